Source: an optimization exercise on an open RTL-to-GDS flow (aim: small area, a short achievable clock period and few clock cycles per item). Production flows keep margins and buffers that such runs may drop.
Function was checked by simulation only, so behaviour that the tests miss may differ from the original.
The runs stand in the order in which they began. Some may have run side by side, so a run need not build on the results above it, and the first need not be the original design.
Not every run is shown, and edits may drop behaviour that the tests do not exercise.

==> flow/design.v <==
`default_nettype none
package plle_pkg;
    localparam int POOL_DEPTH  = 64;
    localparam int VALUE_WIDTH = 32;
    localparam int ADDR_W      = (POOL_DEPTH > 1) ? $clog2(POOL_DEPTH) : 1;
    localparam int IDX_W       = 7;
    localparam logic [IDX_W-1:0] NIL_IDX = 7'h7F;
    localparam logic [2:0] CMD_CLEAR = 3'd0;
    localparam logic [2:0] CMD_HEAD  = 3'd1;
    localparam logic [2:0] CMD_TAIL  = 3'd2;
    localparam logic [2:0] CMD_POS   = 3'd3;
    localparam logic [2:0] CMD_REM   = 3'd4;
    localparam logic [2:0] CMD_DUMP  = 3'd5;
    localparam logic [1:0] ST_OK    = 2'd0;
    localparam logic [1:0] ST_FULL  = 2'd1;
    localparam logic [1:0] ST_EMPTY = 2'd2;
    localparam logic [1:0] ST_RANGE = 2'd3;
    typedef logic signed [VALUE_WIDTH-1:0] t_val;
    typedef logic [IDX_W-1:0] t_idx;
    typedef struct packed {
        logic [2:0] cmd;
        t_val       value;
        logic [6:0] pos;
    } t_cmd;
    typedef struct packed {
        t_idx len;
        t_idx alloc;
    } t_bstat;
endpackage
`default_nettype wire
`default_nettype none
module plle_front (
    input  wire                  i_clk,
    input  wire                  i_rst_n,
    input  wire                  i_in_valid,
    output logic                 o_in_ready,
    input  wire  [2:0]           i_command,
    input  wire  signed [31:0]   i_value,
    input  wire  [6:0]           i_position,
    output logic                 o_q_valid,
    input  wire                  i_q_ready,
    output plle_pkg::t_cmd       o_q_cmd
);
    logic [41:0] r_mem [0:1];
    logic       r_wp, r_rp;
    logic [1:0] r_cnt, n_cnt;
    logic       push, pop;
    plle_pkg::t_cmd       in_cmd;
    assign o_in_ready = (r_cnt != 2'd2);
    assign o_q_valid  = (r_cnt != 2'd0);
    assign o_q_cmd    = r_mem[r_rp];
    assign push = i_in_valid && o_in_ready && (i_command <= plle_pkg::CMD_DUMP);
    assign pop  = o_q_valid && i_q_ready;
    assign in_cmd = {i_command, plle_pkg::VALUE_WIDTH'(i_value), i_position};
    assign n_cnt  = r_cnt + {1'b0, push} - {1'b0, pop};
    always_ff @(posedge i_clk) begin
        if (!i_rst_n) begin
            r_wp  <= 1'b0;
            r_rp  <= 1'b0;
            r_cnt <= 2'd0;
        end else begin
            r_cnt <= n_cnt;
            if (push) r_wp <= ~r_wp;
            if (pop)  r_rp <= ~r_rp;
        end
    end
    always_ff @(posedge i_clk) begin
        if (push) r_mem[r_wp] <= in_cmd;
    end
endmodule
`default_nettype wire
`default_nettype none
module plle_back (
    input  wire                  i_clk,
    input  wire                  i_rst_n,
    input  wire                  i_q_valid,
    output logic                 o_q_ready,
    input  wire plle_pkg::t_cmd  i_q_cmd,
    output logic                 o_out_valid,
    input  wire                  i_out_ready,
    output logic signed [31:0]   o_item_value,
    output logic                 o_last,
    output logic                 o_empty_res,
    output logic [1:0]           o_status,
    output plle_pkg::t_bstat     o_stat
);
    localparam logic [2:0] S_IDLE  = 3'd0;
    localparam logic [2:0] S_WALK  = 3'd1;
    localparam logic [2:0] S_INS_A = 3'd2;
    localparam logic [2:0] S_INS_B = 3'd3;
    localparam logic [2:0] S_RSCAN = 3'd4;
    localparam logic [2:0] S_DUMP  = 3'd5;
    localparam logic [2:0] S_RESP  = 3'd6;
    plle_pkg::t_val mem_val  [0:plle_pkg::POOL_DEPTH-1];
    plle_pkg::t_idx mem_link [0:plle_pkg::POOL_DEPTH-1];
    plle_pkg::t_val m_val;
    plle_pkg::t_idx m_link;
    logic [2:0] r_state, n_state;
    plle_pkg::t_idx r_head, n_head, r_alloc, n_alloc, r_len, n_len;
    plle_pkg::t_idx r_p, n_p, r_prev, n_prev, r_cnt, n_cnt;
    logic [2:0] r_op, n_op;
    plle_pkg::t_val r_v, n_v;
    logic r_hd, n_hd, r_first, n_first, r_emp, n_emp;
    logic [1:0] r_st, n_st;
    logic r_ovalid, n_ovalid, r_olast, n_olast, r_oemp, n_oemp;
    logic signed [31:0] r_oval, n_oval;
    logic [1:0] r_ost, n_ost;
    logic slot_free;
    logic we_val, we_link;
    plle_pkg::t_idx wa_val, wa_link;
    plle_pkg::t_idx wd_link;
    assign slot_free    = !r_ovalid || i_out_ready;
    assign o_q_ready    = (r_state == S_IDLE);
    assign o_out_valid  = r_ovalid;
    assign o_item_value = r_oval;
    assign o_last       = r_olast;
    assign o_empty_res  = r_oemp;
    assign o_status     = r_ost;
    assign o_stat.len   = r_len;
    assign o_stat.alloc = r_alloc;
    always_comb begin
        n_state = r_state; n_head = r_head; n_alloc = r_alloc; n_len = r_len;
        n_p = r_p; n_prev = r_prev; n_cnt = r_cnt; n_op = r_op; n_v = r_v;
        n_hd = r_hd; n_first = r_first; n_emp = r_emp; n_st = r_st;
        n_ovalid = r_ovalid && !i_out_ready;
        n_oval = r_oval; n_olast = r_olast; n_oemp = r_oemp; n_ost = r_ost;
        we_val = 1'b0; we_link = 1'b0;
        wa_val = r_alloc; wa_link = r_alloc; wd_link = plle_pkg::NIL_IDX;
        case (r_state)
            S_IDLE: begin
                n_p = r_head;
                if (i_q_valid) begin
                    n_op = i_q_cmd.cmd; n_v = i_q_cmd.value;
                    n_emp = 1'b0; n_st = plle_pkg::ST_OK; n_first = 1'b1;
                    n_state = S_RESP;
                    case (i_q_cmd.cmd)
                        plle_pkg::CMD_CLEAR: begin
                            n_head = plle_pkg::NIL_IDX; n_alloc = '0; n_len = '0;
                        end
                        plle_pkg::CMD_HEAD, plle_pkg::CMD_TAIL, plle_pkg::CMD_POS: begin
                            if ({1'b0, r_alloc} >= (plle_pkg::IDX_W+1)'(plle_pkg::POOL_DEPTH)) begin
                                n_st = plle_pkg::ST_FULL;
                            end else if (i_q_cmd.cmd == plle_pkg::CMD_POS &&
                                         (i_q_cmd.pos == 7'd0 ||
                                          {1'b0, i_q_cmd.pos} > {1'b0, r_len} + 8'd1)) begin
                                n_st = plle_pkg::ST_RANGE;
                            end else if (i_q_cmd.cmd == plle_pkg::CMD_HEAD || r_head == plle_pkg::NIL_IDX ||
                                         (i_q_cmd.cmd == plle_pkg::CMD_POS && i_q_cmd.pos == 7'd1)) begin
                                n_hd = 1'b1; n_state = S_INS_A;
                            end else begin
                                n_hd = 1'b0; n_state = S_WALK;
                                n_cnt = (i_q_cmd.cmd == plle_pkg::CMD_TAIL) ? r_len - 7'd1
                                                                  : i_q_cmd.pos - 7'd2;
                            end
                        end
                        plle_pkg::CMD_REM: begin
                            if (r_len == '0) n_st = plle_pkg::ST_EMPTY;
                            else             n_state = S_RSCAN;
                        end
                        plle_pkg::CMD_DUMP: begin
                            if (r_len == '0) begin
                                n_st = plle_pkg::ST_EMPTY; n_emp = 1'b1;
                            end else begin
                                n_cnt = r_len; n_state = S_DUMP;
                            end
                        end
                        default: n_state = S_IDLE;
                    endcase
                end
            end
            S_WALK: begin
                if (r_cnt == '0) begin
                    n_state = S_INS_A;
                end else begin
                    n_p = m_link; n_cnt = r_cnt - 7'd1;
                end
            end
            S_INS_A: begin
                we_val = 1'b1; we_link = 1'b1;
                if (r_op == plle_pkg::CMD_TAIL) wd_link = plle_pkg::NIL_IDX;
                else if (r_hd)        wd_link = r_head;
                else                  wd_link = m_link;
                if (r_hd) begin
                    n_head = r_alloc; n_alloc = r_alloc + 7'd1; n_len = r_len + 7'd1;
                    n_state = S_RESP;
                end else begin
                    n_state = S_INS_B;
                end
            end
            S_INS_B: begin
                we_link = 1'b1; wa_link = r_p; wd_link = r_alloc;
                n_alloc = r_alloc + 7'd1; n_len = r_len + 7'd1;
                n_state = S_RESP;
            end
            S_RSCAN: begin
                if (m_val == r_v) begin
                    if (r_first) n_head = m_link;
                    else begin
                        we_link = 1'b1; wa_link = r_prev; wd_link = m_link;
                    end
                    n_len = r_len - 7'd1; n_st = plle_pkg::ST_OK; n_state = S_RESP;
                end else if (m_link == plle_pkg::NIL_IDX) begin
                    n_st = plle_pkg::ST_EMPTY; n_state = S_RESP;
                end else begin
                    n_prev = r_p; n_p = m_link; n_first = 1'b0;
                end
            end
            S_DUMP: begin
                if (slot_free) begin
                    n_ovalid = 1'b1; n_oval = 32'(m_val); n_olast = (r_cnt == 7'd1);
                    n_oemp = 1'b0; n_ost = plle_pkg::ST_OK;
                    n_p = m_link; n_cnt = r_cnt - 7'd1;
                    if (r_cnt == 7'd1) n_state = S_IDLE;
                end
            end
            S_RESP: begin
                if (slot_free) begin
                    n_ovalid = 1'b1; n_oval = '0; n_olast = 1'b1;
                    n_oemp = r_emp; n_ost = r_st;
                    n_state = S_IDLE;
                end
            end
            default: n_state = S_IDLE;
        endcase
    end
    always_ff @(posedge i_clk) begin
        if (!i_rst_n) begin
            r_state  <= S_IDLE;
            r_head   <= plle_pkg::NIL_IDX;
            r_alloc  <= '0;
            r_len    <= '0;
            r_ovalid <= 1'b0;
        end else begin
            r_state  <= n_state;
            r_head   <= n_head;
            r_alloc  <= n_alloc;
            r_len    <= n_len;
            r_ovalid <= n_ovalid;
        end
    end
    always_ff @(posedge i_clk) begin
        r_p <= n_p; r_prev <= n_prev; r_cnt <= n_cnt; r_op <= n_op; r_v <= n_v;
        r_hd <= n_hd; r_first <= n_first; r_emp <= n_emp; r_st <= n_st;
        r_oval <= n_oval; r_olast <= n_olast; r_oemp <= n_oemp; r_ost <= n_ost;
    end
    always_ff @(posedge i_clk) begin
        if (we_val)  mem_val[wa_val[plle_pkg::ADDR_W-1:0]]   <= r_v;
        if (we_link) mem_link[wa_link[plle_pkg::ADDR_W-1:0]] <= wd_link;
        m_val  <= mem_val[n_p[plle_pkg::ADDR_W-1:0]];
        m_link <= mem_link[n_p[plle_pkg::ADDR_W-1:0]];
    end
endmodule
`default_nettype wire
`default_nettype none
module pool_linked_list_engine_unit (
    input  wire                 i_clk,
    input  wire                 i_rst_n,
    input  wire                 i_in_valid,
    output logic                o_in_ready,
    input  wire  [2:0]          i_command,
    input  wire  signed [31:0]  i_value,
    input  wire  [6:0]          i_position,
    output logic                o_out_valid,
    input  wire                 i_out_ready,
    output logic signed [31:0]  o_item_value,
    output logic                o_last,
    output logic                o_empty_res,
    output logic [1:0]          o_status
);
    logic   q_valid, q_ready;
    plle_pkg::t_cmd   q_cmd;
    plle_pkg::t_bstat stat;
    plle_front u_front (
        .i_clk(i_clk), .i_rst_n(i_rst_n),
        .i_in_valid(i_in_valid), .o_in_ready(o_in_ready),
        .i_command(i_command), .i_value(i_value), .i_position(i_position),
        .o_q_valid(q_valid), .i_q_ready(q_ready), .o_q_cmd(q_cmd)
    );
    plle_back u_back (
        .i_clk(i_clk), .i_rst_n(i_rst_n),
        .i_q_valid(q_valid), .o_q_ready(q_ready), .i_q_cmd(q_cmd),
        .o_out_valid(o_out_valid), .i_out_ready(i_out_ready),
        .o_item_value(o_item_value), .o_last(o_last),
        .o_empty_res(o_empty_res), .o_status(o_status), .o_stat(stat)
    );
endmodule
`default_nettype wire
==> flow/run.sh <==
#!/bin/bash
# synth_recipe.tcl (not shown) runs the flow's synth.tcl, then flattens the netlist and writes it again
# the make line also repeats each setting of config.mk as NAME=value (left out here)
make -C /OpenROAD-flow-scripts/flow DESIGN_CONFIG=/design/flow/config.mk WORK_HOME=/design/flow/orfs CLKGATE_MAP_FILE= SYNTH_SCRIPT=/design/flow/synth_recipe.tcl finish
==> flow/config.mk <==
export PLATFORM = sky130hd
export DESIGN_NAME = pool_linked_list_engine_unit
export DESIGN_NICKNAME = pool_linked_list_engine_unit
export VERILOG_FILES = /design/flow/design.v
export SDC_FILE = /design/flow/constraint.sdc
export NUM_CORES = 4
export LEC_CHECK = 0
export CAP_MARGIN = 20
export CORE_MARGIN = 2
export CORE_UTILIZATION = 40
export PLACE_DENSITY = 0.6
export SLEW_MARGIN = 20
==> flow/constraint.sdc <==
create_clock -name core_clock -period 9.0 [get_ports {i_clk}]
set_input_delay 1.8000 -clock core_clock [delete_from_list [all_inputs] [get_ports {i_clk}]]
set_output_delay 1.8000 -clock core_clock [all_outputs]
set_load 0.01 [all_outputs]
==> results of run 1 <==
-- worst min-delay path, cell delays in order, from the launching register on --
cell	delay, ps
dfxtp_1	330
nand2_1	60
o211ai_1	80
-- registers in the layout, indices dropped and copies added (netlist names), 3 cells and up, named ones only --
| register | cells |
|---|---|
| u_back.mem_val | 2048 |
| u_back.mem_link | 448 |
| u_front.r_mem | 84 |
| u_back.m_val | 32 |
| u_back.r_oval | 32 |
| u_back.r_v | 32 |
| u_back.m_link | 7 |
| u_back.r_alloc | 7 |
| u_back.r_cnt | 7 |
| u_back.r_head | 7 |
| u_back.r_len | 7 |
| u_back.r_p | 6 |
| u_back.r_prev | 6 |
| u_back.r_op | 3 |
| u_back.r_state | 3 |
-- stage by stage --
stage	setup slack (ps)	util	area (um2)	hold WS [ps]	std cells
finish	1570	0.4521	124700	519.1	12070
floorplan	3251	-	110600	448.7	8171
global placement	1626	0.4205	116000	498.5	11590
CTS	1819	0.4519	124600	513.9	12060
global route	1563	0.4520	124700	526.4	12070
detailed placement	1817	0.4207	116000	501.5	11590
-- kinds of logic (layout without fill, tap and decap cells) --
group | count (synthesis) | after routing | synth area share
AND/OR/NAND/NOR | 3293 | 3293 | 0.1284
XOR/XNOR | 54 | 54 | 0.004277
flip-flops | 2744 | 2744 | 0.7384
AO/OA/AOI/OAI | 1270 | 1270 | 0.08099
buffers and inverters | 620 | 807 | 0.02539
multiplexers | 174 | 174 | 0.02069
adder cells (fa/ha/maj) | 16 | 16 | 0.001811
other | 0 | 7 | 0
-- path summary, 6_finish.rpt --
path / from / to / slack [ps] / depth (start not counted)
setup / recovery: u_back.r_v[31] / u_back.m_val[17] / 1570 / 14
hold / removal: u_back.r_head[6] / u_back.r_head[6] / 520 / 2
setup reg to reg: u_back.r_v[31] / u_back.m_val[17] / 1570 / 14
hold reg to reg: u_back.r_head[6] / u_back.r_head[6] / 520 / 2
-- synth_stat cells, types with 117 or more instances --
library cell  instances  share of area
a211oi_1            118         0.0080
a21oi_1             301          0.014
a221oi_1            199          0.016
a311oi_1            117         0.0093
a31oi_1             120         0.0068
buf_2               236          0.011
clkbuf_1            271         0.0092
edfxtp_1           2669           0.72
nand2_1            1889          0.064
nand3_1            1032          0.047
nor2_1              170         0.0058
o21ai_0             124         0.0056
-- area by class of cell --
cell class | instances | area share
clock buffer | 349 | 0.05983
inverter | 31 | 0.001154
multi-input combinational | 4807 | 0.2147
antenna | 7 | 0.0001405
tap | 3705 | 0.03718
clock inverter | 126 | 0.009223
timing repair buffer | 301 | 0.02280
sequential | 2744 | 0.6549
-- metal layers --
layer | GRT usage | up-vias | share of wire
met4 | 0.08996 | 10 | 0.040
met2 | 0.3672 | 4140 | 0.46
met3 | 0.04204 | 688 | 0.10
met5 | 0 | - | 0.00018
met1 | 0.3233 | 36410 | 0.40
li1 | - | 30960 | -
-- cells in the final DEF (no fill, tap or decap), types with 17 or more instances in the layout --
cell type,netlist,final
nor2_1,170,100
a221oi_1,199,199
edfxtp_1,2669,2669
o2111ai_1,38,38
clkbuf_16,0,282
a21oi_1,301,298
xor2_1,40,40
a311oi_1,117,117
inv_1,27,27
o32ai_1,39,39
clkdlybuf4s50_1,0,83
mux2_2,46,46
nor2_4,1,71
clkinv_1,0,48
buf_4,35,188
clkinv_2,0,36
mux2i_1,89,89
a32oi_1,40,40
dfxtp_1,75,74
a22o_1,43,43
a31oi_1,120,114
clkbuf_1,271,52
a211oi_1,118,118
nand2_1,1889,1888
buf_12,0,30
mux4_2,39,39
nor4_1,54,52
o21ai_1,27,27
and2_1,44,42
o21ai_0,124,124
nand3_1,1032,1031
o211ai_1,49,49
bufinv_16,0,17
==> results.rst, run 1 <==
.. list-table::
   :header-rows: 1

   * - Metric
     - Value
   * - Clock slew seen by the registers of the worst setup and hold paths
     - 70 ps
   * - Finish-stage setup viols
     - 0
   * - Remaining routing DRC violations
     - 0
   * - Area enclosed by the die boundary
     - 280700 um2
   * - Routed wire length
     - 337.3 mm
   * - Setup repair after global routing missed its margin
     - no
   * - Mapped cell area
     - 110600 um2
   * - Storage cell area
     - 81650 um2
   * - Average cell area after synthesis
     - 13.53 um2
   * - Resized Gates After CTS
     - 0
   * - Port Buf Inserts
     - 83
   * - Final sum of negative setup slack
     - 0 ps
   * - Primary flip-flop cell chosen by synthesis mapping
     - edfxtp_1
   * - Final Skew
     - 54.87 ps
   * - Hold-fix buffer count after cts
     - 0
   * - Clock sink count
     - 2744
   * - DIE HEIGHT
     - 529.8 um
   * - Pin count of the biggest net entering global routing
     - 172
   * - Setup Buffers After CTS
     - 0
   * - Dpl hpwl
     - 182.5 mm
   * - DRC violation total after the first TritonRoute iteration
     - 10470
   * - Required time worst endpoint
     - 9760 ps
   * - Clock insertion delay at the later pin of the skew report
     - 860 ps
   * - Clk Tree Root Cell
     - clkbuf_16
   * - Die width
     - 529.8 um
   * - Detailed-router iteration count before antenna repair
     - 8
   * - CTS tree
     - built
   * - Outcome
     - complete, no violations
   * - Number of enable-type register cells in the synthesized netlist
     - 2669
   * - Count of antenna-violating nets left after detailed routing
     - 0
   * - First-pass GRT wire length
     - 482.6 mm
   * - Min-delay worst type
     - flip-flop to flip-flop
   * - Area Overhead vs Synth
     - 12.75%
   * - Ratio of cells with drive above 1 in the final layout
     - 0.09608
   * - Max-slew violation count
     - 0
   * - Starting density of the core
     - 0.4010
   * - Cell row count
     - 193
   * - Gate Count Post-Synth
     - 8171
   * - Final estimated routing congestion in global placement
     - 0.8557
   * - Final hold violation count
     - 0
   * - Crit path max fanout
     - 104
   * - Core Region
     - 275800 um2
   * - Filler cells
     - 24270
   * - Cell family contributing the most delay on the critical path
     - simple AND/OR/NAND/NOR gates
   * - Type of the worst setup path
     - flip-flop to flip-flop
   * - Startpoint type of the worst setup path
     - flip-flop
   * - Nets
     - 8223
   * - Number of vias in the routed layout
     - 72210
   * - Portion of the clock cycle consumed by the worst path in the final layout
     - 0.8255
   * - Via count of the first global-routing pass
     - 69360
   * - Total of max-cap violations
     - 0
   * - Proportion of register bits with asynchronous set or reset after synthesis
     - 0
   * - Arrival time of data at the critical path endpoint
     - 8190 ps
   * - Slowest cell delay on critical path
     - 1090 ps
   * - Cells along the critical path
     - buf_4 -> xor2_1 -> nor4_1 -> nand4_1 -> nor4_1 -> o31ai_4 -> inv_8 -> buf_4 -> nand2_1 -> a311oi_1 -> a31oi_1 -> o32ai_1 -> a31oi_1 -> a311oi_1
   * - Crit path time final
     - 7430 ps
   * - Max-slew headroom at the worst pin
     - 0.09611
   * - Sequential area share after synthesis
     - 0.7384
   * - CTS H-Tree Depth
     - 5
   * - Register bit total from synthesis
     - 2744
   * - Count of unique library cells instantiated by Yosys
     - 78
   * - Count of synthesis-stage warnings from yosys
     - 2
   * - Detail-routed net length per standard cell
     - 27.95 um
   * - Area occupied by multi-input gates
     - 26770 um2
   * - Global-route congestion overflow total
     - 0
   * - Crit end category
     - flip-flop
   * - Buffers from clock root to sink, at most
     - 4
   * - Number of antenna violations at the first check in global routing
     - 18
   * - Via count normalized by instance count
     - 5.982
   * - Tot GR Track Use
     - 0.2338
   * - Worst-margin pin slew
     - 1352 ps
   * - Slowest cell on the critical path
     - o32ai_1
   * - Highest attainable clock frequency
     - 134.6 MHz
   * - Buffers plus inverters on the worst setup path
     - 3
   * - Number of clock buffers inserted by TritonCTS
     - 276
   * - Top-Level Pins
     - 84
Testbench counts, summed over its fixed seeds: cycles 70,717, commands 5,600.
Power of run 1 is not shown: the default activity estimate is doubtful for this run.
==> inputs of run 2 (changes only) <==
==> flow/design.v (replaced) <==
`default_nettype none
package plle_pkg;
    localparam int POOL_DEPTH  = 64;
    localparam int VALUE_WIDTH = 32;
    localparam int IDX_W       = 7;
    localparam logic [2:0] CMD_CLEAR = 3'd0;
    localparam logic [2:0] CMD_HEAD  = 3'd1;
    localparam logic [2:0] CMD_TAIL  = 3'd2;
    localparam logic [2:0] CMD_POS   = 3'd3;
    localparam logic [2:0] CMD_REM   = 3'd4;
    localparam logic [2:0] CMD_DUMP  = 3'd5;
    localparam logic [1:0] ST_OK    = 2'd0;
    localparam logic [1:0] ST_FULL  = 2'd1;
    localparam logic [1:0] ST_EMPTY = 2'd2;
    localparam logic [1:0] ST_RANGE = 2'd3;
endpackage
`default_nettype wire
`default_nettype none
module plle_front (
    input  wire         i_clk,
    input  wire         i_rst_n,
    input  wire         i_in_valid,
    output logic        o_in_ready,
    input  wire  [2:0]  i_command,
    input  wire  [31:0] i_value,
    input  wire  [6:0]  i_position,
    output logic        o_q_valid,
    input  wire         i_q_take,
    input  wire         i_q_take_next,
    output logic [5:0]  o_q_cmd,
    output logic [31:0] o_q_val,
    output logic [6:0]  o_q_pos
);
    logic load, n_valid, r_rdy;
    assign o_in_ready = r_rdy;
    assign load       = i_in_valid && r_rdy;
    assign n_valid    = !i_rst_n ? 1'b0 :
                        r_rdy ? (i_in_valid && (i_command <= plle_pkg::CMD_DUMP)) : o_q_valid;
    always_ff @(posedge i_clk) begin
        o_q_valid <= n_valid;
        r_rdy     <= !n_valid || i_q_take_next;
    end
    always_ff @(posedge i_clk) begin
        if (load) begin
            o_q_cmd <= 6'b1 << i_command;
            o_q_val <= i_value;
            o_q_pos <= i_position;
        end
    end
endmodule
`default_nettype wire
`default_nettype none
module plle_slot (
    input  wire         i_clk,
    input  wire         i_new_n,
    input  wire         i_prev,
    input  wire         i_next,
    input  wire  [32:0] i_self,
    input  wire  [32:0] i_newv_n,
    input  wire  [32:0] i_left,
    input  wire  [32:0] i_right,
    output logic [32:0] o_q
);
    logic hold;
    assign hold = i_new_n && !i_prev && !i_next;
    always_ff @(posedge i_clk) begin
        o_q <= ~(~(({33{hold}} & i_self) | ({33{i_prev}} & i_left) | ({33{i_next}} & i_right)) &
                 (i_newv_n | {33{i_new_n}}));
    end
endmodule
module plle_back (
    input  wire                  i_clk,
    input  wire                  i_rst_n,
    input  wire                  i_q_valid,
    output logic                 o_q_take,
    output logic                 o_q_take_next,
    input  wire  [5:0]           i_q_cmd,
    input  wire  [31:0]          i_q_val,
    input  wire  [6:0]           i_q_pos,
    output logic                 o_out_valid,
    input  wire                  i_out_ready,
    output logic signed [31:0]   o_item_value,
    output logic                 o_last,
    output logic                 o_empty_res,
    output logic [1:0]           o_status
);
    localparam int N = plle_pkg::POOL_DEPTH;
    logic [N-1:0][32:0] sl;      
    logic [N-1:0][32:0] base;    
    logic [N-1:0] r_lent;
    logic [6:0]  r_len, r_alloc, r_dcnt;
    logic        r_dump;
    logic        e_valid;
    logic [5:0]  e_cmd;
    logic [31:0] e_val;
    logic [6:0]  e_pos;
    logic [N-1:0] e_post;
    logic        r_ov, r_sv;
    logic [35:0] r_od, r_sd;
    logic c_clear, c_head, c_tail, c_pos, c_rem, c_dump;
    logic ins_arr, n_evalid, n_dump, n_sv;
    logic exec, e_load, dstep, dfirst, full, pos_bad, ins_go, ok_ins, found, len0;
    logic [N-1:0] lt, post, match, ge_m, lent1;
    logic [31:0] newv;
    logic        newm;
    logic        res_valid;
    logic [35:0] res_data;
    logic [1:0]  ins_st;
    assign {c_dump, c_rem, c_pos, c_tail, c_head, c_clear} = e_cmd;
    assign exec     = e_valid && !r_dump && !r_sv;
    assign e_load   = !e_valid || exec;
    assign o_q_take = e_load;
    assign len0    = !r_lent[0];
    assign full    = r_alloc[6];
    assign pos_bad = (e_pos == 7'd0) || ({1'b0, e_pos} > {1'b0, r_len} + 8'd1);
    assign ins_st  = full ? plle_pkg::ST_FULL :
                     (c_pos && pos_bad) ? plle_pkg::ST_RANGE : plle_pkg::ST_OK;
    assign ok_ins  = !full && !(c_pos && pos_bad);
    assign ins_go  = exec && (c_head || c_tail || c_pos) && ok_ins;
    assign ins_arr = exec && (c_head || c_tail || c_pos) && !full && !(c_pos && e_pos == 7'd0);
    assign dfirst  = exec && c_dump && !len0;
    assign dstep   = dfirst || (r_dump && !r_sv);
    genvar i, k;
    generate
        for (i = 0; i < N; i++) begin : g_dec
            assign post[i]  = i_q_cmd[3] && (8'(i) < {1'b0, i_q_pos} - 8'd1) && (i_q_pos != 7'd0);
            assign lent1[i] = (i == N - 1) ? 1'b0 : r_lent[(i == N - 1) ? i : i+1];
            assign lt[i]    = (r_dump || c_dump) ? lent1[i] :
                              c_tail ? r_lent[i] : e_post[i];
            assign match[i] = r_lent[i] && sl[i][32];
        end
    endgenerate
    logic [N-1:0] pf [0:6];
    assign pf[0] = match;
    generate
        for (k = 0; k < 6; k++) begin : g_pf
            for (i = 0; i < N; i++) begin : g_b
                if ((i >> k) & 1)
                    assign pf[k+1][i] = pf[k][i] | pf[k][((i >> k) << k) - 1];
                else
                    assign pf[k+1][i] = pf[k][i];
            end
        end
    endgenerate
    assign ge_m  = pf[6];
    assign found = ge_m[N-1];
    assign newv = (r_dump || c_dump) ? sl[0][31:0] : e_val;
    assign newm = e_load ? (newv == i_q_val) : (newv == e_val);
    generate
        for (i = 0; i < N; i++) begin : g_slot
            logic s_new, s_prev, s_next, ltm1;
            assign base[i] = {e_load ? (sl[i][31:0] == i_q_val) : sl[i][32], sl[i][31:0]};
            assign ltm1    = (i == 0) ? 1'b1 : lt[(i == 0) ? 0 : i-1];
            assign s_new   = (ins_arr || dstep) && !lt[i] && ltm1;
            assign s_prev  = ins_arr && !ltm1;
            assign s_next  = (exec && c_rem && ge_m[i]) || (dstep && lt[i]);
            plle_slot u_slot (
                .i_clk(i_clk), .i_new_n(!s_new), .i_prev(s_prev), .i_next(s_next),
                .i_self(base[i]),
                .i_newv_n(~{newm, newv}),
                .i_left((i == 0) ? 33'd0 : base[(i == 0) ? 0 : i-1]),
                .i_right((i == N - 1) ? 33'd0 : base[(i == N - 1) ? i : i+1]),
                .o_q(sl[i])
            );
        end
    endgenerate
    always_comb begin
        res_valid = exec || dstep;
        res_data  = {32'd0, 1'b1, 1'b0, plle_pkg::ST_OK};
        if (dstep) begin
            res_data = {sl[0][31:0], (r_dump ? (r_dcnt == 7'd1) : (r_len == 7'd1)),
                        1'b0, plle_pkg::ST_OK};
        end else if (c_head || c_tail || c_pos) begin
            res_data[1:0] = ins_st;
        end else if (c_rem) begin
            res_data[1:0] = found ? plle_pkg::ST_OK : plle_pkg::ST_EMPTY;
        end else if (c_dump) begin
            res_data[2]   = 1'b1;
            res_data[1:0] = plle_pkg::ST_EMPTY;
        end
    end
    always_ff @(posedge i_clk) begin
        if (!i_rst_n) begin
            r_len   <= 7'd0;
            r_lent  <= '0;
            r_alloc <= 7'd0;
            r_dcnt  <= 7'd0;
        end else begin
            if (exec && c_clear) begin
                r_len   <= 7'd0;
                r_lent  <= '0;
                r_alloc <= 7'd0;
            end else if (ins_go) begin
                r_len   <= r_len + 7'd1;
                r_lent  <= {r_lent[N-2:0], 1'b1};
                r_alloc <= r_alloc + 7'd1;
            end else if (exec && c_rem && found) begin
                r_len   <= r_len - 7'd1;
                r_lent  <= {1'b0, r_lent[N-1:1]};
            end
            if (dfirst)     r_dcnt <= r_len - 7'd1;
            else if (dstep) r_dcnt <= r_dcnt - 7'd1;
        end
    end
    assign n_evalid = !i_rst_n ? 1'b0 : e_load ? i_q_valid : e_valid;
    assign n_dump   = !i_rst_n ? 1'b0 : dfirst ? (r_len != 7'd1) :
                      dstep ? (r_dcnt != 7'd1) : r_dump;
    assign n_sv     = !i_rst_n ? 1'b0 : (!r_ov || i_out_ready) ? 1'b0 :
                      res_valid ? 1'b1 : r_sv;
    assign o_q_take_next = !n_evalid || (!n_dump && !n_sv);
    always_ff @(posedge i_clk) begin
        e_valid <= n_evalid;
        r_dump  <= n_dump;
        r_sv    <= n_sv;
    end
    always_ff @(posedge i_clk) begin
        if (e_load) begin
            e_cmd <= i_q_cmd;
            e_val <= i_q_val;
            e_pos <= i_q_pos;
            e_post <= post;
        end
    end
    always_ff @(posedge i_clk) begin
        if (!i_rst_n)                 r_ov <= 1'b0;
        else if (!r_ov || i_out_ready) r_ov <= r_sv || res_valid;
    end
    always_ff @(posedge i_clk) begin
        if (!r_ov || i_out_ready) r_od <= r_sv ? r_sd : res_data;
        else if (res_valid)       r_sd <= res_data;
    end
    assign o_out_valid  = r_ov;
    assign o_item_value = r_od[35:4];
    assign o_last       = r_od[3];
    assign o_empty_res  = r_od[2];
    assign o_status     = r_od[1:0];
endmodule
`default_nettype wire
`default_nettype none
module pool_linked_list_engine_unit (
    input  wire                 i_clk,
    input  wire                 i_rst_n,
    input  wire                 i_in_valid,
    output logic                o_in_ready,
    input  wire  [2:0]          i_command,
    input  wire  signed [31:0]  i_value,
    input  wire  [6:0]          i_position,
    output logic                o_out_valid,
    input  wire                 i_out_ready,
    output logic signed [31:0]  o_item_value,
    output logic                o_last,
    output logic                o_empty_res,
    output logic [1:0]          o_status
);
    logic        q_valid, q_take, q_take_next;
    logic [5:0]  q_cmd;
    logic [31:0] q_val;
    logic [6:0]  q_pos;
    plle_front u_front (
        .i_clk(i_clk), .i_rst_n(i_rst_n),
        .i_in_valid(i_in_valid), .o_in_ready(o_in_ready),
        .i_command(i_command), .i_value(i_value), .i_position(i_position),
        .o_q_valid(q_valid), .i_q_take(q_take), .i_q_take_next(q_take_next),
        .o_q_cmd(q_cmd), .o_q_val(q_val), .o_q_pos(q_pos)
    );
    plle_back u_back (
        .i_clk(i_clk), .i_rst_n(i_rst_n),
        .i_q_valid(q_valid), .o_q_take(q_take), .o_q_take_next(q_take_next),
        .i_q_cmd(q_cmd), .i_q_val(q_val), .i_q_pos(q_pos),
        .o_out_valid(o_out_valid), .i_out_ready(i_out_ready),
        .o_item_value(o_item_value), .o_last(o_last),
        .o_empty_res(o_empty_res), .o_status(o_status)
    );
endmodule
`default_nettype wire
--- a/flow/config.mk
+++ b/flow/config.mk
@@ -5,8 +5,12 @@
 export SDC_FILE = /design/flow/constraint.sdc
 export NUM_CORES = 4
 export LEC_CHECK = 0
+export ABC_CLOCK_PERIOD_IN_PS = 3500
 export CAP_MARGIN = 20
 export CORE_MARGIN = 2
-export CORE_UTILIZATION = 40
-export PLACE_DENSITY = 0.6
+export CORE_UTILIZATION = 35
+export PLACE_DENSITY = 0.55
+export SETUP_SLACK_MARGIN = 5
 export SLEW_MARGIN = 20
+export SYNTH_HIERARCHICAL = 1
+export SYNTH_MINIMUM_KEEP_SIZE = 0
==> run 2 against run 1 <==
Against the previous run:
- synthesized cell count rose by 50%
- maximum frequency increased by 83%
- register-to-register slack improved by 3400 ps
- largest cell class is now multi-input gates
- die area grew 34%
- routed wire length grew 70%
- global-route usage increased by 5.3 points
- critical path depth decreased by 6
- critical endpoint is now u_back.g_slot[39].u_slot.o_q[32]
- still clean
==> results.rst, run 2 <==
.. list-table::
   :header-rows: 1

   * - Metric
     - Value
   * - Nets
     - 11900 (+45%)
   * - Global-route congestion overflow total
     - 0 (unchanged)
   * - Area occupied by multi-input gates
     - 72950 um2 (+170%)
   * - Register bit total from synthesis
     - 2429 (-11%)
   * - Slowest cell on the critical path
     - buf_4
   * - Detailed-router iteration count before antenna repair
     - 8 (unchanged)
   * - Clk Tree Root Cell
     - clkbuf_16
   * - Crit path max fanout
     - 38 (-63%)
   * - Max-slew headroom at the worst pin
     - 0.1528 (+0.05665)
   * - Commonest cells after routing, fill and taps aside
     - 2202 x dfxtp_1, 2112 x o2bb2ai_1, 2112 x a221o_1
   * - Tot GR Track Use
     - 0.2864 (+0.05257)
   * - Detail-routed net length per standard cell
     - 33.60 um (+20%)
   * - R2R cell count
     - 8 (-6)
   * - Highest attainable clock frequency
     - 246.4 MHz (+83%)
   * - CP endpoint
     - u_back.g_slot[39].u_slot.o_q[32]
   * - Top-Level Pins
     - 84 (unchanged)
   * - Portion of the clock cycle consumed by the worst path in the final layout
     - 0.4510 (-0.3745)
   * - Count of antenna-violating nets left after detailed routing
     - 0 (unchanged)
   * - Startpoint type of the worst setup path
     - flip-flop
   * - Synth area leaders
     - dfxtp_1 34%, a221o_1 16%, o2bb2ai_1 14%
   * - Crit path time final
     - 4059 ps (-3371 ps)
   * - Average cell area after synthesis
     - 10.63 um2 (-21%)
   * - Number of enable-type register cells in the synthesized netlist
     - 226 (-92%)
   * - Cell with the most instances after synthesis
     - dfxtp_1
   * - Primary flip-flop cell chosen by synthesis mapping
     - dfxtp_1
   * - Via count normalized by instance count
     - 6.814 (+14%)
   * - Crit end category
     - flip-flop
   * - Clock slew seen by the registers of the worst setup and hold paths
     - 60 ps (about the same)
   * - Number of clock buffers inserted by TritonCTS
     - 284 (+2.9%)
   * - Dpl hpwl
     - 386.9 mm (+110%)
   * - Number of antenna violations at the first check in global routing
     - 17 (-1)
   * - Max reg flops
     - 2112 (+3.1%)
   * - Filler cells
     - 36190 (+49%)
   * - Cells along the critical path
     - buf_4 -> buf_6 -> xor2_1 -> nor4_1 -> nand4_1 -> o31ai_1 -> o2bb2ai_1 -> a221o_1
   * - Finish-stage setup viols
     - 0 (unchanged)
   * - Mapped cell area
     - 130300 um2 (+18%)
   * - Worst Setup SP
     - u_front.o_q_val[2]
   * - Post-route worst hold slack
     - 416.3 ps (-102.8 ps)
   * - Mux cell area share after synthesis
     - 0.009563 (-0.01112)
   * - DIE HEIGHT
     - 614.2 um (+16%)
   * - Final hold violation count
     - 0 (unchanged)
   * - CTS H-Tree Depth
     - 5 (unchanged)
   * - Area after DPL
     - 134100 um2 (+16%)
   * - Remaining routing DRC violations
     - 0 (unchanged)
   * - Critical R2R Launch
     - u_front.o_q_val[2]
   * - Terminus of the critical flop-to-flop path
     - u_back.g_slot[39].u_slot.o_q[32]
   * - Final std cell area, no fill
     - 144500 um2 (+16%)
   * - Final Skew
     - 68.02 ps (+13.15 ps)
   * - Via count of the first global-routing pass
     - 112600 (+62%)
   * - Ratio of cells with drive above 1 in the final layout
     - 0.09916 (+0.003087)
   * - Starting density of the core
     - 0.3509 (-0.05005)
   * - Total of max-cap violations
     - 0 (unchanged)
   * - Hold-fix buffer count after cts
     - 0 (unchanged)
   * - Cell type contributing the most total cell area after synthesis
     - dfxtp_1
   * - Arrival time of data at the critical path endpoint
     - 4930 ps (-3260 ps)
   * - Clock insertion delay at the later pin of the skew report
     - 970 ps (+110 ps)
   * - Reg2reg setup slack
     - 4940 ps (+3370 ps)
   * - Port Buf Inserts
     - 83 (unchanged)
   * - Area fraction in compound gates after synthesis
     - 0.3326 (+0.2516)
   * - Final standard cell count with taps included and fillers excluded
     - 17050 (+41%)
   * - Storage cell area
     - 50890 um2 (-38%)
   * - Synthesized-area fraction occupied by adder cells
     - 0.001440 (-0.0003702)
   * - Area enclosed by the die boundary
     - 377200 um2 (+34%)
   * - Min-delay worst type
     - flip-flop to flip-flop
   * - Share of the synthesized area in the top cell type
     - 0.3384 (-0.3864)
   * - Final estimated routing congestion in global placement
     - 0.9162 (+7.1%)
   * - First-pass GRT wire length
     - 826.8 mm (+71%)
   * - Final sum of negative setup slack
     - 0 ps (unchanged)
   * - DRC violation total after the first TritonRoute iteration
     - 14870 (+42%)
   * - Cell row count
     - 224 (+16%)
   * - Worst-margin pin slew
     - 1244 ps (-107.4 ps)
   * - Simple-gate share of the synthesized area
     - 0.06421 (-0.06422)
   * - Die width
     - 614.2 um (+16%)
   * - Slowest cell delay on critical path
     - 850 ps (-240 ps)
   * - Largest family of logic cells by synthesized area
     - compound AO/OA/AOI/OAI gates
   * - Proportion of register bits with asynchronous set or reset after synthesis
     - 0 (unchanged)
   * - Clock sink count
     - 2429 (-11%)
   * - Gate Count Post-Synth
     - 12260 (+50%)
   * - Placed cells
     - 16460 (+42%)
   * - Routed wire length
     - 572.9 mm (+70%)
   * - Type of the worst setup path
     - flip-flop to flip-flop
   * - Most numerous cell types in the synthesized netlist
     - 2203 x dfxtp_1, 2112 x a221o_1, 2112 x o2bb2ai_1
   * - Required time worst endpoint
     - 9870 ps (+110 ps)
   * - Post-synthesis share of cell area spent on xor and xnor gates
     - 0.1414 (+0.1371)
   * - Number of vias in the routed layout
     - 116200 (+61%)
   * - Count of unique library cells instantiated by Yosys
     - 75 (-3.8%)
   * - Setup repair after global routing missed its margin
     - no
   * - CTS tree
     - built
   * - Buffers from clock root to sink, at most
     - 4 (unchanged)
   * - Outcome
     - complete, no violations
   * - Most common cell after layout, fill and taps aside
     - dfxtp_1
   * - Pin count of the biggest net entering global routing
     - 94 (-45%)
   * - Area Overhead vs Synth
     - 10.91%
   * - Core Region
     - 371400 um2 (+35%)
   * - Sequential area share after synthesis
     - 0.3905 (-0.3479)
   * - Count of synthesis-stage warnings from yosys
     - 10 (+8)
   * - Max-slew violation count
     - 0 (unchanged)
run 2: cell types whose count changed after synthesis, moves of 396 or more:
cell       delta
nand2_1    -1584
a221o_1    +2112
nor4_1      +396
nand3_1     -935
dfxtp_1    +2128
edfxtp_1   -2443
o2bb2ai_1  +2110
xor2_1     +1718
run 2: final cells by class:
type / instances / share of cell area
multi-input cells: 8533 / 0.5048
flip-flops and latches: 2429 / 0.3521
clock buffers: 409 / 0.05832
well taps: 4972 / 0.04304
repair buffers: 563 / 0.03305
clock inverters: 99 / 0.007584
inverters: 28 / 0.0008311
diodes: 15 / 0.0002597
run 2: critical path, delay by kind of cell (launching register included):
family | cells | cell delay (ps)
compound gates | 3 | 850
simple gates | 2 | 1130
flops | 1 | 320
xor+xnor | 1 | 150
buf+inv | 2 | 1520
run 2: modules after synthesis (local to each module, per instance), a selection:
module	flops+latches	copies in the design
plle_back	270	1
plle_front	47	1
plle_slot	33	64
run 2: what timing repair did:
item                       4_1_cts  5_1_grt
gates resized for setup         34       29
setup buffers                   18       37
setup endpoints to repair     2079      904
pin swaps                       11       15
cloned                           7        3
run 2: layer usage:
metal | vias up | part of all wire | GRT usage
li1 | 48830 | - | -
met3 | 1562 | 0.082 | 0.04672
met2 | 6815 | 0.45 | 0.4490
met1 | 58960 | 0.41 | 0.3733
met5 | - | 0.000066 | 0
met4 | 6 | 0.064 | 0.1612
run 2: how the worst min path moves through the flow:
stage                            start               to  cells after the start
floorplan           u_front.o_q_cmd[0]  u_back.e_cmd[0]                      0
global placement    u_front.o_q_cmd[1]  u_back.e_cmd[1]                      0
detailed placement  u_front.o_q_cmd[5]  u_back.e_cmd[5]                      0
CTS                 u_front.o_q_cmd[2]  u_back.e_cmd[2]                      0
global route        u_front.o_q_cmd[5]  u_back.e_cmd[5]                      0
finish              u_front.o_q_cmd[2]  u_back.e_cmd[2]                      0
run 2: logic make-up after synthesis:
group | Yosys count
AO/OA/AOI/OAI | 4802
XOR/XNOR | 2104
AND/OR/NAND/NOR | 1411
flip-flops | 2429
adder cells (fa/ha/maj) | 15
multiplexers | 124
other | 1
buffers and inverters | 1376
run 2: per-stage QoR:
step                setup WS, ps  utilization
global route                5009       0.3892
floorplan                   4499            -
detailed placement          4006       0.3611
global placement            3768       0.3607
CTS                         4984       0.3879
finish                      4941       0.3892
Testbench counts for the RTL of run 2, summed over its fixed seeds: cycles 16,195, commands 5,600.
Power of run 2 is not shown: the default activity estimate is doubtful for this run.
==> inputs of run 3 (changes only) <==
--- a/flow/design.v
+++ b/flow/design.v
@@ -89,7 +89,7 @@
     logic [N-1:0][32:0] base;    
     logic [N-1:0] r_lent;
     logic [6:0]  r_len, r_alloc, r_dcnt;
-    logic        r_dump;
+    logic        r_dump, r_free;
     logic        e_valid;
     logic [5:0]  e_cmd;
     logic [31:0] e_val;
@@ -102,13 +102,13 @@
     logic exec, e_load, dstep, dfirst, full, pos_bad, ins_go, ok_ins, found, len0;
     logic [N-1:0] lt, post, match, ge_m, lent1;
     logic [31:0] newv;
-    logic        newm;
+    logic        newm, cmp0, eq_fe, dsel;
     logic        res_valid;
     logic [35:0] res_data;
     logic [1:0]  ins_st;
     assign {c_dump, c_rem, c_pos, c_tail, c_head, c_clear} = e_cmd;
-    assign exec     = e_valid && !r_dump && !r_sv;
-    assign e_load   = !e_valid || exec;
+    assign exec     = e_valid && r_free;
+    assign e_load   = !e_valid || r_free;
     assign o_q_take = e_load;
     assign len0    = !r_lent[0];
     assign full    = r_alloc[6];
@@ -144,12 +144,19 @@
     endgenerate
     assign ge_m  = pf[6];
     assign found = ge_m[N-1];
-    assign newv = (r_dump || c_dump) ? sl[0][31:0] : e_val;
-    assign newm = e_load ? (newv == i_q_val) : (newv == e_val);
+    assign newv = dsel ? sl[0][31:0] : e_val;
+    assign cmp0  = (sl[0][31:0] == i_q_val);
+    assign eq_fe = (e_val == i_q_val);
+    assign dsel  = r_dump || c_dump;
+    assign newm  = e_load ? (dsel ? cmp0 : eq_fe) : (dsel ? sl[0][32] : 1'b1);
     generate
         for (i = 0; i < N; i++) begin : g_slot
             logic s_new, s_prev, s_next, ltm1;
-            assign base[i] = {e_load ? (sl[i][31:0] == i_q_val) : sl[i][32], sl[i][31:0]};
+            if (i == 0) begin : g_b0
+                assign base[i] = {e_load ? cmp0 : sl[i][32], sl[i][31:0]};
+            end else begin : g_bi
+                assign base[i] = {e_load ? (sl[i][31:0] == i_q_val) : sl[i][32], sl[i][31:0]};
+            end
             assign ltm1    = (i == 0) ? 1'b1 : lt[(i == 0) ? 0 : i-1];
             assign s_new   = (ins_arr || dstep) && !lt[i] && ltm1;
             assign s_prev  = ins_arr && !ltm1;
@@ -212,6 +219,7 @@
         e_valid <= n_evalid;
         r_dump  <= n_dump;
         r_sv    <= n_sv;
+        r_free  <= !n_dump && !n_sv;
     end
     always_ff @(posedge i_clk) begin
         if (e_load) begin
--- a/flow/config.mk
+++ b/flow/config.mk
@@ -5,11 +5,10 @@
 export SDC_FILE = /design/flow/constraint.sdc
 export NUM_CORES = 4
 export LEC_CHECK = 0
-export ABC_CLOCK_PERIOD_IN_PS = 3500
 export CAP_MARGIN = 20
 export CORE_MARGIN = 2
-export CORE_UTILIZATION = 35
-export PLACE_DENSITY = 0.55
+export CORE_UTILIZATION = 50
+export PLACE_DENSITY = 0.65
 export SETUP_SLACK_MARGIN = 5
 export SLEW_MARGIN = 20
 export SYNTH_HIERARCHICAL = 1
==> run 3 against run 2 <==
Against the previous run:
- synthesized area is 0.30% lower
- global-route usage is 9.8 points higher
- sequential cell count is 1 higher
- routed wire length is 7.3% lower
- first-iteration DRC count is 14% higher
- worst setup slack worse by 18 ps
- utilization is 16 points higher
- cell count is 9.6% lower
- largest cell class unchanged
- highest routed layer unchanged
==> results.rst, run 3 <==
.. list-table::
   :header-rows: 1

   * - Metric
     - Value
   * - Tot GR Track Use
     - 0.3840 (+0.09759)
   * - Detailed-router iteration count before antenna repair
     - 8 (unchanged)
   * - CTS tree
     - built
   * - Average cell area after synthesis
     - 10.63 um2 (about the same)
   * - Final sum of negative setup slack
     - 0 ps (unchanged)
   * - Port Buf Inserts
     - 83 (unchanged)
   * - Primary flip-flop cell chosen by synthesis mapping
     - dfxtp_1
   * - CTS H-Tree Depth
     - 5 (unchanged)
   * - Detail-routed net length per standard cell
     - 34.45 um (+2.5%)
   * - Commonest cells after routing, fill and taps aside
     - 2203 x dfxtp_1, 2114 x o2bb2ai_1, 2113 x a221o_1
   * - Global-route congestion overflow total
     - 0 (unchanged)
   * - Count of synthesis-stage warnings from yosys
     - 10 (unchanged)
   * - Area enclosed by the die boundary
     - 263900 um2 (-30%)
   * - R2R cell count
     - 11 (+3)
   * - Count of antenna-violating nets left after detailed routing
     - 0 (unchanged)
   * - Pre-CTS setup slack
     - 3715 ps (-291.2 ps)
   * - Final Skew
     - 48.01 ps (-20.00 ps)
   * - Mapped cell area
     - 129900 um2 (-0.30%)
   * - Final estimated routing congestion in global placement
     - 0.9489 (+3.6%)
   * - Most repeated library cell on the critical path
     - buf_6
   * - Area Overhead vs Synth
     - 9.238%
   * - Max-slew violation count
     - 0 (unchanged)
   * - Crit end category
     - flip-flop
   * - Portion of the clock cycle consumed by the worst path in the final layout
     - 0.4529 (+0.001964)
   * - Routed wire length
     - 531.1 mm (-7.3%)
   * - Critical R2R Launch
     - u_front.o_q_val[27]
   * - Met2 global-route usage
     - 0.5878 (+0.1388)
   * - Worst Hold End
     - u_back.e_cmd[4]
   * - Arrival time of data at the critical path endpoint
     - 4880 ps (-50 ps)
   * - Slowest cell delay on critical path
     - 620 ps (-230 ps)
   * - Final hold violation count
     - 0 (unchanged)
   * - Most common cell after layout, fill and taps aside
     - dfxtp_1
   * - Slowest cell on the critical path
     - edfxtp_1
   * - Core Region
     - 259000 um2 (-30%)
   * - Worst-margin pin slew
     - 1140 ps (-104.7 ps)
   * - Crit path time final
     - 4077 ps (+17.68 ps)
   * - Worst hold stages
     - 0 (unchanged)
   * - Clock insertion delay at the later pin of the skew report
     - 870 ps (-100 ps)
   * - Most used routing layer
     - met2
   * - Share of the synthesized area in the top cell type
     - 0.3396 (+0.001174)
   * - Synth area leaders
     - dfxtp_1 34%, a221o_1 16%, o2bb2ai_1 14%
   * - Dpl hpwl
     - 357.6 mm (-7.6%)
   * - Sequential area share after synthesis
     - 0.3919 (+0.001331)
   * - Placed cells
     - 14850 (-9.8%)
   * - Max reg flops
     - 2112 (unchanged)
   * - Number of enable-type register cells in the synthesized netlist
     - 226 (unchanged)
   * - Reg2reg setup slack
     - 4920 ps (-20 ps)
   * - Clk Tree Root Cell
     - clkbuf_16
   * - Top-Level Pins
     - 84 (unchanged)
   * - Number of clock buffers inserted by TritonCTS
     - 278 (-2.1%)
   * - Finish-stage setup viols
     - 0 (unchanged)
   * - Crit path max fanout
     - 37 (-2.6%)
   * - Startpoint type of the worst setup path
     - flip-flop
   * - Die width
     - 513.7 um (-16%)
   * - Count of unique library cells instantiated by Yosys
     - 69 (-8.0%)
   * - Max-slew headroom at the worst pin
     - 0.2403 (+0.08754)
   * - Ratio of cells with drive above 1 in the final layout
     - 0.09777 (-0.001394)
   * - DIE HEIGHT
     - 513.7 um (-16%)
   * - Number of vias in the routed layout
     - 117000 (+0.76%)
   * - Final worst slack
     - 4923 ps (-17.68 ps)
   * - Clock slew seen by the registers of the worst setup and hold paths
     - 60 ps (about the same)
   * - Total of max-cap violations
     - 0 (unchanged)
   * - Startpoint of the worst hold path
     - u_front.o_q_cmd[4]
   * - Cell row count
     - 187 (-17%)
   * - Nets
     - 11870 (-0.28%)
   * - Cell with the most instances after synthesis
     - dfxtp_1
   * - Number of antenna violations at the first check in global routing
     - 7 (-10)
   * - Via count normalized by instance count
     - 7.593 (+11%)
   * - Most numerous cell types in the synthesized netlist
     - 2204 x dfxtp_1, 2114 x o2bb2ai_1, 2113 x a221o_1
   * - First-pass GRT wire length
     - 780.0 mm (-5.7%)
   * - DRC violation total after the first TritonRoute iteration
     - 16970 (+14%)
   * - Proportion of register bits with asynchronous set or reset after synthesis
     - 0 (unchanged)
   * - Post-route worst hold slack
     - 420.6 ps (+4.282 ps)
   * - Via count of the first global-routing pass
     - 112700 (+0.067%)
   * - Outcome
     - complete, no violations
   * - Gate Count Post-Synth
     - 12230 (-0.29%)
   * - Starting density of the core
     - 0.5016 (+0.1507)
   * - Pin count of the biggest net entering global routing
     - 127 (+35%)
   * - Clock sink count
     - 2430 (+0.041%)
   * - Highest attainable clock frequency
     - 245.3 MHz (-0.43%)
   * - Required time worst endpoint
     - 9800 ps (-70 ps)
   * - Final standard cell count with taps included and fillers excluded
     - 15420 (-9.6%)
   * - Buffers from clock root to sink, at most
     - 4 (unchanged)
   * - Cells along the critical path
     - buf_6 -> buf_6 -> xnor2_1 -> nand4_1 -> nor4_1 -> nand2_1 -> o21ai_0 -> o32ai_4 -> buf_4 -> o2bb2ai_1 -> a221o_1
   * - Setup repair after global routing missed its margin
     - yes
   * - Met1 track demand over resource
     - 0.4906 (+0.1172)
   * - Register bit total from synthesis
     - 2430 (+0.041%)
   * - Cell type contributing the most total cell area after synthesis
     - dfxtp_1
   * - Terminus of the critical flop-to-flop path
     - u_back.g_slot[19].u_slot.o_q[32]
   * - Remaining routing DRC violations
     - 0 (unchanged)
   * - Min-delay worst type
     - flip-flop to flip-flop
   * - Met3 layer usage reported by global route
     - 0.06902 (+0.02230)
   * - Type of the worst setup path
     - flip-flop to flip-flop
run 3: cell count changes after synthesis, moves of 59 or more:
| cell | previous run | this run |
|---|---|---|
| xor2_1 | 1758 | 1006 |
| xnor2_1 | 346 | 1087 |
| nand3_1 | 97 | 306 |
| nor4_1 | 450 | 270 |
| nand4_1 | 197 | 322 |
| a31oi_1 | 75 | 15 |
| nand2_1 | 305 | 246 |
run 3: timing repair:
item                                    in CTS  in global routing
gates resized for setup                     30                 18
hold buffers                                 0                  0
cloned                                      12                  0
pin swaps                                   14                  7
endpoints found under the setup margin    2066                804
setup buffers                               27                 36
run 3: Yosys stat by module, one instance, submodules excluded, excerpt:
| module | cell area [um2] | flops+latches | cells inside | copies in the design |
|---|---|---|---|---|
| plle_front | 1479 | 47 | 59 | 1 |
| plle_slot | 1396 | 33 | 115 | 64 |
| plle_back | 39070 | 271 | 4807 | 1 |
run 3: kinds of logic after synthesis:
family,count (synthesis),synth area share
buffers and inverters,1361,0.05992
DFF,2430,0.3919
AOI/OAI and AO/OA,4638,0.3247
and+or+nand+nor,1554,0.07030
muxes,134,0.01066
adders and majority gates,15,0.001445
other,1,0.00002886
xor gates and xnor gates,2093,0.1411
run 3: metrics by stage:
stage / instance area [um2] / utilization
after floorplan: 130500 / -
after global placement: 131600 / 0.5081
after detailed placement: 132000 / 0.5096
after CTS: 141500 / 0.5463
after global routing: 141900 / 0.5479
final: 141900 / 0.5479
run 3: critical path: cells and delay by family (launching register included):
family | cells | cell delay, ps
AOI/OAI and AO/OA | 4 | 940
xor gates and xnor gates | 1 | 210
buffers and inverters | 3 | 1370
DFF | 1 | 620
and+or+nand+nor | 3 | 760
run 3: how the worst max path moves through the flow:
stage                                            end  slack (ps)  cells past startpoint                start
floorplan             u_back.g_slot[0].u_slot.o_q[0]        4530                      7        u_back.r_dump
global placement    u_back.g_slot[15].u_slot.o_q[17]        3880                      8          u_back.r_sv
detailed placement  u_back.g_slot[14].u_slot.o_q[31]        3720                      8          u_back.r_sv
CTS                 u_back.g_slot[19].u_slot.o_q[32]        5020                     12  u_front.o_q_val[15]
global route         u_back.g_slot[7].u_slot.o_q[32]        4910                      7       u_back.e_valid
finish              u_back.g_slot[19].u_slot.o_q[32]        4920                     11  u_front.o_q_val[27]
run 3: layout make-up:
class	count	area (um2)
fill	22510	117100
sequential	2430	50910
inverter	29	121.4
timing repair buffer	554	4957
multi-input combinational	8513	72680
clock inverter	66	735.7
tap	3402	4257
clock buffer	416	8244
antenna	5	12.51
run 3: layer usage:
metal | wire (um) | part of all wire
met2 | 232600 | 0.44
met3 | 51660 | 0.097
met4 | 42390 | 0.080
met1 | 204400 | 0.38
met5 | 28 | 0.000053
Testbench counts for the RTL of run 3, summed over its fixed seeds: cycles 16,195, commands 5,600.
Power of run 3 is not shown: the default activity estimate is doubtful for this run.
==> inputs of run 4 (changes only) <==
==> flow/flow/run.sh (new file) <==
#!/bin/bash
set -euo pipefail
bash standard.sh SETUP_SLACK_MARGIN=5.6 finish > standard_flow.log 2>&1
==> flow/standard.sh (new file) <==
#!/bin/bash
# synth_recipe.tcl (not shown) runs the flow's synth.tcl, then flattens the netlist and writes it again
# the make line also repeats each setting of config.mk as NAME=value (left out here)
make -C /OpenROAD-flow-scripts/flow DESIGN_CONFIG=/design/flow/config.mk WORK_HOME=/design/flow/orfs CLKGATE_MAP_FILE= SYNTH_SCRIPT=/design/flow/synth_recipe.tcl "${@:-finish}"
--- a/flow/config.mk
+++ b/flow/config.mk
@@ -9,7 +9,6 @@
 export CORE_MARGIN = 2
 export CORE_UTILIZATION = 50
 export PLACE_DENSITY = 0.65
-export SETUP_SLACK_MARGIN = 5
 export SLEW_MARGIN = 20
 export SYNTH_HIERARCHICAL = 1
 export SYNTH_MINIMUM_KEEP_SIZE = 0
removed: flow/run.sh
==> run 4 against run 3 <==
Against the previous run:
- still clean on timing, DRC and antenna
- critical path depth up 2
- utilization up 0.58 points
- die area unchanged
- synthesized area unchanged
- cell count up 0.47%
- routed wire length up 0.47%
- design area up 1.1%
- sequential share of layout area down 0.37 points
- critical path type unchanged
- critical endpoint is now u_back.r_od[1]
- largest cell class unchanged
==> results.rst, run 4 <==
.. list-table::
   :header-rows: 1

   * - Metric
     - Value
   * - DIE HEIGHT
     - 513.7 um (unchanged)
   * - Global-route congestion overflow total
     - 0 (unchanged)
   * - Top-Level Pins
     - 84 (unchanged)
   * - Slowest cell delay on critical path
     - 560 ps (-60 ps)
   * - Starting density of the core
     - 0.5016 (unchanged)
   * - Cell with the most instances after synthesis
     - dfxtp_1
   * - Final estimated routing congestion in global placement
     - 0.9656 (+1.8%)
   * - Final Skew
     - 56.01 ps (+7.995 ps)
   * - Met3 layer usage reported by global route
     - 0.08260 (+0.01358)
   * - Cells along the critical path
     - ha_2 -> nand3_1 -> nor2_1 -> xnor2_1 -> ha_1 -> and3_1 -> o2111ai_1 -> a211oi_4 -> buf_4 -> nor2_1 -> nor2_1 -> o21ai_0 -> o31ai_4
   * - Max reg flops
     - 2112 (unchanged)
   * - Routed wire length
     - 533.6 mm (+0.47%)
   * - Final hold violation count
     - 0 (unchanged)
   * - Core Region
     - 259000 um2 (unchanged)
   * - Crit path max fanout
     - 7 (-81%)
   * - First-pass GRT wire length
     - 779.9 mm (about the same)
   * - Met2 global-route usage
     - 0.5851 (-0.002736)
   * - Clock slew seen by the registers of the worst setup and hold paths
     - 70 ps (about the same)
   * - Number of vias in the routed layout
     - 117700 (+0.52%)
   * - Most used routing layer
     - met2
   * - Buffers plus inverters on the worst setup path
     - 1 (-2)
   * - Detail-routed net length per standard cell
     - 34.45 um (about the same)
   * - Filler cells
     - 22220 (-1.3%)
   * - Nets
     - 11950 (+0.72%)
   * - Dpl hpwl
     - 355.7 mm (-0.53%)
   * - Cell family contributing the most delay on the critical path
     - compound AO/OA/AOI/OAI gates
   * - Max-slew violation count
     - 0 (unchanged)
   * - Clock sink count
     - 2430 (unchanged)
   * - Sequential area share after synthesis
     - 0.3919 (unchanged)
   * - Final sum of negative setup slack
     - 0 ps (unchanged)
   * - DRC violation total after the first TritonRoute iteration
     - 17270 (+1.7%)
   * - Via count of the first global-routing pass
     - 112300 (-0.29%)
   * - Clk Tree Root Cell
     - clkbuf_16
   * - Buffers from clock root to sink, at most
     - 4 (unchanged)
   * - Total of max-cap violations
     - 0 (unchanged)
   * - Remaining routing DRC violations
     - 0 (unchanged)
   * - Cell type contributing the most total cell area after synthesis
     - dfxtp_1
   * - Pre-CTS setup slack
     - 4116 ps (+400.4 ps)
   * - Count of unique library cells instantiated by Yosys
     - 69 (unchanged)
   * - Detailed-router iteration count before antenna repair
     - 9 (+1)
   * - Register bit total from synthesis
     - 2430 (unchanged)
   * - Number of enable-type register cells in the synthesized netlist
     - 226 (unchanged)
   * - Number of antenna violations at the first check in global routing
     - 12 (+5)
   * - Synth area leaders
     - dfxtp_1 34%, a221o_1 16%, o2bb2ai_1 14%
   * - Area enclosed by the die boundary
     - 263900 um2 (unchanged)
   * - Required time worst endpoint
     - 9620 ps (-180 ps)
   * - Met1 track demand over resource
     - 0.4853 (-0.005269)
   * - CTS tree
     - built
   * - Number of clock buffers inserted by TritonCTS
     - 275 (-1.1%)
   * - Share of the synthesized area in the top cell type
     - 0.3396 (unchanged)
   * - Clock insertion delay at the later pin of the skew report
     - 890 ps (+20 ps)
   * - Via count normalized by instance count
     - 7.597 (about the same)
   * - Slowest cell on the critical path
     - o31ai_4
   * - Commonest cells after routing, fill and taps aside
     - 2193 x dfxtp_1, 2114 x o2bb2ai_1, 2113 x a221o_1
   * - Arrival time of data at the critical path endpoint
     - 4160 ps (-720 ps)
   * - Area Overhead vs Synth
     - 10.40%
   * - Final worst slack
     - 5457 ps (+533.4 ps)
   * - Hold-fix buffer count after cts
     - 0 (unchanged)
   * - Outcome
     - complete, no violations
   * - Gate Count Post-Synth
     - 12230 (unchanged)
   * - Min-delay worst type
     - flip-flop to flip-flop
   * - Pin count of the biggest net entering global routing
     - 100 (-21%)
   * - Max-slew headroom at the worst pin
     - 0.3004 (+0.06015)
   * - Count of antenna-violating nets left after detailed routing
     - 0 (unchanged)
   * - Portion of the clock cycle consumed by the worst path in the final layout
     - 0.3937 (-0.05926)
   * - Most repeated library cell on the critical path
     - nor2_1
   * - Setup repair after global routing missed its margin
     - yes
   * - Ratio of cells with drive above 1 in the final layout
     - 0.1072 (+0.009398)
   * - Crit end category
     - flip-flop
   * - Tot GR Track Use
     - 0.3830 (-0.0009343)
   * - Crit path time final
     - 3543 ps (-533.4 ps)
   * - Most common cell after layout, fill and taps aside
     - dfxtp_1
   * - Most numerous cell types in the synthesized netlist
     - 2204 x dfxtp_1, 2114 x o2bb2ai_1, 2113 x a221o_1
   * - CTS H-Tree Depth
     - 5 (unchanged)
   * - Startpoint type of the worst setup path
     - flip-flop
   * - Port Buf Inserts
     - 83 (unchanged)
   * - Type of the worst setup path
     - flip-flop to flip-flop
   * - Reg2reg setup slack
     - 5460 ps (+530 ps)
   * - Primary flip-flop cell chosen by synthesis mapping
     - dfxtp_1
   * - Average cell area after synthesis
     - 10.63 um2 (unchanged)
   * - Proportion of register bits with asynchronous set or reset after synthesis
     - 0 (unchanged)
   * - Finish-stage setup viols
     - 0 (unchanged)
   * - Die width
     - 513.7 um (unchanged)
   * - Cell row count
     - 187 (unchanged)
   * - Worst-margin pin slew
     - 1038 ps (-101.2 ps)
   * - Highest attainable clock frequency
     - 282.2 MHz (+15%)
   * - Count of synthesis-stage warnings from yosys
     - 10 (unchanged)
   * - Mapped cell area
     - 129900 um2 (unchanged)
run 4: changes by cell type in the layout (fill, tap and decap cells not counted), sizes merged, moves of 6 or more:
cell / before / now
clkdlybuf4s15: 0 / 11
clkdlybuf4s50: 83 / 45
clkbuf: 416 / 403
nor3b: 77 / 71
dlygate4sd2: 0 / 27
clkinv: 39 / 53
buf: 471 / 549
run 4: through the flow:
stage               cells    util  hold WS (ps)  cell area [um2]
CTS                 15420  0.5489         419.7           142200
detailed placement  14870  0.5094         411.7           131900
global placement    14840  0.5082         403.1           131600
floorplan           12290       -         400.3           130600
global route        15490  0.5538         435.0           143400
finish              15490  0.5538         417.9           143400
run 4: cell families after synthesis:
| group | synth area share |
|---|---|
| AOI/OAI and AO/OA | 0.3247 |
| xor gates and xnor gates | 0.1411 |
| adders and majority gates | 0.001445 |
| buffers and inverters | 0.05992 |
| DFF | 0.3919 |
| muxes | 0.01066 |
| other | 0.00002886 |
| and+or+nand+nor | 0.07030 |
run 4: routing by layer:
| metal | vias to the layer above | part of all wire |
|---|---|---|
| met4 | 12 | 0.079 |
| met1 | 58260 | 0.38 |
| li1 | 48720 | - |
| met5 | - | 0.00019 |
| met2 | 8535 | 0.44 |
| met3 | 2135 | 0.10 |
run 4: Yosys stat by module (local to each module, per instance), excerpt:
module	area (um2)	copies in the design	cells	flip-flops and latches
plle_back	39070	1	4807	271
plle_front	1479	1	59	47
plle_slot	1396	64	115	33
run 4: worst register-to-register path: stages, from the launching register on:
cell and delay [ps]:
dfxtp_2 400, ha_2 240, nand3_1 160, nor2_1 170, xnor2_1 120, ha_1 350, and3_1 210, o2111ai_1 180
a211oi_4 420, buf_4 190, nor2_1 40, nor2_1 80, o21ai_0 170, o31ai_4 560
run 4: worst paths after layout:
path / to / start / cells past startpoint
max: u_back.r_od[1] / u_back.r_len[0] / 13
min: u_back.e_cmd[5] / u_front.o_q_cmd[5] / 0
max reg2reg: u_back.r_od[1] / u_back.r_len[0] / 13
min reg2reg: u_back.e_cmd[5] / u_front.o_q_cmd[5] / 0
run 4: what timing repair did:
item                        CTS  global route
cloned                       11            12
setup endpoints to repair  2272          1691
pin swaps                    34            23
setup buffers                78            50
resized for setup           223           132
run 4: cell type report:
type                            instances  area, um2  area share
Antenna cell                            2      5.005  0.00003489
Clock buffer                          391       7859     0.05479
Clock inverter                         79      853.3    0.005949
Inverter                               29      117.6   0.0008200
Multi-Input combinational cell       8508      72930      0.5085
Sequential cell                      2430      50930      0.3551
Tap cell                             3402       4257     0.02968
Timing Repair Buffer                  647       6479     0.04517
Power of run 4 is not shown: the default activity estimate is doubtful for this run.
==> inputs of run 5 (changes only) <==
--- a/flow/design.v
+++ b/flow/design.v
@@ -112,7 +112,7 @@
     assign o_q_take = e_load;
     assign len0    = !r_lent[0];
     assign full    = r_alloc[6];
-    assign pos_bad = (e_pos == 7'd0) || ({1'b0, e_pos} > {1'b0, r_len} + 8'd1);
+    assign pos_bad = (e_pos == 7'd0) || |(e_post & ~r_lent);
     assign ins_st  = full ? plle_pkg::ST_FULL :
                      (c_pos && pos_bad) ? plle_pkg::ST_RANGE : plle_pkg::ST_OK;
     assign ok_ins  = !full && !(c_pos && pos_bad);
@@ -143,7 +143,7 @@
         end
     endgenerate
     assign ge_m  = pf[6];
-    assign found = ge_m[N-1];
+    assign found = |match;
     assign newv = dsel ? sl[0][31:0] : e_val;
     assign cmp0  = (sl[0][31:0] == i_q_val);
     assign eq_fe = (e_val == i_q_val);
==> flow/flow/run.sh (replaced) <==
#!/bin/bash
set -euo pipefail
bash standard.sh SETUP_SLACK_MARGIN=5.8 finish > standard_flow.log 2>&1
==> run 5 against run 4 <==
Against the previous run:
- critical path depth is 4 lower
- largest cell class unchanged
- still clean on timing, DRC and antenna
- sequential cell count stayed put
- synthesized area is 0.32% higher
- count of clock-buffer cells in the layout decreased by 1
==> results.rst, run 5 <==
.. list-table::
   :header-rows: 1

   * - Metric
     - Value
   * - Simple-gate share of the synthesized area
     - 0.06301 (-0.007289)
   * - Setup repair after global routing missed its margin
     - yes
   * - Cell with the most instances after synthesis
     - dfxtp_1
   * - Count of synthesis-stage warnings from yosys
     - 10 (unchanged)
   * - Largest family of logic cells by synthesized area
     - compound AO/OA/AOI/OAI gates
   * - Routed wire length
     - 567.5 mm (+6.4%)
   * - Final hold violation count
     - 0 (unchanged)
   * - Worst Setup SP
     - u_back.e_post[41]
   * - DRC violation total after the first TritonRoute iteration
     - 19410 (+12%)
   * - Dpl hpwl
     - 356.7 mm (+0.28%)
   * - Total of max-cap violations
     - 0 (unchanged)
   * - Register bit total from synthesis
     - 2430 (unchanged)
   * - Proportion of register bits with asynchronous set or reset after synthesis
     - 0 (unchanged)
   * - Starting density of the core
     - 0.5023 (+0.0006915)
   * - Portion of the clock cycle consumed by the worst path in the final layout
     - 0.3794 (-0.01424)
   * - Sequential area share after synthesis
     - 0.3906 (-0.001245)
   * - Area occupied by multi-input gates
     - 73930 um2 (+1.4%)
   * - Most numerous cell types in the synthesized netlist
     - 2204 x dfxtp_1, 2113 x a221o_1, 2112 x o2bb2ai_1
   * - Number of antenna violations at the first check in global routing
     - 10 (-2)
   * - Cell family contributing the most delay on the critical path
     - compound AO/OA/AOI/OAI gates
   * - Primary flip-flop cell chosen by synthesis mapping
     - dfxtp_1
   * - Crit path max fanout
     - 7 (unchanged)
   * - Synth area leaders
     - dfxtp_1 34%, a221o_1 16%, o2bb2ai_1 14%
   * - Detailed-router iteration count before antenna repair
     - 12 (+3)
   * - Synthesized-area fraction occupied by adder cells
     - 0.0008640 (-0.0005806)
   * - Core Region
     - 259500 um2 (+0.18%)
   * - Min-delay worst type
     - flip-flop to flip-flop
   * - Max reg flops
     - 2112 (unchanged)
   * - Slowest cell delay on critical path
     - 810 ps (+250 ps)
   * - Share of the synthesized area in the top cell type
     - 0.3385 (-0.001079)
   * - Startpoint type of the worst setup path
     - flip-flop
   * - Mux cell area share after synthesis
     - 0.01331 (+0.002645)
   * - Average cell area after synthesis
     - 10.66 um2 (+0.35%)
   * - Area enclosed by the die boundary
     - 264800 um2 (+0.32%)
   * - First-pass GRT wire length
     - 800.0 mm (+2.6%)
   * - Arrival time of data at the critical path endpoint
     - 4180 ps (+20 ps)
   * - Finish-stage setup viols
     - 0 (unchanged)
   * - Final sum of negative setup slack
     - 0 ps (unchanged)
   * - Detail-routed net length per standard cell
     - 35.87 um (+4.1%)
   * - Startpoint of the worst hold path
     - u_front.o_q_cmd[0]
   * - Via count of the first global-routing pass
     - 113600 (+1.1%)
   * - Required time worst endpoint
     - 9760 ps (+140 ps)
   * - Max-slew headroom at the worst pin
     - 0.1402 (-0.1602)
   * - Terminus of the critical flop-to-flop path
     - u_back.r_od[0]
   * - CTS H-Tree Depth
     - 5 (unchanged)
   * - DIE HEIGHT
     - 514.6 um (+0.16%)
   * - Outcome
     - complete, no violations
   * - Mapped cell area
     - 130300 um2 (+0.32%)
   * - Tot GR Track Use
     - 0.3970 (+0.01395)
   * - Type of the worst setup path
     - flip-flop to flip-flop
   * - Buffers from clock root to sink, at most
     - 4 (unchanged)
   * - Most common cell after layout, fill and taps aside
     - dfxtp_1
   * - Worst hold stages
     - 0 (unchanged)
   * - Area after DPL
     - 132200 um2 (+0.23%)
   * - Port Buf Inserts
     - 83 (unchanged)
   * - Storage cell area
     - 50950 um2 (about the same)
   * - Die width
     - 514.6 um (+0.16%)
   * - Slowest cell on the critical path
     - nor3_1
   * - Worst Hold End
     - u_back.e_cmd[0]
   * - Remaining routing DRC violations
     - 0 (unchanged)
   * - Number of enable-type register cells in the synthesized netlist
     - 226 (unchanged)
   * - Cells along the critical path
     - inv_1 -> o22ai_1 -> a221oi_2 -> nand4_1 -> buf_4 -> o41a_1 -> nor2_1 -> nor3_1 -> mux2_2
   * - Final std cell area, no fill
     - 150900 um2 (+5.2%)
   * - Area fraction in compound gates after synthesis
     - 0.3294 (+0.004690)
   * - Filler cells
     - 21560 (-3.0%)
   * - Via count normalized by instance count
     - 7.634 (+0.49%)
   * - Area Overhead vs Synth
     - 15.80%
   * - Number of vias in the routed layout
     - 120800 (+2.6%)
   * - R2R cell count
     - 9 (-4)
   * - Hold-fix buffer count after cts
     - 0 (unchanged)
   * - Global-route congestion overflow total
     - 0 (unchanged)
   * - Commonest cells after routing, fill and taps aside
     - 2184 x dfxtp_1, 2113 x a221o_1, 2103 x o2bb2ai_1
   * - Reg2reg setup slack
     - 5580 ps (+130 ps)
   * - Critical R2R Launch
     - u_back.e_post[41]
   * - Clock slew seen by the registers of the worst setup and hold paths
     - 60 ps (about the same)
   * - Cell row count
     - 187 (unchanged)
   * - Crit path time final
     - 3415 ps (-128.2 ps)
   * - Final estimated routing congestion in global placement
     - 1.013 (+4.9%)
   * - Cell type contributing the most total cell area after synthesis
     - dfxtp_1
   * - Top-Level Pins
     - 84 (unchanged)
   * - Clk Tree Root Cell
     - clkbuf_16
   * - Worst-margin pin slew
     - 1265 ps (+226.3 ps)
   * - Nets
     - 12260 (+2.6%)
   * - Post-synthesis share of cell area spent on xor and xnor gates
     - 0.1411 (about the same)
   * - Final core utilization
     - 0.5816 (+0.02786)
   * - Crit end category
     - flip-flop
   * - Number of clock buffers inserted by TritonCTS
     - 280 (+1.8%)
   * - Count of unique library cells instantiated by Yosys
     - 75 (+8.7%)
   * - Max-slew violation count
     - 0 (unchanged)
   * - Clock sink count
     - 2430 (unchanged)
   * - Gate Count Post-Synth
     - 12220 (-0.033%)
   * - CTS tree
     - built
   * - Count of antenna-violating nets left after detailed routing
     - 0 (unchanged)
   * - Buffers plus inverters on the worst setup path
     - 2 (+1)
   * - Highest attainable clock frequency
     - 292.8 MHz (+3.8%)
   * - Clock insertion delay at the later pin of the skew report
     - 900 ps (about the same)
   * - Ratio of cells with drive above 1 in the final layout
     - 0.1425 (+0.03535)
   * - Final Skew
     - 60.96 ps (+4.956 ps)
   * - Pin count of the biggest net entering global routing
     - 115 (+15%)
run 5: cell count changes in the layout (fill, tap and decap cells not counted), sizes merged, moves of 49 or more:
| cell | before | now |
|---|---|---|
| a211oi | 3 | 74 |
| nor2 | 153 | 225 |
| nand2 | 246 | 169 |
| nor2b | 55 | 6 |
| clkbuf | 403 | 459 |
| nand3 | 307 | 127 |
| buf | 549 | 805 |
run 5: modules after synthesis (local to each module, per instance), excerpt:
| module | cell area [um2] | cells | times used |
|---|---|---|---|
| plle_front | 1479 | 59 | 1 |
| plle_back | 39490 | 4803 | 1 |
| plle_slot | 1396 | 115 | 64 |
run 5: per-layer routing:
metal,track usage,up-vias,share of wire
met5,0,-,0.00029
met4,0.2588,12,0.080
met3,0.09301,2372,0.12
met2,0.5953,9360,0.43
met1,0.5098,59630,0.38
li1,-,49400,-
run 5: cell type report:
cell class | instances | area share
well taps | 3402 | 0.02820
clock buffers | 390 | 0.05320
repair buffers | 949 | 0.08080
clock inverters | 102 | 0.008199
diodes | 5 | 0.00008291
multi-input cells | 8464 | 0.4899
inverters | 78 | 0.002023
flip-flops and latches | 2430 | 0.3376
run 5: metrics by stage:
stage	std cells	hold slack (ps)	setup WS, ps
5_1_grt	15820	428.8	5583
3_5_place_dp	14860	408.4	3526
6_report	15820	422.3	5585
3_3_place_gp	14830	401.3	3659
4_1_cts	15640	423.3	5643
2_1_floorplan	12290	400.3	5358
run 5: repair_timing:
action | in CTS | in global routing
pin swaps | 64 | 60
setup buffers | 214 | 109
gates cloned | 70 | 70
gates resized for setup | 662 | 375
endpoints found under the setup margin | 2304 | 2071
run 5: how the worst max path moves through the flow:
stage,to,slack (ps),cells past startpoint
2_1_floorplan,u_back.r_sd[0],5360,3
3_3_place_gp,u_back.g_slot[52].u_slot.o_q[29],3660,11
3_5_place_dp,u_back.g_slot[52].u_slot.o_q[8],3530,11
4_1_cts,o_last,5640,1
5_1_grt,u_back.g_slot[59].u_slot.o_q[12],5580,13
6_report,u_back.r_od[0],5580,9
run 5: logic make-up after synthesis:
kind of cell             after synthesis
AND/OR/NAND/NOR                     1369
AO/OA/AOI/OAI                       4737
XOR/XNOR                            2100
other                                  1
multiplexers                         169
buffers and inverters               1407
adder cells (fa/ha/maj)                9
flip-flops                          2430
Testbench counts for the RTL of run 5, summed over its fixed seeds: cycles 16,195, commands 5,600.
Power of run 5 is not shown: the default activity estimate is doubtful for this run.
==> inputs of run 6 (changes only) <==
--- a/flow/design.v
+++ b/flow/design.v
@@ -93,7 +93,7 @@
     logic        e_valid;
     logic [5:0]  e_cmd;
     logic [31:0] e_val;
-    logic [6:0]  e_pos;
+    logic        e_pos0;    
     logic [N-1:0] e_post;
     logic        r_ov, r_sv;
     logic [35:0] r_od, r_sd;
@@ -112,12 +112,12 @@
     assign o_q_take = e_load;
     assign len0    = !r_lent[0];
     assign full    = r_alloc[6];
-    assign pos_bad = (e_pos == 7'd0) || |(e_post & ~r_lent);
+    assign pos_bad = e_pos0 || |(e_post & ~r_lent);
     assign ins_st  = full ? plle_pkg::ST_FULL :
                      (c_pos && pos_bad) ? plle_pkg::ST_RANGE : plle_pkg::ST_OK;
     assign ok_ins  = !full && !(c_pos && pos_bad);
     assign ins_go  = exec && (c_head || c_tail || c_pos) && ok_ins;
-    assign ins_arr = exec && (c_head || c_tail || c_pos) && !full && !(c_pos && e_pos == 7'd0);
+    assign ins_arr = exec && (c_head || c_tail || c_pos) && !full && !(c_pos && e_pos0);
     assign dfirst  = exec && c_dump && !len0;
     assign dstep   = dfirst || (r_dump && !r_sv);
     genvar i, k;
@@ -225,7 +225,7 @@
         if (e_load) begin
             e_cmd <= i_q_cmd;
             e_val <= i_q_val;
-            e_pos <= i_q_pos;
+            e_pos0 <= (i_q_pos == 7'd0);
             e_post <= post;
         end
     end
==> flow/flow/run.sh (replaced) <==
#!/bin/bash
set -euo pipefail
bash standard.sh SETUP_SLACK_MARGIN=5.5 finish > standard_flow.log 2>&1
--- a/flow/config.mk
+++ b/flow/config.mk
@@ -8,6 +8,8 @@
 export CAP_MARGIN = 20
 export CORE_MARGIN = 2
 export CORE_UTILIZATION = 50
+export CTS_CLUSTER_DIAMETER = 80
+export CTS_CLUSTER_SIZE = 25
 export PLACE_DENSITY = 0.65
 export SLEW_MARGIN = 20
 export SYNTH_HIERARCHICAL = 1
==> run 6 against run 5 <==
Against the previous run:
- critical path depth rose by 2
- cell count fell by 3.6%
- global-route usage fell by 0.19 points
- critical endpoint is now u_back.g_slot[46].u_slot.o_q[32]
- via count fell by 2.9%
- synthesized area fell by 0.14%
- sequential share of layout area rose by 2.5 points
- highest routed layer unchanged
- still clean on timing, DRC and antenna
==> results.rst, run 6 <==
.. list-table::
   :header-rows: 1

   * - Metric
     - Value
   * - Max-slew violation count
     - 0 (unchanged)
   * - CTS tree
     - built
   * - Final hold violation count
     - 0 (unchanged)
   * - Cell row count
     - 187 (unchanged)
   * - Count of unique library cells instantiated by Yosys
     - 75 (unchanged)
   * - Clk Tree Root Cell
     - clkbuf_16
   * - Area after DPL
     - 132200 um2 (about the same)
   * - Clock slew seen by the registers of the worst setup and hold paths
     - 100 ps (+40 ps)
   * - Outcome
     - complete, no violations
   * - Hold-fix buffer count after cts
     - 0 (unchanged)
   * - Routed wire length
     - 549.2 mm (-3.2%)
   * - Highest attainable clock frequency
     - 274.0 MHz (-6.4%)
   * - Final estimated routing congestion in global placement
     - 0.9856 (-2.7%)
   * - Filler cells
     - 22850 (+6.0%)
   * - First-pass GRT wire length
     - 795.4 mm (-0.57%)
   * - Gate Count Post-Synth
     - 12200 (-0.20%)
   * - Core Region
     - 259200 um2 (about the same)
   * - Global-route congestion overflow total
     - 0 (unchanged)
   * - Final Skew
     - 48.86 ps (-12.10 ps)
   * - Final sum of negative setup slack
     - 0 ps (unchanged)
   * - DIE HEIGHT
     - 514.2 um (about the same)
   * - CTS H-Tree Depth
     - 4 (-1)
   * - Cell with the most instances after synthesis
     - dfxtp_1
   * - Storage cell area
     - 50740 um2 (-0.41%)
   * - Via count normalized by instance count
     - 7.695 (+0.79%)
   * - Min-delay worst type
     - flip-flop to flip-flop
   * - Tot GR Track Use
     - 0.3951 (-0.001925)
   * - Crit path max fanout
     - 36 (+29)
   * - Dpl hpwl
     - 359.8 mm (+0.87%)
   * - Max-slew headroom at the worst pin
     - 0.2470 (+0.1068)
   * - Average cell area after synthesis
     - 10.67 um2 (about the same)
   * - Commonest cells after routing, fill and taps aside
     - 2196 x dfxtp_1, 2114 x a221o_1, 2112 x o2bb2ai_1
   * - Most repeated library cell on the critical path
     - buf_6
   * - Finish-stage setup viols
     - 0 (unchanged)
   * - Final std cell area, no fill
     - 139900 um2 (-7.3%)
   * - Area enclosed by the die boundary
     - 264400 um2 (-0.14%)
   * - Most numerous cell types in the synthesized netlist
     - 2204 x dfxtp_1, 2114 x a221o_1, 2112 x o2bb2ai_1
   * - Starting density of the core
     - 0.5020 (about the same)
   * - Crit end category
     - flip-flop
   * - Startpoint type of the worst setup path
     - flip-flop
   * - Area Overhead vs Synth
     - 7.491%
   * - Port Buf Inserts
     - 83 (unchanged)
   * - Worst hold stages
     - 0 (unchanged)
   * - Required time worst endpoint
     - 9810 ps (+50 ps)
   * - Nets
     - 11790 (-3.8%)
   * - DRC violation total after the first TritonRoute iteration
     - 17350 (-11%)
   * - Top-Level Pins
     - 84 (unchanged)
   * - Count of antenna-violating nets left after detailed routing
     - 0 (unchanged)
   * - Cells along the critical path
     - buf_6 -> buf_6 -> xnor2_1 -> nand4_1 -> nor4_1 -> nand2_1 -> o21ai_0 -> o32ai_4 -> buf_4 -> o2bb2ai_1 -> a221o_1
   * - Clock sink count
     - 2424 (-0.25%)
   * - Slowest cell delay on critical path
     - 470 ps (-340 ps)
   * - Synth area leaders
     - dfxtp_1 34%, a221o_1 16%, o2bb2ai_1 14%
   * - Ratio of cells with drive above 1 in the final layout
     - 0.09672 (-0.04579)
   * - Total of max-cap violations
     - 0 (unchanged)
   * - Share of the synthesized area in the top cell type
     - 0.3390 (+0.0004817)
   * - Remaining routing DRC violations
     - 0 (unchanged)
   * - Clock insertion delay at the later pin of the skew report
     - 860 ps (-40 ps)
   * - Worst-margin pin slew
     - 1126 ps (-138.7 ps)
   * - Detail-routed net length per standard cell
     - 36.02 um (+0.42%)
   * - Setup repair after global routing missed its margin
     - yes
   * - Primary flip-flop cell chosen by synthesis mapping
     - dfxtp_1
   * - Portion of the clock cycle consumed by the worst path in the final layout
     - 0.4055 (+0.02605)
   * - Die width
     - 514.2 um (about the same)
   * - Cell type contributing the most total cell area after synthesis
     - dfxtp_1
   * - Count of synthesis-stage warnings from yosys
     - 10 (unchanged)
   * - Number of vias in the routed layout
     - 117300 (-2.9%)
   * - Register bit total from synthesis
     - 2424 (-0.25%)
   * - Arrival time of data at the critical path endpoint
     - 4460 ps (+280 ps)
   * - Number of antenna violations at the first check in global routing
     - 17 (+7)
   * - Detailed-router iteration count before antenna repair
     - 8 (-4)
   * - Number of clock buffers inserted by TritonCTS
     - 134 (-52%)
   * - R2R cell count
     - 11 (+2)
   * - Pin count of the biggest net entering global routing
     - 112 (-2.6%)
   * - Sequential area share after synthesis
     - 0.3898 (-0.0008286)
   * - Max reg flops
     - 2112 (unchanged)
   * - Via count of the first global-routing pass
     - 112600 (-0.90%)
   * - Area occupied by multi-input gates
     - 73430 um2 (-0.68%)
   * - Type of the worst setup path
     - flip-flop to flip-flop
   * - Most common cell after layout, fill and taps aside
     - dfxtp_1
   * - Mapped cell area
     - 130100 um2 (-0.14%)
   * - Proportion of register bits with asynchronous set or reset after synthesis
     - 0 (unchanged)
   * - Crit path time final
     - 3649 ps (+234.5 ps)
   * - Slowest cell on the critical path
     - o2bb2ai_1
   * - Number of enable-type register cells in the synthesized netlist
     - 220 (-2.7%)
   * - Reg2reg setup slack
     - 5350 ps (-230 ps)
   * - Buffers from clock root to sink, at most
     - 3 (-1)
## run 6: critical path: cells and delay by family, from the launching register on
family	cells	cell delay, ps
buf+inv	3	1160
flops	1	370
xor+xnor	1	180
simple gates	3	670
compound gates	4	1140
## run 6: routing by layer
layer,vias to the layer above,track usage,share of wire
met1,58250,0.4918,0.37
met4,16,0.2479,0.075
met2,8379,0.6161,0.44
li1,48290,-,-
met5,-,0.001279,0.00019
met3,2367,0.09185,0.11
## run 6: cells by family after synthesis
| kind of cell | count (synthesis) | synth area share |
|---|---|---|
| other | 1 | 0.00002881 |
| flip-flops | 2424 | 0.3898 |
| AO/OA/AOI/OAI | 4728 | 0.3297 |
| AND/OR/NAND/NOR | 1358 | 0.06301 |
| adder cells (fa/ha/maj) | 8 | 0.0007691 |
| XOR/XNOR | 2095 | 0.1410 |
| multiplexers | 188 | 0.01480 |
| buffers and inverters | 1395 | 0.06088 |
## run 6: stage by stage
stage,utilization,setup slack [ps],hold WS (ps),std cells
global route,0.5396,5351,451.3,15240
detailed placement,0.5099,4088,414.2,14820
floorplan,-,4914,400.3,12260
global placement,0.5087,3337,408.8,14800
CTS,0.5349,5367,437.4,15180
finish,0.5396,5351,441.1,15250
## run 6: timing repair
item / in CTS / in global routing
setup buffers: 101 / 49
pin swaps: 45 / 20
gates resized for setup: 180 / 111
cloned: 21 / 14
setup endpoints to repair: 2258 / 1497
## run 6: final timing paths
check                      start                          endpoint
max          u_front.o_q_val[15]  u_back.g_slot[46].u_slot.o_q[32]
min           u_front.o_q_cmd[4]                   u_back.e_cmd[4]
max reg2reg  u_front.o_q_val[15]  u_back.g_slot[46].u_slot.o_q[32]
min reg2reg   u_front.o_q_cmd[4]                   u_back.e_cmd[4]
## run 6: layout make-up
type,count,share of cell area
multi-input combinational,8463,0.5249
sequential,2424,0.3627
timing repair buffer,656,0.04716
tap,3402,0.03043
antenna,5,0.00008944
clock buffer,156,0.02575
inverter,59,0.001655
clock inverter,80,0.007316
## run 6: Yosys stat by module (local to each module, per instance), excerpt
module,flip-flops and latches,cells inside,cell area (um2)
plle_front,47,59,1479
plle_slot,33,115,1396
plle_back,265,4778,39300
Testbench counts for the RTL of run 6, summed over its fixed seeds: cycles 16,195, commands 5,600.
Power of run 6 is not shown: the default activity estimate is doubtful for this run.
==> inputs of run 7 (changes only) <==
==> flow/flow/run.sh (replaced) <==
#!/bin/bash
set -euo pipefail
bash standard.sh SETUP_SLACK_MARGIN=5.6 finish > standard_flow.log 2>&1
--- a/flow/config.mk
+++ b/flow/config.mk
@@ -8,8 +8,6 @@
 export CAP_MARGIN = 20
 export CORE_MARGIN = 2
 export CORE_UTILIZATION = 50
-export CTS_CLUSTER_DIAMETER = 80
-export CTS_CLUSTER_SIZE = 25
 export PLACE_DENSITY = 0.65
 export SLEW_MARGIN = 20
 export SYNTH_HIERARCHICAL = 1
==> run 7 against run 6 <==
Against the previous run:
- utilization rose by 1.9 points
- sequential share of layout area fell by 1.2 points
- global-route usage rose by 0.47 points
- synthesized area did not move
- maximum frequency rose by 5.6%
- critical path depth fell by 2
- sequential cell count did not move
- design area rose by 3.5%
- hold slack got worse by 13 ps
- die area did not move
==> results.rst, run 7 <==
.. list-table::
   :header-rows: 1

   * - Metric
     - Value
   * - DRC violation total after the first TritonRoute iteration
     - 16990 (-2.1%)
   * - Routed wire length
     - 556.3 mm (+1.3%)
   * - Area fraction in compound gates after synthesis
     - 0.3297 (unchanged)
   * - Crit path time final
     - 3454 ps (-195.0 ps)
   * - Via count normalized by instance count
     - 7.648 (-0.61%)
   * - Type of the worst setup path
     - flip-flop to flip-flop
   * - Average cell area after synthesis
     - 10.67 um2 (unchanged)
   * - Synth area leaders
     - dfxtp_1 34%, a221o_1 16%, o2bb2ai_1 14%
   * - Count of antenna-violating nets left after detailed routing
     - 0 (unchanged)
   * - Count of synthesis-stage warnings from yosys
     - 10 (unchanged)
   * - Outcome
     - complete, no violations
   * - Critical R2R Launch
     - u_front.o_q_val[13]
   * - Total of max-cap violations
     - 0 (unchanged)
   * - Share of the synthesized area in the top cell type
     - 0.3390 (unchanged)
   * - CP endpoint
     - u_back.g_slot[12].u_slot.o_q[32]
   * - Cells along the critical path
     - buf_4 -> buf_6 -> xnor2_1 -> nand4_1 -> nor4_1 -> nand4_1 -> o21ai_0 -> o2bb2ai_1 -> a221o_1
   * - Cell row count
     - 187 (unchanged)
   * - Terminus of the critical flop-to-flop path
     - u_back.g_slot[12].u_slot.o_q[32]
   * - Most repeated library cell on the critical path
     - nand4_1
   * - Clock sink count
     - 2424 (unchanged)
   * - CTS H-Tree Depth
     - 5 (+1)
   * - Slowest cell delay on critical path
     - 540 ps (+70 ps)
   * - Met1 layer wirelength in the final routing
     - 206.6 mm (+0.54%)
   * - Pre-CTS setup slack
     - 4088 ps (unchanged)
   * - Final hold violation count
     - 0 (unchanged)
   * - Area enclosed by the die boundary
     - 264400 um2 (unchanged)
   * - Clock insertion delay at the later pin of the skew report
     - 890 ps (+30 ps)
   * - Proportion of register bits with asynchronous set or reset after synthesis
     - 0 (unchanged)
   * - Global-route congestion overflow total
     - 0 (unchanged)
   * - R2R cell count
     - 9 (-2)
   * - Sequential area share after synthesis
     - 0.3898 (unchanged)
   * - Synthesized-area fraction occupied by adder cells
     - 0.0007691 (unchanged)
   * - Final Skew
     - 56.05 ps (+7.187 ps)
   * - Most common cell after layout, fill and taps aside
     - dfxtp_1
   * - Detailed-router iteration count before antenna repair
     - 9 (+1)
   * - Most numerous cell types in the synthesized netlist
     - 2204 x dfxtp_1, 2114 x a221o_1, 2112 x o2bb2ai_1
   * - Simple-gate share of the synthesized area
     - 0.06301 (unchanged)
   * - Register bit total from synthesis
     - 2424 (unchanged)
   * - Reg2reg setup slack
     - 5550 ps (+200 ps)
   * - Crit path max fanout
     - 25 (-31%)
   * - Ratio of cells with drive above 1 in the final layout
     - 0.1125 (+0.01577)
   * - Number of clock buffers inserted by TritonCTS
     - 279 (+110%)
   * - Mapped cell area
     - 130100 um2 (unchanged)
   * - Commonest cells after routing, fill and taps aside
     - 2197 x dfxtp_1, 2114 x a221o_1, 2111 x o2bb2ai_1
   * - Die width
     - 514.2 um (unchanged)
   * - Startpoint type of the worst setup path
     - flip-flop
   * - Area Overhead vs Synth
     - 11.25%
   * - Dpl hpwl
     - 359.8 mm (unchanged)
   * - Primary flip-flop cell chosen by synthesis mapping
     - dfxtp_1
   * - Required time worst endpoint
     - 9810 ps (about the same)
   * - Mux cell area share after synthesis
     - 0.01480 (unchanged)
   * - Final worst slack
     - 5546 ps (+195.0 ps)
   * - Detailed-routed wire length on met3
     - 60.52 mm (+3.1%)
   * - Final estimated routing congestion in global placement
     - 0.9856 (unchanged)
   * - Portion of the clock cycle consumed by the worst path in the final layout
     - 0.3838 (-0.02167)
   * - Tot GR Track Use
     - 0.3998 (+0.004700)
   * - Worst Setup SP
     - u_front.o_q_val[13]
   * - Largest family of logic cells by synthesized area
     - compound AO/OA/AOI/OAI gates
   * - Count of unique library cells instantiated by Yosys
     - 75 (unchanged)
   * - First-pass GRT wire length
     - 805.3 mm (+1.3%)
   * - Pin count of the biggest net entering global routing
     - 112 (unchanged)
   * - Crit end category
     - flip-flop
   * - Total length of routed met2 wires
     - 244.3 mm (+0.22%)
   * - Core Region
     - 259200 um2 (unchanged)
   * - Starting density of the core
     - 0.5020 (unchanged)
   * - Buffers from clock root to sink, at most
     - 4 (+1)
   * - Min-delay worst type
     - flip-flop to flip-flop
   * - Post-route worst hold slack
     - 428.4 ps (-12.71 ps)
   * - Via count of the first global-routing pass
     - 114800 (+2.0%)
   * - Uppermost layer routed
     - met5
   * - Setup repair after global routing missed its margin
     - yes
   * - Arrival time of data at the critical path endpoint
     - 4270 ps (-190 ps)
   * - Final sum of negative setup slack
     - 0 ps (unchanged)
   * - Detail-routed net length per standard cell
     - 35.86 um (-0.45%)
   * - Clock slew seen by the registers of the worst setup and hold paths
     - 60 ps (-40 ps)
   * - Number of antenna violations at the first check in global routing
     - 14 (-3)
   * - Max-slew violation count
     - 0 (unchanged)
   * - Gate Count Post-Synth
     - 12200 (unchanged)
   * - Highest attainable clock frequency
     - 289.5 MHz (+5.6%)
   * - DIE HEIGHT
     - 514.2 um (unchanged)
   * - Worst-margin pin slew
     - 1093 ps (-33.14 ps)
   * - Cell type contributing the most total cell area after synthesis
     - dfxtp_1
   * - CTS tree
     - built
   * - Finish-stage setup viols
     - 0 (unchanged)
   * - Slowest cell on the critical path
     - o21ai_0
   * - Number of enable-type register cells in the synthesized netlist
     - 220 (unchanged)
   * - Number of vias in the routed layout
     - 118600 (+1.1%)
   * - Remaining routing DRC violations
     - 0 (unchanged)
   * - Cell with the most instances after synthesis
     - dfxtp_1
   * - Max reg flops
     - 2112 (unchanged)
   * - Clk Tree Root Cell
     - clkbuf_16
   * - Post-synthesis share of cell area spent on xor and xnor gates
     - 0.1410 (unchanged)
   * - Nets
     - 11960 (+1.5%)
   * - Port Buf Inserts
     - 83 (unchanged)
   * - Top-Level Pins
     - 84 (unchanged)
   * - Max-slew headroom at the worst pin
     - 0.2715 (+0.02442)
==> run 7: cell count changes in the layout (fill, tap and decap cells not counted), moves of 7 or more <==
cell / previous run / this run
clkbuf_1: 11 / 68
inv_8: 9 / 2
buf_6: 71 / 82
buf_4: 398 / 407
dlygate4sd2_1: 38 / 19
clkbuf_16: 147 / 299
bufinv_16: 13 / 21
clkinv_4: 9 / 1
clkdlybuf4s15_1: 0 / 16
inv_6: 22 / 7
clkinv_2: 10 / 34
clkbuf_8: 10 / 53
==> run 7: per-stage QoR <==
step                instances  instance area, um2  utilization
floorplan               12260              130600            -
CTS                     15450              143600       0.5538
global placement        14800              131900       0.5087
finish                  15510              144800       0.5585
global route            15510              144800       0.5585
detailed placement      14820              132200       0.5099
==> run 7: worst max-delay path: cells and delay by family (launching register included) <==
family | cells | cell delay (ps)
flip-flops | 1 | 350
buffers and inverters | 2 | 1020
AO/OA/AOI/OAI | 3 | 840
XOR/XNOR | 1 | 180
AND/OR/NAND/NOR | 3 | 930
==> run 7: routing by layer <==
layer  vias to the layer above  track usage
met1                     58840       0.4934
met2                      8512       0.6197
li1                      48740            -
met3                      2537      0.09717
met5                         -     0.001279
met4                        14       0.2632
==> run 7: worst min path at each step <==
stage	start	to	slack [ps]	depth (start not counted)
floorplan	u_front.o_q_cmd[0]	u_back.e_cmd[0]	400	0
global placement	u_front.o_q_cmd[4]	u_back.e_cmd[4]	410	0
finish	u_front.o_q_cmd[4]	u_back.e_cmd[4]	430	0
global route	u_front.o_q_cmd[4]	u_back.e_cmd[4]	440	0
CTS	u_front.o_q_cmd[4]	u_back.e_cmd[4]	430	0
detailed placement	u_front.o_q_cmd[4]	u_back.e_cmd[4]	410	0
==> run 7: modules after synthesis (local to each module, per instance), a selection <==
module / cells / flip-flops and latches / area (um2) / copies in the design
plle_back: 4778 / 265 / 39300 / 1
plle_front: 59 / 47 / 1479 / 1
plle_slot: 115 / 33 / 1396 / 64
==> run 7: logic make-up after synthesis <==
logic type	Yosys count
DFF	2424
xor gates and xnor gates	2095
and+or+nand+nor	1358
muxes	188
adders and majority gates	8
AOI/OAI and AO/OA	4728
other	1
buffers and inverters	1395
==> run 7: cell type report <==
type / instances / area [um2]
sequential: 2424 / 50740
multi-input combinational: 8461 / 73420
antenna: 4 / 10.01
timing repair buffer: 684 / 7009
inverter: 59 / 231.5
clock inverter: 74 / 1001
tap: 3402 / 4257
fill: 22410 / 114500
clock buffer: 406 / 8122
==> run 7: timing repair <==
item,4_1_cts,5_1_grt
gates cloned,26,13
hold buffers,0,0
setup buffers,121,51
endpoints found under the setup margin,2318,1567
pin swaps,51,27
gates resized for setup,241,126
Power of run 7 is not shown: the default activity estimate is doubtful for this run.

-- separate check: timing with driven ports --
The results above use ideal ports. As a check the final layouts listed here were re-extracted and re-timed, cells and wires unchanged.
Step 1 sets driving cells, clkbuf_16 on the clock port and buf_2 on the other inputs (assumed; they add their load-dependent delay and slew).
Step 2 times the ports against the registers' clock, not the clock port: input delays grow and output delays shrink by t, the midpoint of the rising clock arrivals with the driver on.
a / b / c = ideal / step 1 / step 2; a / b = the first two.
run	t, ns	setup WS [ns]	hold slack, ns	clock arrival spread, ns	worst register clock-pin slew, ns
run 1	0.928	1.570 / 1.570 / 1.503	0.519 / 0.519 / 0.519	0.064 / 0.063	0.07 / 0.07
run 2	1.043	4.941 / 4.929 / 4.734	0.416 / 0.416 / 0.416	0.068 / 0.068	0.07 / 0.07
run 3	0.953	4.923 / 4.923 / 4.548	0.421 / 0.421 / 0.421	0.054 / 0.054	0.07 / 0.07
run 4	0.972	5.457 / 5.457 / 4.844	0.418 / 0.418 / 0.418	0.066 / 0.065	0.07 / 0.07
run 5	0.970	5.585 / 5.582 / 5.018	0.422 / 0.422 / 0.422	0.066 / 0.065	0.07 / 0.07
run 6	0.939	5.351 / 5.351 / 5.118	0.441 / 0.441 / 0.441	0.064 / 0.064	0.11 / 0.11
run 7	0.962	5.546 / 5.535 / 5.141	0.428 / 0.428 / 0.428	0.061 / 0.061	0.07 / 0.07
After both steps every run listed still meets setup and hold. For run 4, which loses most, drivers alone change the setup slack by 0.000 ns; drivers and shift together by -0.613 ns.
